Source: an optimization exercise on an open RTL-to-GDS flow (aim: small area, a short achievable clock period and few clock cycles). Production flows keep margins and buffers that such runs may drop. Where RTL was checked, it was by simulation tests only, not by an equivalence proof against the original. The runs stand in the order in which they began. Some may have run side by side, so a run need not build on the results above it, and the first need not be the original design. The series may have gaps, and a smaller design here may also do less where the tests do not look. The RTL of run 3 was laid out without a check of its function.

File: design/flow/run.sh
#!/bin/bash
# synth_recipe.tcl (not shown) runs the flow's synth.tcl, then flattens the netlist and writes it again
# the make line also repeats each setting of config.mk as NAME=value (left out here)
make -C /OpenROAD-flow-scripts/flow DESIGN_CONFIG=/design/flow/config.mk WORK_HOME=/design/flow/orfs CLKGATE_MAP_FILE= SYNTH_SCRIPT=/design/flow/synth_recipe.tcl finish
File: design/flow/config.mk
export PLATFORM = sky130hd
export DESIGN_NAME = rc4_stream_cipher_unit
export DESIGN_NICKNAME = rc4_stream_cipher_unit
export VERILOG_FILES = /design/flow/design.v
export SDC_FILE = /design/flow/constraint.sdc
export NUM_CORES = 4
export LEC_CHECK = 0
export CAP_MARGIN = 20
export CORE_MARGIN = 2
export CORE_UTILIZATION = 45
export SLEW_MARGIN = 20
File: design/flow/constraint.sdc
create_clock -name core_clock -period 7.0 [get_ports {clk_i}]
set_input_delay 1.4000 -clock core_clock [delete_from_list [all_inputs] [get_ports {clk_i}]]
set_output_delay 1.4000 -clock core_clock [all_outputs]
set_load 0.01 [all_outputs]
File: design/flow/design.v
package rc4_pkg;
  localparam int unsigned PERM_SIZE     = 256;
  localparam int unsigned IDX_W         = $clog2(PERM_SIZE);
  localparam int unsigned MAX_KEY_BYTES = 16;
  localparam int unsigned KEY_W         = MAX_KEY_BYTES * 8;
  localparam int unsigned KSEL_W        = $clog2(MAX_KEY_BYTES);
  localparam int unsigned KLEN_W        = 5;
  localparam int unsigned CFG_IDX_W     = 3;
  localparam int unsigned CFG_DATA_W    = 64;
  typedef logic [IDX_W-1:0]  idx_t;
  typedef logic [7:0]        byte_t;
  typedef logic [KSEL_W-1:0] ksel_t;
  typedef enum logic [CFG_IDX_W-1:0] {
    REG_KEY_LOW    = 3'd0,
    REG_KEY_HIGH   = 3'd1,
    REG_KEY_LENGTH = 3'd2,
    REG_USE_RC4    = 3'd3,
    REG_XOR_BYTE   = 3'd4
  } cfg_reg_e;
  typedef enum logic [3:0] {
    ST_IDLE,
    ST_XOR,
    ST_INIT,
    ST_KSA_RD,
    ST_KSA_B,
    ST_KSA_WA,
    ST_KSA_WB,
    ST_COPY,
    ST_COPY_LAST,
    ST_KS1,
    ST_KS2,
    ST_KS3,
    ST_KS4,
    ST_HOLD
  } ctrl_state_e;
  typedef enum logic [2:0] {
    SOP_NONE,
    SOP_INIT,
    SOP_STEP_B,
    SOP_WRITE_A,
    SOP_WRITE_B
  } sop_e;
  typedef enum logic [1:0] {
    WOP_NONE,
    WOP_READ_J,
    WOP_SWAP_I,
    WOP_SWAP_J
  } wop_e;
  typedef enum logic [1:0] {
    OUT_NONE,
    OUT_XOR,
    OUT_KS,
    OUT_HELD
  } out_sel_e;
  typedef struct packed {
    logic     start;
    logic     a_inc;
    sop_e     sop;
    logic     copy_wr;
    wop_e     wop;
    logic     stream_clr;
    out_sel_e out_sel;
  } rc4_cmd_t;
  typedef struct packed {
    logic a_first;
    logic a_last;
  } rc4_status_t;
  function automatic ksel_t key_len_m1(input logic [KLEN_W-1:0] len);
    ksel_t res;
    if (len == '0) begin
      res = '0;
    end else if (len > KLEN_W'(MAX_KEY_BYTES)) begin
      res = ksel_t'(MAX_KEY_BYTES - 1);
    end else begin
      res = ksel_t'(len - KLEN_W'(1));
    end
    key_len_m1 = res;
  endfunction
endpackage
module rc4_ctrl (
  input  logic                clk_i,
  input  logic                rst_ni,
  input  logic                in_valid_i,
  input  logic                first_i,
  input  logic                use_rc4_i,
  input  logic                cfg_wr_i,
  input  logic                out_stall_i,
  input  rc4_pkg::rc4_status_t status_i,
  output logic                in_stall_o,
  output logic                out_valid_o,
  output rc4_pkg::rc4_cmd_t   cmd_o
);
  rc4_pkg::ctrl_state_e state_q, state_d;
  logic        sched_done_q, sched_done_d;
  logic        first_q, first_d;
  logic        out_valid_q, out_valid_d;
  logic        accept;
  logic        out_free;
  assign accept   = in_valid_i && (state_q == rc4_pkg::ST_IDLE);
  assign out_free = !out_valid_q || !out_stall_i;
  always_ff @(posedge clk_i or negedge rst_ni) begin
    if (!rst_ni) begin
      state_q      <= rc4_pkg::ST_IDLE;
      sched_done_q <= 1'b0;
      first_q      <= 1'b0;
      out_valid_q  <= 1'b0;
    end else begin
      state_q      <= state_d;
      sched_done_q <= sched_done_d;
      first_q      <= first_d;
      out_valid_q  <= out_valid_d;
    end
  end
  always_comb begin
    state_d      = state_q;
    sched_done_d = sched_done_q;
    first_d      = first_q;
    cmd_o        = '0;
    unique case (state_q)
      rc4_pkg::ST_IDLE: begin
        if (accept) begin
          cmd_o.start = 1'b1;
          first_d     = first_i;
          if (!use_rc4_i) begin
            state_d = rc4_pkg::ST_XOR;
          end else if (!sched_done_q) begin
            state_d = rc4_pkg::ST_INIT;
          end else if (first_i) begin
            state_d = rc4_pkg::ST_COPY;
          end else begin
            state_d = rc4_pkg::ST_KS2;
          end
        end
      end
      rc4_pkg::ST_XOR: begin
        if (out_free) begin
          cmd_o.out_sel = rc4_pkg::OUT_XOR;
          state_d       = rc4_pkg::ST_IDLE;
        end
      end
      rc4_pkg::ST_INIT: begin
        cmd_o.sop   = rc4_pkg::SOP_INIT;
        cmd_o.a_inc = 1'b1;
        if (status_i.a_last) begin
          state_d = rc4_pkg::ST_KSA_RD;
        end
      end
      rc4_pkg::ST_KSA_RD: begin
        state_d = rc4_pkg::ST_KSA_B;
      end
      rc4_pkg::ST_KSA_B: begin
        cmd_o.sop = rc4_pkg::SOP_STEP_B;
        state_d   = rc4_pkg::ST_KSA_WA;
      end
      rc4_pkg::ST_KSA_WA: begin
        cmd_o.sop = rc4_pkg::SOP_WRITE_A;
        state_d   = rc4_pkg::ST_KSA_WB;
      end
      rc4_pkg::ST_KSA_WB: begin
        cmd_o.sop   = rc4_pkg::SOP_WRITE_B;
        cmd_o.a_inc = 1'b1;
        if (status_i.a_last) begin
          sched_done_d = 1'b1;
          state_d      = first_q ? rc4_pkg::ST_COPY : rc4_pkg::ST_KS1;
        end else begin
          state_d = rc4_pkg::ST_KSA_RD;
        end
      end
      rc4_pkg::ST_COPY: begin
        cmd_o.a_inc   = 1'b1;
        cmd_o.copy_wr = !status_i.a_first;
        if (status_i.a_last) begin
          state_d = rc4_pkg::ST_COPY_LAST;
        end
      end
      rc4_pkg::ST_COPY_LAST: begin
        cmd_o.copy_wr    = 1'b1;
        cmd_o.stream_clr = 1'b1;
        state_d          = rc4_pkg::ST_KS1;
      end
      rc4_pkg::ST_KS1: begin
        state_d = rc4_pkg::ST_KS2;
      end
      rc4_pkg::ST_KS2: begin
        cmd_o.wop = rc4_pkg::WOP_READ_J;
        state_d   = rc4_pkg::ST_KS3;
      end
      rc4_pkg::ST_KS3: begin
        cmd_o.wop = rc4_pkg::WOP_SWAP_I;
        state_d   = rc4_pkg::ST_KS4;
      end
      rc4_pkg::ST_KS4: begin
        cmd_o.wop = rc4_pkg::WOP_SWAP_J;
        if (out_free) begin
          cmd_o.out_sel = rc4_pkg::OUT_KS;
          state_d       = rc4_pkg::ST_IDLE;
        end else begin
          state_d = rc4_pkg::ST_HOLD;
        end
      end
      rc4_pkg::ST_HOLD: begin
        if (out_free) begin
          cmd_o.out_sel = rc4_pkg::OUT_HELD;
          state_d       = rc4_pkg::ST_IDLE;
        end
      end
      default: begin
        state_d = rc4_pkg::ST_IDLE;
      end
    endcase
    if (cfg_wr_i) begin
      sched_done_d = 1'b0;
    end
  end
  always_comb begin
    if (cmd_o.out_sel != rc4_pkg::OUT_NONE) begin
      out_valid_d = 1'b1;
    end else begin
      out_valid_d = out_valid_q && out_stall_i;
    end
  end
  assign in_stall_o  = (state_q != rc4_pkg::ST_IDLE);
  assign out_valid_o = out_valid_q;
endmodule
module rc4_datapath (
  input  logic                          clk_i,
  input  logic                          rst_ni,
  input  rc4_pkg::rc4_cmd_t             cmd_i,
  input  logic [7:0]                    data_in_i,
  input  logic [rc4_pkg::KEY_W-1:0]     key_i,
  input  logic [rc4_pkg::KLEN_W-1:0]    key_length_i,
  input  logic [7:0]                    xor_byte_i,
  output rc4_pkg::rc4_status_t          status_o,
  output logic [7:0]                    data_out_o
);
  rc4_pkg::byte_t sched_mem [rc4_pkg::PERM_SIZE];
  rc4_pkg::byte_t work_mem  [rc4_pkg::PERM_SIZE];
  rc4_pkg::idx_t  a_q, b_q, si_q, sj_q;
  rc4_pkg::ksel_t k_q, len_m1_q;
  rc4_pkg::byte_t sa_q, wi_q, wj_q, res_q, data_q, out_q;
  rc4_pkg::byte_t sched_rd_q, work_rd_q;
  rc4_pkg::idx_t  b_new, sj_new, ks_sum;
  rc4_pkg::byte_t key_byte, ks_byte, ks_res;
  logic  sched_we, work_we;
  rc4_pkg::idx_t  sched_wa, sched_ra, work_wa, work_ra;
  rc4_pkg::byte_t sched_wd, work_wd;
  assign key_byte = key_i[{k_q, 3'b000} +: 8];
  assign b_new    = rc4_pkg::idx_t'(b_q + sched_rd_q + key_byte);
  assign sj_new   = rc4_pkg::idx_t'(sj_q + work_rd_q);
  assign ks_sum   = rc4_pkg::idx_t'(wi_q + wj_q);
  always_comb begin
    if (ks_sum == si_q) begin
      ks_byte = wj_q;
    end else if (ks_sum == sj_q) begin
      ks_byte = wi_q;
    end else begin
      ks_byte = work_rd_q;
    end
  end
  assign ks_res = data_q ^ ks_byte;
  always_comb begin
    sched_we = 1'b0;
    sched_wa = a_q;
    sched_wd = a_q;
    case (cmd_i.sop)
      rc4_pkg::SOP_INIT: begin
        sched_we = 1'b1;
      end
      rc4_pkg::SOP_WRITE_A: begin
        sched_we = 1'b1;
        sched_wd = sched_rd_q;
      end
      rc4_pkg::SOP_WRITE_B: begin
        sched_we = 1'b1;
        sched_wa = b_q;
        sched_wd = sa_q;
      end
      default: begin
        sched_we = 1'b0;
      end
    endcase
    sched_ra = (cmd_i.sop == rc4_pkg::SOP_STEP_B) ? b_new : a_q;
  end
  always_comb begin
    work_we = 1'b0;
    work_wa = rc4_pkg::idx_t'(a_q - rc4_pkg::idx_t'(1));
    work_wd = sched_rd_q;
    work_ra = rc4_pkg::idx_t'(si_q + rc4_pkg::idx_t'(1));
    if (cmd_i.copy_wr) begin
      work_we = 1'b1;
    end
    case (cmd_i.wop)
      rc4_pkg::WOP_READ_J: begin
        work_ra = sj_new;
      end
      rc4_pkg::WOP_SWAP_I: begin
        work_we = 1'b1;
        work_wa = si_q;
        work_wd = work_rd_q;
        work_ra = rc4_pkg::idx_t'(wi_q + work_rd_q);
      end
      rc4_pkg::WOP_SWAP_J: begin
        work_we = 1'b1;
        work_wa = sj_q;
        work_wd = wi_q;
      end
      default: begin
      end
    endcase
  end
  always_ff @(posedge clk_i) begin
    if (sched_we) begin
      sched_mem[sched_wa] <= sched_wd;
    end
    sched_rd_q <= sched_mem[sched_ra];
  end
  always_ff @(posedge clk_i) begin
    if (work_we) begin
      work_mem[work_wa] <= work_wd;
    end
    work_rd_q <= work_mem[work_ra];
  end
  always_ff @(posedge clk_i or negedge rst_ni) begin
    if (!rst_ni) begin
      a_q  <= '0;
      b_q  <= '0;
      k_q  <= '0;
      si_q <= '0;
      sj_q <= '0;
    end else begin
      if (cmd_i.start) begin
        a_q <= '0;
        b_q <= '0;
        k_q <= '0;
      end else begin
        if (cmd_i.a_inc) begin
          a_q <= rc4_pkg::idx_t'(a_q + rc4_pkg::idx_t'(1));
        end
        if (cmd_i.sop == rc4_pkg::SOP_STEP_B) begin
          b_q <= b_new;
        end
        if (cmd_i.sop == rc4_pkg::SOP_WRITE_B) begin
          k_q <= (k_q == len_m1_q) ? '0 : rc4_pkg::ksel_t'(k_q + rc4_pkg::ksel_t'(1));
        end
      end
      if (cmd_i.stream_clr) begin
        si_q <= '0;
        sj_q <= '0;
      end else if (cmd_i.wop == rc4_pkg::WOP_READ_J) begin
        si_q <= rc4_pkg::idx_t'(si_q + rc4_pkg::idx_t'(1));
        sj_q <= sj_new;
      end
    end
  end
  always_ff @(posedge clk_i) begin
    if (cmd_i.start) begin
      len_m1_q <= rc4_pkg::key_len_m1(key_length_i);
      data_q   <= data_in_i;
    end
    if (cmd_i.sop == rc4_pkg::SOP_STEP_B) begin
      sa_q <= sched_rd_q;
    end
    if (cmd_i.wop == rc4_pkg::WOP_READ_J) begin
      wi_q <= work_rd_q;
    end
    if (cmd_i.wop == rc4_pkg::WOP_SWAP_I) begin
      wj_q <= work_rd_q;
    end
    if (cmd_i.wop == rc4_pkg::WOP_SWAP_J) begin
      res_q <= ks_res;
    end
    case (cmd_i.out_sel)
      rc4_pkg::OUT_XOR:  out_q <= data_q ^ xor_byte_i;
      rc4_pkg::OUT_KS:   out_q <= ks_res;
      rc4_pkg::OUT_HELD: out_q <= res_q;
      default:  out_q <= out_q;
    endcase
  end
  assign status_o.a_first = (a_q == '0);
  assign status_o.a_last  = (a_q == rc4_pkg::idx_t'(rc4_pkg::PERM_SIZE - 1));
  assign data_out_o       = out_q;
endmodule
module rc4_stream_cipher_unit (
  input  logic                           clk_i,
  input  logic                           rst_ni,
  input  logic                           in_valid_i,
  output logic                           in_stall_o,
  input  logic [7:0]                     data_in_i,
  input  logic                           first_of_message_i,
  output logic                           out_valid_o,
  input  logic                           out_stall_i,
  output logic [7:0]                     data_out_o,
  input  logic                           cfg_valid_i,
  output logic                           cfg_ready_o,
  input  logic [rc4_pkg::CFG_IDX_W-1:0]  cfg_index_i,
  input  logic [rc4_pkg::CFG_DATA_W-1:0] cfg_data_i
);
  logic [rc4_pkg::CFG_DATA_W-1:0] key_low_q, key_high_q;
  logic [rc4_pkg::KLEN_W-1:0]     key_length_q;
  logic                  use_rc4_q;
  rc4_pkg::byte_t                 xor_byte_q;
  logic                  cfg_hit;
  rc4_pkg::rc4_cmd_t    cmd;
  rc4_pkg::rc4_status_t status;
  assign cfg_ready_o = 1'b1;
  always_comb begin
    unique case (cfg_index_i)
      rc4_pkg::REG_KEY_LOW, rc4_pkg::REG_KEY_HIGH, rc4_pkg::REG_KEY_LENGTH,
      rc4_pkg::REG_USE_RC4, rc4_pkg::REG_XOR_BYTE: cfg_hit = cfg_valid_i;
      default:                   cfg_hit = 1'b0;
    endcase
  end
  always_ff @(posedge clk_i or negedge rst_ni) begin
    if (!rst_ni) begin
      key_low_q    <= '0;
      key_high_q   <= '0;
      key_length_q <= rc4_pkg::KLEN_W'(rc4_pkg::MAX_KEY_BYTES);
      use_rc4_q    <= 1'b1;
      xor_byte_q   <= '0;
    end else if (cfg_valid_i) begin
      unique case (cfg_index_i)
        rc4_pkg::REG_KEY_LOW:    key_low_q    <= cfg_data_i;
        rc4_pkg::REG_KEY_HIGH:   key_high_q   <= cfg_data_i;
        rc4_pkg::REG_KEY_LENGTH: key_length_q <= cfg_data_i[rc4_pkg::KLEN_W-1:0];
        rc4_pkg::REG_USE_RC4:    use_rc4_q    <= cfg_data_i[0];
        rc4_pkg::REG_XOR_BYTE:   xor_byte_q   <= cfg_data_i[7:0];
        default:        key_low_q    <= key_low_q;
      endcase
    end
  end
  rc4_ctrl u_ctrl (
    .clk_i       (clk_i),
    .rst_ni      (rst_ni),
    .in_valid_i  (in_valid_i),
    .first_i     (first_of_message_i),
    .use_rc4_i   (use_rc4_q),
    .cfg_wr_i    (cfg_hit),
    .out_stall_i (out_stall_i),
    .status_i    (status),
    .in_stall_o  (in_stall_o),
    .out_valid_o (out_valid_o),
    .cmd_o       (cmd)
  );
  rc4_datapath u_datapath (
    .clk_i        (clk_i),
    .rst_ni       (rst_ni),
    .cmd_i        (cmd),
    .data_in_i    (data_in_i),
    .key_i        ({key_high_q, key_low_q}),
    .key_length_i (key_length_q),
    .xor_byte_i   (xor_byte_q),
    .status_o     (status),
    .data_out_o   (data_out_o)
  );
endmodule
==> results.tsv, run 1 <==
metric	value	unit
rrSetupSlack	0.61	ns
seq_area_frac_synth	0.738	
syn_to_final_growth	12.7	%
syn-num-nets	10700	
avgSynthCellArea	16.7	sq um
drt_iter0_markers	12300	
met1_usage	0.337	
clk_path_buf_depth	4	
ant_nets	0	
htree_levels	5	
min_from	key_high_q[19]$_DFFE_PN0P_	
arrival	7.29	ns
crit_type	register to register	
drc	0	
startpoint_type	register	
rr_startpoint	u_datapath.k_q[2]$_DFFE_PN0P_	
synth-seq-cells	4349	
post_cts_buffers	0	
synth_xor_area_frac	0.00377	
ios	92	
layout_min_cycle_time	6.39	ns
holdPathStages	1	
worstSetupStartpoint	u_datapath.k_q[2]$_DFFE_PN0P_	
ff2ff_path_depth	18	
clock_sinks	4349	
synth_top_cell_by_area	edfxtp_1	
synth-adder-area-share	0.00388	
synthCells	10500	
viasPerCell	6.10	
dp_cells	15400	
worst_slack	0.606	ns
yosysMostFrequentCell	edfxtp_1	
rsz0062_at_grt	false	
status	timing/DRC/antenna clean	
maxSlewHeadroom	0.162	
finalClockSkew	0.104	ns
grt_pass1_wl	699000	um
setup_viol	0	
slowest_delay	0.61	ns
grt_usage	0.239	
first_global_vias	98500	
fillers	31300	
yosysTopAreaCellShare	0.709	
synth_comb_area_leader	multiplexers	
cap_violations	0	
min_to	key_high_q[19]$_DFFE_PN0P_	
grt_max_degree	257	
hold_buffers	0	
fp.dieH	629	um
fin_nets	10800	
gp_congestion	0.894	
busiest_layer	met2	
grtUsageMet2	0.377	
r2r_end	u_datapath.sched_rd_q[6]$_DFF_P_	
post-dp-hpwl	291000	um
postSynth.asyncResetShare	0.0425	
worstPathCellList	nor2b_1 -> buf_4 -> a221oi_1 -> o21a_1 -> a221oi_1 -> fa_1 -> inv_1 -> ha_1 -> fa_1 -> mux2_8 -> buf_12 -> buf_4 -> mux4_2 -> nand2_1 -> a311oi_1 -> a311oi_1 -> nor3_1 -> or4_1	
antenna_found_initial	15	
synth_area_leaders	edfxtp_1 (71%), mux4_2 (8.8%), nand2_1 (3.2%), dfrtp_1 (2.6%), nand3_1 (1.4%)	
die_area	395000	sq um
ctsResizeCount	0	
clk_pin_slew	0.06	ns
ys.flop_type	edfxtp_1	
synth_area	176000	sq um
grt_overflow	0	
cts_buffers	438	
dr.pass1.iters	26	
fp-row-count	229	
finalHoldViolCount	0	
clk_latency	1.03	ns
crit_path_end_kind	register	
core	389000	sq um
cp_slowest_cell	dfrtp_1	
grt_use_met3	0.0462	
worst_slew_pin_slew	1.26	ns
die_w	629	um
synth_edf_count	4148	
synth-simple-area-share	0.0740	
port_buffers	90	
wirelength	481000	um
cts_tree	built	
muxShareOfSynthArea	0.112	
placed_area	183000	sq um
slew_viol_final	0	
fin_crit_sh	0.913	
synthTopCellsByCount	edfxtp_1 (4148), nand2_1 (1488), mux4_2 (687)	
ys_warn_count	3	
synth_compound_area_frac	0.0499	
hold_class	register to register	
vias	99100	
wl_per_cell	29.6	um
crit_path_max_fanout	45	
fmax	156	MHz
fin_cells	16300	
drive_gt1_frac	0.171	
cp.required	7.90	ns
post-place-ws	0.539	ns
start_util	0.452	
netlist-cell-type-count	97	
root_buffer	clkbuf_16	
design_area	198000	sq um
-- stage by stage --
stage | hold slack (ns) | utilization | setup TNS (ns)
detailed placement | 0.490 | 0.472 | 0
CTS | 0.504 | 0.508 | 0
floorplan | 0.431 | - | -1020.79
global placement | 0.485 | 0.472 | 0
finish | 0.501 | 0.509 | 0
global route | 0.514 | 0.509 | 0
-- flip-flops by register name, summed over array words and instances (netlist names), 5 cells and up --
| signal | flops |
|---|---|
| u_datapath.sched_mem | 2048 |
| u_datapath.wi_q | 8 |
| u_datapath.b_q | 8 |
| u_datapath.sched_rd_q | 8 |
| u_datapath.work_mem | 2048 |
| u_datapath.out_q | 8 |
| u_datapath.data_q | 8 |
| u_datapath.work_rd_q | 8 |
| key_high_q | 64 |
| u_datapath.sa_q | 8 |
| u_datapath.wj_q | 8 |
| u_datapath.sj_q | 8 |
| u_datapath.res_q | 8 |
| u_datapath.si_q | 8 |
| u_datapath.a_q | 8 |
| xor_byte_q | 8 |
| key_low_q | 64 |
| key_length_q | 5 |
-- cells in the final DEF, fill, tap and decap left out, types with 75 or more instances in the layout --
| cell | instances |
|---|---|
| o21ai_0 | 185 |
| clkdlybuf4s50_1 | 89 |
| clkbuf_1 | 86 |
| a221oi_1 | 123 |
| nand3_1 | 493 |
| edfxtp_1 | 4148 |
| mux2i_1 | 215 |
| mux4_2 | 687 |
| and3_1 | 166 |
| buf_12 | 75 |
| buf_4 | 224 |
| a21oi_1 | 174 |
| clkinv_1 | 115 |
| dfrtp_1 | 182 |
| a31oi_1 | 128 |
| nor2_1 | 625 |
| a211oi_1 | 172 |
| clkbuf_16 | 440 |
| clkinv_2 | 81 |
| mux2_2 | 170 |
| a22oi_1 | 99 |
| nand2_1 | 1466 |
-- layout make-up --
cell class	instances	area [sq um]	area share
well taps	5197	6500	0.0329
clock inverters	288	2840	0.0144
diodes	10	25.0	0.000127
inverters	24	92.6	0.000468
repair buffers	391	4140	0.0209
flip-flops and latches	4349	130000	0.655
clock buffers	533	11400	0.0578
multi-input cells	5460	43300	0.219
-- how the worst max path moves through the flow --
stage | to | slack, ns | depth (start not counted)
floorplan | u_datapath.work_mem[0][0]$_DFFE_PP_ | -0.57 | 14
global placement | u_datapath.sched_rd_q[6]$_DFF_P_ | 0.47 | 17
detailed placement | u_datapath.sched_rd_q[6]$_DFF_P_ | 0.54 | 16
CTS | u_datapath.sched_rd_q[6]$_DFF_P_ | 0.58 | 17
global route | u_datapath.sched_rd_q[2]$_DFF_P_ | 0.38 | 19
finish | u_datapath.sched_rd_q[6]$_DFF_P_ | 0.61 | 18
-- cell families (layout without fill, tap and decap cells) --
kind of cell / after synthesis / count (layout)
DFF: 4349 / 4349
other: 1 / 11
muxes: 1078 / 1078
AOI/OAI and AO/OA: 1253 / 1253
buffers and inverters: 723 / 1236
and+or+nand+nor: 3006 / 3006
adders and majority gates: 48 / 48
xor gates and xnor gates: 74 / 74
-- per-layer routing --
metal  vias to the layer above  share of wire
met5                         -       0.000027
met4                         2          0.035
met3                       856          0.087
met2                      4678           0.47
met1                     51700           0.41
li1                      41800              -
-- worst max-delay path: cells and delay by family (launching register included) --
family                   cells  cell delay (ns)
AO/OA/AOI/OAI                5             1.38
AND/OR/NAND/NOR              4             1.26
adder cells (fa/ha/maj)      3             1.18
buffers and inverters        4             0.90
multiplexers                 2             0.79
flip-flops                   1             0.61
Testbench counts, summed over its fixed seeds: cycles 93,160.
Power of run 1 is not shown: the default activity estimate is doubtful for this run.
==> run 2, diff against run 1 <==
==> design/flow/design.v (replaced) <==
package rc4_pkg;
  localparam logic [2:0] OP_NONE = 3'd0;
  localparam logic [2:0] OP_XOR  = 3'd1;   
  localparam logic [2:0] OP_FWD  = 3'd2;   
  localparam logic [2:0] OP_BWD  = 3'd3;   
  localparam logic [2:0] OP_INIT = 3'd4;   
  localparam logic [2:0] OP_KSA  = 3'd5;   
endpackage
module rc4_ctrl (
  input  logic       clk_i,
  input  logic       rst_ni,
  input  logic       push_i,
  input  logic [7:0] data_i,
  input  logic       pop_i,
  output logic       valid_o,
  output logic [1:0] count_o,
  output logic [7:0] data_o
);
  logic [7:0] r0_q, r1_q, r2_q;
  logic [1:0] cnt_q, cnt_d;
  logic [1:0] wpos;
  always_comb begin
    cnt_d = cnt_q;
    if (push_i && !pop_i) cnt_d = cnt_q + 2'd1;
    if (!push_i && pop_i) cnt_d = cnt_q - 2'd1;
  end
  assign wpos = pop_i ? (cnt_q - 2'd1) : cnt_q;
  always_ff @(posedge clk_i or negedge rst_ni) begin
    if (!rst_ni) begin
      cnt_q <= 2'd0;
    end else begin
      cnt_q <= cnt_d;
    end
  end
  always_ff @(posedge clk_i) begin
    if (push_i && wpos == 2'd0) r0_q <= data_i;
    else if (pop_i)             r0_q <= r1_q;
    if (push_i && wpos == 2'd1) r1_q <= data_i;
    else if (pop_i)             r1_q <= r2_q;
    if (push_i && wpos == 2'd2) r2_q <= data_i;
  end
  assign valid_o = (cnt_q != 2'd0);
  assign count_o = cnt_q;
  assign data_o  = r0_q;
endmodule
module rc4_datapath (
  input  logic       clk_i,
  input  logic       init_i,      
  input  logic       we_j_i,      
  input  logic [7:0] idx_j_i,
  input  logic [7:0] wd_j_i,
  input  logic       wv_i,        
  input  logic [7:0] wa_i,
  input  logic [7:0] wb_i,
  input  logic [7:0] idx_a_i,
  input  logic [7:0] idx_c_i,
  output logic [7:0] rd_a_o,
  output logic [7:0] rd_b_o,      
  output logic [7:0] rd_c_o
);
  logic [2047:0] s_q;
  logic [255:0] dec_j, dec_w, dec_a, dec_c;
  logic [255:0] col [8];
  function automatic logic [255:0] onehot(input logic [7:0] x);
    logic [15:0] lo, hi;
    logic [255:0] r;
    lo = 16'd1 << x[3:0];
    hi = 16'd1 << x[7:4];
    for (int k = 0; k < 256; k++) r[k] = hi[k/16] & lo[k%16];
    onehot = r;
  endfunction
  assign dec_j = onehot(idx_j_i);
  assign dec_w = onehot(wa_i);
  assign dec_a = onehot(idx_a_i);
  assign dec_c = onehot(idx_c_i);
  always_comb begin
    for (int b = 0; b < 8; b++)
      for (int e = 0; e < 256; e++) col[b][e] = s_q[8*e+b];
  end
  logic [7:0] ra, rb, rc;
  always_comb begin
    for (int b = 0; b < 8; b++) begin
      ra[b] = |(dec_a & col[b]);
      rb[b] = |(dec_j & col[b]);
      rc[b] = |(dec_c & col[b]);
    end
  end
  logic fa, fb, fc;
  assign fa = wv_i && (idx_a_i == wa_i);
  assign fb = wv_i && (idx_j_i == wa_i);
  assign fc = wv_i && (idx_c_i == wa_i);
  assign rd_a_o = fa ? wb_i : ra;
  assign rd_b_o = fb ? wb_i : rb;
  assign rd_c_o = fc ? wb_i : rc;
  genvar g;
  generate
    for (g = 0; g < 256; g++) begin : g_slot
      logic sj, sw, sh;
      logic [7:0] d;
      assign sj = we_j_i && dec_j[g];
      assign sw = wv_i && !init_i && dec_w[g] && !sj;
      assign sh = !init_i && !sj && !sw;
      assign d = ({8{init_i}} & 8'(g))
               | ({8{sj}} & wd_j_i)
               | ({8{sw}} & wb_i)
               | ({8{sh}} & s_q[8*g +: 8]);
      always_ff @(posedge clk_i) s_q[8*g +: 8] <= d;
    end
  endgenerate
endmodule
module rc4_stream_cipher_unit (
  input  logic        clk_i,
  input  logic        rst_ni,
  input  logic        in_valid_i,
  output logic        in_stall_o,
  input  logic [7:0]  data_in_i,
  input  logic        first_of_message_i,
  output logic        out_valid_o,
  input  logic        out_stall_i,
  output logic [7:0]  data_out_o,
  input  logic        cfg_valid_i,
  output logic        cfg_ready_o,
  input  logic [2:0]  cfg_index_i,
  input  logic [63:0] cfg_data_i
);
  logic [63:0] key_lo_q, key_hi_q;
  logic [4:0]  klen_q;
  logic        use_rc4_q;
  logic [7:0]  xor_q;
  logic        cfg_key_wr;
  assign cfg_ready_o = 1'b1;
  assign cfg_key_wr  = cfg_valid_i && (cfg_index_i <= 3'd2);
  always_ff @(posedge clk_i or negedge rst_ni) begin
    if (!rst_ni) begin
      key_lo_q  <= '0;
      key_hi_q  <= '0;
      klen_q    <= 5'd16;
      use_rc4_q <= 1'b1;
      xor_q     <= '0;
    end else if (cfg_valid_i) begin
      case (cfg_index_i)
        3'd0: key_lo_q  <= cfg_data_i;
        3'd1: key_hi_q  <= cfg_data_i;
        3'd2: klen_q    <= cfg_data_i[4:0];
        3'd3: use_rc4_q <= cfg_data_i[0];
        3'd4: xor_q     <= cfg_data_i[7:0];
        default: ;
      endcase
    end
  end
  logic [3:0] lenm1;
  always_comb begin
    if (klen_q == 5'd0)       lenm1 = 4'd0;
    else if (klen_q > 5'd16)  lenm1 = 4'd15;
    else                      lenm1 = 4'(klen_q - 5'd1);
  end
  logic [2:0] op_q, op_d;
  logic       v1_q, v2_q, x2_q, wv_q, cok_q;
  logic [7:0] d1_q, d2_q, p2_q;
  logic [7:0] i_q, j_q, p_q, pm_q, k_q, pa_q, wa_q, wb_q;
  logic [3:0] kidx_q;
  logic [8:0] n_q;
  logic [1:0] occ_q;
  logic is_fwd, is_ksa, is_bwd, is_init, is_xor, swap;
  assign is_fwd  = (op_q == rc4_pkg::OP_FWD);
  assign is_ksa  = (op_q == rc4_pkg::OP_KSA);
  assign is_bwd  = (op_q == rc4_pkg::OP_BWD);
  assign is_init = (op_q == rc4_pkg::OP_INIT);
  assign is_xor  = (op_q == rc4_pkg::OP_XOR);
  assign swap    = is_fwd || is_ksa || is_bwd;
  logic [7:0] jp, ip, t, rd_a, rd_b, rd_c;
  assign jp = j_q + pm_q + k_q;
  assign ip = i_q + 8'd1;
  assign t  = p2_q + wb_q;
  rc4_datapath u_datapath (
    .clk_i   (clk_i),
    .init_i  (is_init),
    .we_j_i  (swap),
    .idx_j_i (jp),
    .wd_j_i  (is_bwd ? rd_a : p_q),
    .wv_i    (wv_q),
    .wa_i    (wa_q),
    .wb_i    (wb_q),
    .idx_a_i (pa_q),
    .idx_c_i (t),
    .rd_a_o  (rd_a),
    .rd_b_o  (rd_b),
    .rd_c_o  (rd_c)
  );
  logic c1, ksa_last, bwd_last, pop, can_acc, acc;
  logic [8:0] n_a;
  logic       cok_a;
  assign c1       = is_fwd || is_xor;
  assign ksa_last = is_ksa && (i_q == 8'd254);
  assign bwd_last = is_bwd && (n_q == 9'd1);
  assign pop      = out_valid_o && !out_stall_i;
  assign can_acc  = (!v1_q || c1) && ((occ_q != 2'd3) || pop);
  assign acc      = in_valid_i && can_acc;
  assign in_stall_o = !can_acc;
  always_comb begin
    n_a = n_q;
    if (is_fwd)   n_a = n_q + 9'd1;
    if (is_bwd)   n_a = n_q - 9'd1;
    if (ksa_last) n_a = 9'd0;
  end
  assign cok_a = (cok_q && !(is_fwd && n_q == 9'd256)) || ksa_last;
  always_comb begin
    op_d = rc4_pkg::OP_NONE;
    if (acc) begin
      if (!use_rc4_q)               op_d = rc4_pkg::OP_XOR;
      else if (!first_of_message_i) op_d = rc4_pkg::OP_FWD;
      else if (!cok_a)              op_d = rc4_pkg::OP_INIT;
      else if (n_a == 9'd0)         op_d = rc4_pkg::OP_FWD;
      else                          op_d = rc4_pkg::OP_BWD;
    end else if (v1_q && !c1) begin
      case (op_q)
        rc4_pkg::OP_INIT: op_d = rc4_pkg::OP_KSA;
        rc4_pkg::OP_KSA:  op_d = ksa_last ? rc4_pkg::OP_FWD : rc4_pkg::OP_KSA;
        rc4_pkg::OP_BWD:  op_d = bwd_last ? rc4_pkg::OP_FWD : rc4_pkg::OP_BWD;
        default:          op_d = rc4_pkg::OP_NONE;
      endcase
    end
  end
  logic [7:0] i_d, j_d, p_d, pm_d, k_d, pa_d;
  logic [3:0] kidx_d;
  logic       nx_fwd, nx_ksa, nx_bwd;
  assign nx_fwd = (op_d == rc4_pkg::OP_FWD);
  assign nx_ksa = (op_d == rc4_pkg::OP_KSA);
  assign nx_bwd = (op_d == rc4_pkg::OP_BWD);
  always_comb begin
    i_d    = i_q;
    j_d    = j_q;
    p_d    = p_q;
    kidx_d = kidx_q;
    if (is_fwd || is_ksa) begin
      i_d = ksa_last ? 8'd0 : ip;
      j_d = ksa_last ? 8'd0 : jp;
      p_d = (jp == pa_q) ? p_q : rd_a;
      kidx_d = (kidx_q == lenm1) ? 4'd0 : kidx_q + 4'd1;
    end
    if (is_bwd) begin
      i_d = i_q - 8'd1;
      j_d = bwd_last ? 8'd0 : jp + 8'd1;
      p_d = rd_b;
    end
    if (is_init) begin
      i_d    = 8'd255;
      j_d    = 8'd0;
      p_d    = 8'd0;
      kidx_d = 4'd0;
    end
  end
  always_comb begin
    pm_d = 8'd0;
    if (nx_fwd || nx_ksa) pm_d = p_d;
    if (nx_bwd && is_bwd) pm_d = ~rd_b;
  end
  logic [127:0] key;
  assign key  = {key_hi_q, key_lo_q};
  assign k_d  = nx_ksa ? key[{kidx_d, 3'b000} +: 8] : 8'd0;
  assign pa_d = nx_bwd ? i_d : ((nx_ksa && i_d == 8'd254) ? 8'd1 : i_d + 8'd2);
  always_ff @(posedge clk_i or negedge rst_ni) begin
    if (!rst_ni) begin
      op_q  <= rc4_pkg::OP_NONE;
      v1_q  <= 1'b0;
      v2_q  <= 1'b0;
      wv_q  <= 1'b0;
      cok_q <= 1'b0;
      occ_q <= 2'd0;
    end else begin
      op_q  <= op_d;
      v1_q  <= acc || (v1_q && !c1);
      v2_q  <= c1;
      wv_q  <= swap;
      cok_q <= cok_a && !cfg_key_wr;
      occ_q <= occ_q + 2'(acc) - 2'(pop);
    end
  end
  always_ff @(posedge clk_i) begin
    if (acc) d1_q <= data_in_i;
    i_q    <= i_d;
    j_q    <= j_d;
    p_q    <= p_d;
    pm_q   <= pm_d;
    k_q    <= k_d;
    pa_q   <= pa_d;
    kidx_q <= kidx_d;
    n_q    <= n_a;
    wa_q   <= is_bwd ? i_q : ip;
    wb_q   <= rd_b;
    x2_q   <= is_xor;
    d2_q   <= is_xor ? (d1_q ^ xor_q) : d1_q;
    p2_q   <= p_q;
  end
  logic [7:0] res;
  assign res = x2_q ? d2_q : (d2_q ^ rd_c);
  rc4_ctrl u_out (
    .clk_i   (clk_i),
    .rst_ni  (rst_ni),
    .push_i  (v2_q),
    .data_i  (res),
    .pop_i   (pop),
    .valid_o (out_valid_o),
    .count_o (),
    .data_o  (data_out_o)
  );
endmodule
==> results.tsv, run 2 <==
metric	value	unit
synth_area_leaders	dfxtp_1 (28%), nand2_1 (13%), nand3_1 (8.3%), a22oi_1 (5.2%), nor2_1 (4.5%)	
post-place-ws	-0.506	ns
yosysMostFrequentCell	nand2_1	
synth_top_cell_by_area	dfxtp_1	
syn-num-nets	22200	
cts_buffers	238	
clk_path_buf_depth	4	
error	[ERROR GRT-0116] Global routing finished with congestion. Check the congestion regions in the DRC Viewer.	
start_util	0.452	
die_w	585	um
hold_buffers	0	
post-dp-hpwl	1820000	um
synth_area	152000	sq um
postSynth.asyncResetShare	0.0657	
fp-row-count	213	
fp.dieH	585	um
synthCells	22100	
ys_warn_count	4	
dp_cells	27800	
synth_edf_count	32	
synth-seq-cells	2327	
grt_overflow	96900	
ys.flop_type	dfxtp_1	
seq_area_frac_synth	0.314	
status	stopped before the end	
grt_usage	1.35	
htree_levels	4	
grt_pass1_wl	3020000	um
haltStage	5_1_grt	
clock_sinks	2327	
grt_max_degree	227	
avgSynthCellArea	6.87	sq um
first_global_vias	255000	
root_buffer	clkbuf_16	
gp_congestion	2.39	
netlist-cell-type-count	112	
port_buffers	90	
yosysTopAreaCellShare	0.282	
synthTopCellsByCount	nand2_1 (5083), nand3_1 (2525), dfxtp_1 (2142)	
ios	92	
## run 2: cell count changes after synthesis, moves of 372 or more
cell      delta
a21oi_1    +372
edfxtp_1  -4116
nand4_1    +461
a31oi_1    +938
mux4_2     -687
a22oi_1    +957
nand2_1   +3595
o21ai_0   +1134
nand3_1   +2031
dfxtp_1   +2126
nor2_1    +1196
clkbuf_1  +1244
## run 2: per-stage QoR
step	area, sq um	setup TNS [ns]
2_1_floorplan	152000	0
3_3_place_gp	179000	-17.64
3_5_place_dp	180000	-6.12
4_1_cts	188000	0
## run 2: timing repair
action,4_1_cts
setup buffers,3
resized for setup,11
setup endpoints to repair,97
gates cloned,0
pin swaps,3
## run 2: cell families after synthesis
kind of cell,count (synthesis),synth area share
other,1,0.0000247
DFF,2327,0.314
xor gates and xnor gates,97,0.00609
and+or+nand+nor,10900,0.317
muxes,268,0.0192
adders and majority gates,44,0.00403
AOI/OAI and AO/OA,6255,0.283
buffers and inverters,2198,0.0576
## run 2: worst min path at each step
| stage | startpoint | endpoint | cells after the start | slack, ns |
|---|---|---|---|---|
| 2_1_floorplan | p_q[3]$_DFF_P_ | p2_q[3]$_DFF_P_ | 0 | 0.34 |
| 3_3_place_gp | p_q[7]$_DFF_P_ | p2_q[7]$_DFF_P_ | 0 | 0.36 |
| 3_5_place_dp | p_q[7]$_DFF_P_ | p2_q[7]$_DFF_P_ | 0 | 0.36 |
| 4_1_cts | p_q[7]$_DFF_P_ | p2_q[7]$_DFF_P_ | 0 | 0.31 |
## run 2: layer usage
metal | GRT overflow | global-route usage
met1 | 24700 | 1.25
met2 | 54900 | 1.77
met3 | 8587 | 1.09
met4 | 7755 | 1.19
met5 | 1010 | 1.00
Testbench counts for the RTL of run 2, summed over its fixed seeds: cycles 15,059.
==> run 3, diff against run 2 <==
==> design/flow/design.v (replaced) <==
package rc4_pkg;
  localparam logic [2:0] ST_RUN   = 3'd0;   
  localparam logic [2:0] ST_DRAIN = 3'd1;   
  localparam logic [2:0] ST_INIT  = 3'd2;   
  localparam logic [2:0] ST_PREPK = 3'd3;   
  localparam logic [2:0] ST_KSA   = 3'd4;   
  localparam logic [2:0] ST_BRD   = 3'd5;   
  localparam logic [2:0] ST_BWR   = 3'd6;   
  localparam logic [2:0] ST_PREPB = 3'd7;   
endpackage
module rc4_ctrl (
  input  logic       clk_i,
  input  logic       rst_ni,
  input  logic       push_i,
  input  logic [7:0] data_i,
  input  logic       pop_i,
  output logic       valid_o,
  output logic [7:0] data_o
);
  logic [7:0] mem_q [5];
  logic [2:0] wp_q, rp_q;
  logic [2:0] cnt_q;
  function automatic logic [2:0] inc5(input logic [2:0] p);
    inc5 = (p == 3'd4) ? 3'd0 : p + 3'd1;
  endfunction
  always_ff @(posedge clk_i or negedge rst_ni) begin
    if (!rst_ni) begin
      wp_q  <= 3'd0;
      rp_q  <= 3'd0;
      cnt_q <= 3'd0;
    end else begin
      if (push_i) wp_q <= inc5(wp_q);
      if (pop_i)  rp_q <= inc5(rp_q);
      cnt_q <= cnt_q + 3'(push_i) - 3'(pop_i);
    end
  end
  always_ff @(posedge clk_i) begin
    for (int k = 0; k < 5; k++)
      if (push_i && wp_q == 3'(k)) mem_q[k] <= data_i;
  end
  assign valid_o = (cnt_q != 3'd0);
  assign data_o  = mem_q[rp_q];
endmodule
module rc4_datapath (
  input  logic       clk_i,
  input  logic       init_i,      
  input  logic       we_j_i,
  input  logic [7:0] idx_j_i,
  input  logic [7:0] wd_j_i,
  input  logic       we_i_i,
  input  logic [7:0] idx_i_i,
  input  logic [7:0] wd_i_i,
  input  logic [7:0] idx_a_i,
  input  logic [7:0] idx_c_i,
  output logic [7:0] rd_a_o,
  output logic [7:0] rd_b_o,      
  output logic [7:0] rd_c_o
);
  logic [2047:0] s_q;
  logic [255:0]  dec_j, dec_i, dec_a, dec_c;
  logic [255:0]  col [8];
  function automatic logic [255:0] onehot(input logic [7:0] x);
    logic [15:0] lo, hi;
    logic [255:0] r;
    lo = 16'd1 << x[3:0];
    hi = 16'd1 << x[7:4];
    for (int k = 0; k < 256; k++) r[k] = hi[k/16] & lo[k%16];
    onehot = r;
  endfunction
  assign dec_j = onehot(idx_j_i);
  assign dec_i = onehot(idx_i_i);
  assign dec_a = onehot(idx_a_i);
  assign dec_c = onehot(idx_c_i);
  always_comb begin
    for (int b = 0; b < 8; b++)
      for (int e = 0; e < 256; e++) col[b][e] = s_q[8*e+b];
  end
  always_comb begin
    for (int b = 0; b < 8; b++) begin
      rd_a_o[b] = |(dec_a & col[b]);
      rd_b_o[b] = |(dec_j & col[b]);
      rd_c_o[b] = |(dec_c & col[b]);
    end
  end
  genvar g;
  generate
    for (g = 0; g < 256; g++) begin : g_slot
      logic sj, si, sh;
      logic [7:0] d;
      assign sj = we_j_i && !init_i && dec_j[g];
      assign si = we_i_i && !init_i && dec_i[g] && !sj;
      assign sh = !init_i && !sj && !si;
      assign d = ({8{init_i}} & 8'(g))
               | ({8{sj}} & wd_j_i)
               | ({8{si}} & wd_i_i)
               | ({8{sh}} & s_q[8*g +: 8]);
      always_ff @(posedge clk_i) s_q[8*g +: 8] <= d;
    end
  endgenerate
endmodule
module rc4_stream_cipher_unit (
  input  logic        clk_i,
  input  logic        rst_ni,
  input  logic        in_valid_i,
  output logic        in_stall_o,
  input  logic [7:0]  data_in_i,
  input  logic        first_of_message_i,
  output logic        out_valid_o,
  input  logic        out_stall_i,
  output logic [7:0]  data_out_o,
  input  logic        cfg_valid_i,
  output logic        cfg_ready_o,
  input  logic [2:0]  cfg_index_i,
  input  logic [63:0] cfg_data_i
);
  logic [63:0] key_lo_q, key_hi_q;
  logic [4:0]  klen_q;
  logic        use_rc4_q;
  logic [7:0]  xor_q;
  logic        cfg_key_wr;
  assign cfg_ready_o = 1'b1;
  assign cfg_key_wr  = cfg_valid_i && (cfg_index_i <= 3'd2);
  always_ff @(posedge clk_i or negedge rst_ni) begin
    if (!rst_ni) begin
      key_lo_q  <= '0;
      key_hi_q  <= '0;
      klen_q    <= 5'd16;
      use_rc4_q <= 1'b1;
      xor_q     <= '0;
    end else if (cfg_valid_i) begin
      case (cfg_index_i)
        3'd0: key_lo_q  <= cfg_data_i;
        3'd1: key_hi_q  <= cfg_data_i;
        3'd2: klen_q    <= cfg_data_i[4:0];
        3'd3: use_rc4_q <= cfg_data_i[0];
        3'd4: xor_q     <= cfg_data_i[7:0];
        default: ;
      endcase
    end
  end
  logic [3:0]   lenm1;
  logic [127:0] key;
  always_comb begin
    if (klen_q == 5'd0)       lenm1 = 4'd0;
    else if (klen_q > 5'd16)  lenm1 = 4'd15;
    else                      lenm1 = 4'(klen_q - 5'd1);
  end
  assign key = {key_hi_q, key_lo_q};
  logic [2:0] st_q, st_d;
  logic       vE_q, fE_q, xE_q, doneE_q, tgt_q, cok_q;
  logic [7:0] dE_q;
  logic [8:0] n_q;
  logic [2:0] occ_q;
  logic [7:0] inext_q, jk_q, p_q, a_q, pa_q, ib_q;
  logic [3:0] kidx_q;
  logic       w1_q, v1_q, x1_q;
  logic [7:0] j1_q, p1_q, i1_q, d1_q;
  logic       w2_q, v2_q, x2_q;
  logic [7:0] i2_q, r2_q, p2_q, j2_q, d2_q;
  logic       v3_q, x3_q;
  logic [7:0] t3_q, d3_q;
  logic is_run, is_drain, is_init, is_prepk, is_ksa, is_brd, is_bwr, is_prepb;
  assign is_run   = (st_q == rc4_pkg::ST_RUN);
  assign is_drain = (st_q == rc4_pkg::ST_DRAIN);
  assign is_init  = (st_q == rc4_pkg::ST_INIT);
  assign is_prepk = (st_q == rc4_pkg::ST_PREPK);
  assign is_ksa   = (st_q == rc4_pkg::ST_KSA);
  assign is_brd   = (st_q == rc4_pkg::ST_BRD);
  assign is_bwr   = (st_q == rc4_pkg::ST_BWR);
  assign is_prepb = (st_q == rc4_pkg::ST_PREPB);
  logic [7:0] rd_a, rd_b, rd_c;
  rc4_datapath u_datapath (
    .clk_i   (clk_i),
    .init_i  (is_init),
    .we_j_i  (w1_q),
    .idx_j_i (j1_q),
    .wd_j_i  (p1_q),
    .we_i_i  (w2_q),
    .idx_i_i (i2_q),
    .wd_i_i  (r2_q),
    .idx_a_i (pa_q),
    .idx_c_i (t3_q),
    .rd_a_o  (rd_a),
    .rd_b_o  (rd_b),
    .rd_c_o  (rd_c)
  );
  logic run_e, xor_e, fwd_e, rst_e, ksa_e, step, ksa_last, bwr_last;
  logic [7:0] jc, isucc, afix, pn;
  assign run_e    = is_run && vE_q;
  assign xor_e    = run_e && xE_q;
  assign fwd_e    = run_e && !xE_q && (!fE_q || doneE_q || (cok_q && n_q == 9'd0));
  assign rst_e    = run_e && !xE_q && fE_q && !doneE_q && !(cok_q && n_q == 9'd0);
  assign ksa_e    = is_ksa;
  assign step     = fwd_e || ksa_e;
  assign ksa_last = ksa_e && (inext_q == 8'd255);
  assign bwr_last = is_bwr && (n_q == 9'd1);
  assign jc    = jk_q + p_q;
  assign isucc = ksa_last ? 8'd1 : inext_q + 8'd1;
  assign afix  = (w1_q && j1_q == isucc) ? p1_q :
                 (w2_q && j2_q == isucc) ? p2_q : a_q;
  assign pn    = (jc == isucc) ? p_q : afix;
  logic [7:0] rfix, cfix, res;
  assign rfix = (w2_q && j1_q == i2_q) ? r2_q : rd_b;
  assign cfix = (w2_q && j2_q == t3_q) ? r2_q : rd_c;
  assign res  = x3_q ? d3_q : (d3_q ^ cfix);
  logic pop, can_acc, acc;
  assign pop     = out_valid_o && !out_stall_i;
  assign can_acc = (!vE_q || xor_e || fwd_e) && ((occ_q != 3'd5) || pop);
  assign acc     = in_valid_i && can_acc;
  assign in_stall_o = !can_acc;
  logic       vE_d, fE_d, xE_d, doneE_d, cok_d, tgt_d;
  logic [8:0] n_d;
  always_comb begin
    vE_d    = vE_q;
    fE_d    = fE_q;
    xE_d    = xE_q;
    doneE_d = doneE_q;
    if (xor_e || fwd_e) vE_d = 1'b0;
    if (acc) begin
      vE_d    = 1'b1;
      fE_d    = first_of_message_i;
      xE_d    = !use_rc4_q;
      doneE_d = 1'b0;
    end
    if (ksa_last || bwr_last) doneE_d = 1'b1;
  end
  always_comb begin
    n_d   = n_q;
    cok_d = cok_q;
    if (fwd_e) begin
      n_d = n_q + 9'd1;
      if (n_q == 9'd256) cok_d = 1'b0;
    end
    if (is_bwr)   n_d = n_q - 9'd1;
    if (ksa_last) begin
      n_d   = 9'd0;
      cok_d = 1'b1;
    end
    if (cfg_key_wr) cok_d = 1'b0;
  end
  assign tgt_d = rst_e ? !cok_q : tgt_q;
  always_comb begin
    st_d = st_q;
    case (st_q)
      rc4_pkg::ST_RUN:   if (rst_e) st_d = rc4_pkg::ST_DRAIN;
      rc4_pkg::ST_DRAIN: if (!w1_q && !w2_q) st_d = tgt_q ? rc4_pkg::ST_INIT : rc4_pkg::ST_BRD;
      rc4_pkg::ST_INIT:  st_d = rc4_pkg::ST_PREPK;
      rc4_pkg::ST_PREPK: st_d = rc4_pkg::ST_KSA;
      rc4_pkg::ST_KSA:   if (ksa_last) st_d = rc4_pkg::ST_RUN;
      rc4_pkg::ST_BRD:   st_d = rc4_pkg::ST_BWR;
      rc4_pkg::ST_BWR:   st_d = bwr_last ? rc4_pkg::ST_PREPB : rc4_pkg::ST_BRD;
      rc4_pkg::ST_PREPB: st_d = rc4_pkg::ST_RUN;
      default:           st_d = rc4_pkg::ST_RUN;
    endcase
  end
  logic step_nx, ksa_nx;
  assign ksa_nx  = (st_d == rc4_pkg::ST_KSA);
  assign step_nx = ksa_nx ||
                   ((st_d == rc4_pkg::ST_RUN) && vE_d && !xE_d &&
                    (!fE_d || doneE_d || (cok_d && n_d == 9'd0)));
  logic [7:0] inext_d, jk_d, p_d, pa_d, ib_d, knext, s1;
  logic [3:0] kidx_d;
  always_comb begin
    inext_d = inext_q;
    jk_d    = jk_q;
    p_d     = p_q;
    kidx_d  = kidx_q;
    knext   = 8'd0;
    if (step) begin
      inext_d = isucc;
      p_d     = pn;
      jk_d    = jc;
    end
    if (ksa_e) begin
      kidx_d = (kidx_q == lenm1) ? 4'd0 : kidx_q + 4'd1;
      knext  = key[{kidx_d, 3'b000} +: 8];
      jk_d   = ksa_last ? 8'd0 : jc + knext;
    end
    if (is_init) begin
      inext_d = 8'd0;
      p_d     = 8'd0;
      kidx_d  = 4'd0;
      jk_d    = key[7:0];
    end
    if (bwr_last) begin
      inext_d = 8'd1;
      p_d     = r2_q;
      jk_d    = 8'd0;
    end
  end
  always_comb begin
    if (step_nx) s1 = (ksa_nx && inext_d == 8'd255) ? 8'd1 : inext_d + 8'd1;
    else         s1 = inext_d;
    if ((ksa_nx && inext_d != 8'd255 && s1 == 8'd255) ||
        ((st_d == rc4_pkg::ST_PREPK) && s1 == 8'd255))
      pa_d = 8'd1;
    else
      pa_d = s1 + 8'd1;
    ib_d = ib_q;
    if (is_drain) begin
      pa_d = inext_q - 8'd1;
      ib_d = inext_q - 8'd1;
    end
    if (is_brd) pa_d = pa_q;
    if (is_bwr) begin
      pa_d = bwr_last ? 8'd2 : ib_q - 8'd1;
      ib_d = ib_q - 8'd1;
    end
  end
  always_ff @(posedge clk_i or negedge rst_ni) begin
    if (!rst_ni) begin
      st_q  <= rc4_pkg::ST_RUN;
      vE_q  <= 1'b0;
      cok_q <= 1'b0;
      occ_q <= 3'd0;
      w1_q  <= 1'b0;
      w2_q  <= 1'b0;
      v1_q  <= 1'b0;
      v2_q  <= 1'b0;
      v3_q  <= 1'b0;
    end else begin
      st_q  <= st_d;
      vE_q  <= vE_d;
      cok_q <= cok_d;
      occ_q <= occ_q + 3'(acc) - 3'(pop);
      w1_q  <= step || is_brd;
      w2_q  <= is_brd || (w1_q && !is_bwr);
      v1_q  <= xor_e || fwd_e;
      v2_q  <= v1_q;
      v3_q  <= v2_q;
    end
  end
  always_ff @(posedge clk_i) begin
    if (acc) dE_q <= data_in_i;
    fE_q    <= fE_d;
    xE_q    <= xE_d;
    doneE_q <= doneE_d;
    tgt_q   <= tgt_d;
    n_q     <= n_d;
    inext_q <= inext_d;
    jk_q    <= jk_d;
    p_q     <= p_d;
    a_q     <= rd_a;
    pa_q    <= pa_d;
    ib_q    <= ib_d;
    kidx_q  <= kidx_d;
    if (step)        j1_q <= jc;
    else if (is_drain) j1_q <= jk_q;
    else if (is_bwr) j1_q <= j1_q - r2_q;
    p1_q <= is_brd ? rd_a : p_q;
    i1_q <= inext_q;
    x1_q <= xor_e;
    d1_q <= xor_e ? (dE_q ^ xor_q) : dE_q;
    i2_q <= is_brd ? ib_q : i1_q;
    r2_q <= rfix;
    p2_q <= p1_q;
    j2_q <= j1_q;
    x2_q <= x1_q;
    d2_q <= d1_q;
    t3_q <= r2_q + p2_q;
    x3_q <= x2_q;
    d3_q <= d2_q;
  end
  rc4_ctrl u_out (
    .clk_i   (clk_i),
    .rst_ni  (rst_ni),
    .push_i  (v3_q),
    .data_i  (res),
    .pop_i   (pop),
    .valid_o (out_valid_o),
    .data_o  (data_out_o)
  );
endmodule
--- a/design/flow/config.mk
+++ b/design/flow/config.mk
@@ -5,7 +5,9 @@
 export SDC_FILE = /design/flow/constraint.sdc
 export NUM_CORES = 4
 export LEC_CHECK = 0
+export ABC_CLOCK_PERIOD_IN_PS = 3500
 export CAP_MARGIN = 20
 export CORE_MARGIN = 2
-export CORE_UTILIZATION = 45
+export CORE_UTILIZATION = 30
+export SETUP_SLACK_MARGIN = 3.5
 export SLEW_MARGIN = 20
==> results.tsv, run 3 <==
metric	value	unit
yosysTopAreaCellShare	0.304	
avgSynthCellArea	7.37	sq um
clk_path_buf_depth	4	
muxShareOfSynthArea	0.0171	
synth_area_leaders	dfxtp_1 (30%), nand2_1 (11%), a22oi_1 (7.1%), nor2_1 (5.7%), nand3_1 (5.2%)	
first_global_vias	247000	
netlist-cell-type-count	90	
gp_congestion	2.36	
synth_xor_area_frac	0.00714	
ys.flop_type	dfxtp_1	
synthCells	19300	
cts_buffers	287	
fp-row-count	252	
synthTopCellsByCount	nand2_1 (4015), nor2_1 (2171), dfxtp_1 (2163)	
syn-num-nets	19400	
postSynth.asyncResetShare	0.0679	
seq_area_frac_synth	0.352	
grt_pass1_wl	3630000	um
status	stopped before the end	
synth_compound_area_frac	0.322	
start_util	0.302	
port_buffers	90	
htree_levels	5	
yosysMostFrequentCell	nand2_1	
synth_edf_count	89	
synth-simple-area-share	0.254	
ios	92	
die_w	693	um
synth-adder-area-share	0.00566	
synth_area	142000	sq um
synth-seq-cells	2416	
fp.dieH	693	um
post-dp-hpwl	1970000	um
dp_cells	26500	
grt_usage	1.18	
clock_sinks	2416	
hold_buffers	0	
error	[ERROR GRT-0116] Global routing finished with congestion. Check the congestion regions in the DRC Viewer.	
grt_overflow	88500	
haltStage	5_1_grt	
ys_warn_count	5	
root_buffer	clkbuf_16	
grt_max_degree	183	
synth_comb_area_leader	compound AO/OA/AOI/OAI gates	
synth_top_cell_by_area	dfxtp_1	
==> run 3: cell types whose count changed after synthesis, moves of 281 or more <==
cell	delta
a22o_1	+520
a32oi_1	-318
nor2_1	+345
a22oi_1	+281
nand3_1	-1046
a221oi_1	+577
o211ai_1	+590
a21oi_1	-427
buf_2	-328
nand2_1	-1068
==> run 3: logic make-up after synthesis <==
group	Yosys count
AND/OR/NAND/NOR	8524
flip-flops	2416
buffers and inverters	1606
multiplexers	219
XOR/XNOR	116
adder cells (fa/ha/maj)	61
other	1
AO/OA/AOI/OAI	6365
==> run 3: repair_timing <==
action,4_1_cts
hold endpoints to repair,0
cloned,19
resized for setup,1908
setup endpoints to repair,2120
pin swaps,544
setup buffers,953
==> run 3: through the flow <==
step / worst slack, ns / utilization / TNS (ns) / instance area (sq um) / hold WS, ns
4_1_cts: 2.17 / 0.417 / 0 / 197000 / 0.327
2_1_floorplan: 2.37 / - / 0 / 142000 / 0.310
3_5_place_dp: 0.281 / 0.357 / 0 / 168000 / 0.312
3_3_place_gp: -0.272 / 0.356 / -0.296 / 168000 / 0.314
==> run 3: how the worst min path moves through the flow <==
stage	to	slack, ns	depth (start not counted)
2_1_floorplan	d2_q[0]$_DFF_P_	0.31	0
3_3_place_gp	d3_q[5]$_DFF_P_	0.31	0
3_5_place_dp	d3_q[4]$_DFF_P_	0.31	0
4_1_cts	d3_q[4]$_DFF_P_	0.33	0
==> run 3: per-layer routing <==
layer | global-route usage | GRT overflow
met5 | 0.890 | 630
met4 | 1.08 | 8344
met3 | 1.04 | 10900
met2 | 1.46 | 49100
met1 | 1.10 | 19400
==> run 4, diff against run 3 <==
==> design/flow/design.v (replaced) <==
package rc4_pkg;
  localparam logic [2:0] ST_RUN   = 3'd0;   
  localparam logic [2:0] ST_DRAIN = 3'd1;
  localparam logic [2:0] ST_KSA   = 3'd4;   
  localparam logic [2:0] ST_BWD   = 3'd5;   
  localparam logic [2:0] ST_PREPB = 3'd6;   
endpackage
module rc4_ctrl (
  input  logic       clk_i,
  input  logic       rst_ni,
  input  logic       push_i,
  input  logic [7:0] data_i,
  input  logic       pop_i,
  output logic       valid_o,
  output logic [7:0] data_o
);
  localparam int N = 7;
  logic [7:0] q_q [N];
  logic [2:0] cnt_q, cnt_d, wpos;
  logic       valid_q;
  assign cnt_d = cnt_q + 3'(push_i) - 3'(pop_i);
  assign wpos  = pop_i ? (cnt_q - 3'd1) : cnt_q;
  always_ff @(posedge clk_i or negedge rst_ni) begin
    if (!rst_ni) begin
      cnt_q   <= 3'd0;
      valid_q <= 1'b0;
    end else begin
      cnt_q   <= cnt_d;
      valid_q <= (cnt_d != 3'd0);
    end
  end
  always_ff @(posedge clk_i) begin
    for (int k = 0; k < N; k++) begin
      if (push_i && wpos == 3'(k))  q_q[k] <= data_i;
      else if (pop_i && k < N - 1)  q_q[k] <= q_q[(k < N - 1) ? k + 1 : k];
    end
  end
  assign valid_o = valid_q;
  assign data_o  = q_q[0];
endmodule
module rc4_datapath (
  input  logic       clk_i,
  input  logic       init_i,      
  input  logic       we_j_i,
  input  logic [7:0] idx_j_i,     
  input  logic [7:0] idx_jw_i,    
  input  logic [7:0] wd_j_i,
  input  logic       we_i_i,
  input  logic [7:0] idx_i_i,
  input  logic [7:0] wd_i_i,
  input  logic [7:0] idx_a_i,
  input  logic [7:0] idx_c_i,
  output logic [7:0] rd_a_o,
  output logic [7:0] rd_b_o,      
  output logic [7:0] rd_c_o
);
  logic [2047:0] s_q;
  logic [255:0]  dec_j, dec_i;
  logic [255:0]  col [8];
  function automatic logic [255:0] onehot(input logic [7:0] x);
    logic [15:0] lo, hi;
    logic [255:0] r;
    lo = 16'd1 << x[3:0];
    hi = 16'd1 << x[7:4];
    for (int k = 0; k < 256; k++) r[k] = hi[k/16] & lo[k%16];
    onehot = r;
  endfunction
  assign dec_j = onehot(idx_jw_i);
  assign dec_i = onehot(idx_i_i);
  always_comb begin
    for (int b = 0; b < 8; b++)
      for (int e = 0; e < 256; e++) col[b][e] = s_q[8*e+b];
  end
  always_comb begin
    for (int b = 0; b < 8; b++) begin
      rd_a_o[b] = col[b][idx_a_i];
      rd_b_o[b] = col[b][idx_j_i];
      rd_c_o[b] = col[b][idx_c_i];
    end
  end
  genvar g;
  generate
    for (g = 0; g < 256; g++) begin : g_slot
      logic sj, si, sh;
      logic [7:0] d;
      assign sj = we_j_i && !init_i && dec_j[g];
      assign si = we_i_i && !init_i && dec_i[g] && !sj;
      assign sh = !init_i && !sj && !si;
      assign d = ({8{init_i}} & 8'(g))
               | ({8{sj}} & wd_j_i)
               | ({8{si}} & wd_i_i)
               | ({8{sh}} & s_q[8*g +: 8]);
      always_ff @(posedge clk_i) s_q[8*g +: 8] <= d;
    end
  endgenerate
endmodule
module rc4_stream_cipher_unit (
  input  logic        clk_i,
  input  logic        rst_ni,
  input  logic        in_valid_i,
  output logic        in_stall_o,
  input  logic [7:0]  data_in_i,
  input  logic        first_of_message_i,
  output logic        out_valid_o,
  input  logic        out_stall_i,
  output logic [7:0]  data_out_o,
  input  logic        cfg_valid_i,
  output logic        cfg_ready_o,
  input  logic [2:0]  cfg_index_i,
  input  logic [63:0] cfg_data_i
);
  logic [63:0] key_lo_q, key_hi_q;
  logic [4:0]  klen_q;
  logic        use_rc4_q;
  logic [7:0]  xor_q;
  logic        cfg_key_wr;
  assign cfg_ready_o = 1'b1;
  assign cfg_key_wr  = cfg_valid_i && (cfg_index_i <= 3'd2);
  always_ff @(posedge clk_i or negedge rst_ni) begin
    if (!rst_ni) begin
      key_lo_q  <= '0;
      key_hi_q  <= '0;
      klen_q    <= 5'd16;
      use_rc4_q <= 1'b1;
      xor_q     <= '0;
    end else if (cfg_valid_i) begin
      case (cfg_index_i)
        3'd0: key_lo_q  <= cfg_data_i;
        3'd1: key_hi_q  <= cfg_data_i;
        3'd2: klen_q    <= cfg_data_i[4:0];
        3'd3: use_rc4_q <= cfg_data_i[0];
        3'd4: xor_q     <= cfg_data_i[7:0];
        default: ;
      endcase
    end
  end
  logic [3:0]   lenm1, lenm1_q;
  logic [127:0] key;
  always_comb begin
    if (klen_q == 5'd0)       lenm1 = 4'd0;
    else if (klen_q > 5'd16)  lenm1 = 4'd15;
    else                      lenm1 = 4'(klen_q - 5'd1);
  end
  assign key = {key_hi_q, key_lo_q};
  logic [2:0] st_q, st_d;
  logic       vE_q, fE_q, xE_q, doneE_q, tgt_q, cok_q;
  logic [7:0] dE_q;
  logic [8:0] n_q;
  logic [2:0] occ_q;
  logic [7:0] inext_q, jk_q, p_q, a_q, pa_q;
  logic [3:0] kidx_q;
  logic [7:0] kb_q;
  logic       w1_q, b1_q, v1_q, x1_q;
  logic [7:0] j1_q, jw_q, p1_q, i1_q, d1_q;
  logic       w2_q, f2_q, v2_q, x2_q;
  logic [7:0] i2_q, r2_q, p2_q, j2_q, d2_q;
  logic       v3_q, x3_q;
  logic [7:0] t3_q, d3_q;
  logic       v4_q;
  logic [7:0] r4_q;
  logic is_run, is_drain, is_init, is_ksa, is_bwd, is_prepb;
  assign is_run   = (st_q == rc4_pkg::ST_RUN);
  assign is_drain = (st_q == rc4_pkg::ST_DRAIN);
  logic clear;
  assign clear    = (st_q == rc4_pkg::ST_DRAIN) && !w1_q && !w2_q;
  assign is_init  = clear && tgt_q;
  assign is_ksa   = (st_q == rc4_pkg::ST_KSA);
  logic bsel_q, bsel_d;
  assign is_bwd   = bsel_q;
  assign is_prepb = (st_q == rc4_pkg::ST_PREPB);
  logic [7:0] rd_a, rd_b, rd_c;
  rc4_datapath u_datapath (
    .clk_i   (clk_i),
    .init_i  (is_init),
    .we_j_i  (w1_q),
    .idx_j_i (j1_q),
    .idx_jw_i(jw_q),
    .wd_j_i  (p1_q),
    .we_i_i  (w2_q),
    .idx_i_i (i2_q),
    .wd_i_i  (r2_q),
    .idx_a_i (pa_q),
    .idx_c_i (t3_q),
    .rd_a_o  (rd_a),
    .rd_b_o  (rd_b),
    .rd_c_o  (rd_c)
  );
  logic run_e, xor_e, fwd_e, rst_e, ksa_e, step, ksa_last, bwd_last;
  logic [7:0] jc, isucc, afix, pn;
  assign run_e    = is_run && vE_q;
  assign xor_e    = run_e && xE_q;
  assign fwd_e    = run_e && !xE_q && (!fE_q || doneE_q);
  assign rst_e    = run_e && !xE_q && fE_q && !doneE_q && !(cok_q && n_q == 9'd0);
  assign ksa_e    = is_ksa;
  assign step     = fwd_e || ksa_e;
  assign ksa_last = ksa_e && (inext_q == 8'd255);
  assign bwd_last = is_bwd && (n_q == 9'd1);
  assign jc    = jk_q + p_q;
  assign isucc = ksa_last ? 8'd1 : inext_q + 8'd1;
  assign afix  = (w1_q && jw_q == isucc) ? p1_q :
                 (f2_q && j2_q == isucc) ? p2_q : a_q;
  assign pn    = (jc == isucc) ? p_q : afix;
  logic [7:0] rfix, cfix, res;
  assign rfix = (w2_q && j1_q == i2_q) ? r2_q : rd_b;
  logic [7:0] bfix, afb, r2_d;
  assign bfix = (b1_q && w1_q && jw_q == j1_q) ? p1_q : rfix;
  assign afb  = (w1_q && jw_q == pa_q) ? p1_q : rd_a;
  assign r2_d = is_bwd ? bfix : rfix;
  logic [511:0] lg_q;
  logic [7:0]   lg_top;
  assign lg_top = lg_q[7:0];
  assign cfix = (f2_q && j2_q == t3_q) ? r2_q : rd_c;
  assign res  = x3_q ? d3_q : (d3_q ^ cfix);
  logic pop, can_acc, acc;
  assign pop     = out_valid_o && !out_stall_i;
  logic can_acc_q, can_acc_d;
  logic [2:0] occ_d;
  assign can_acc = can_acc_q;
  assign acc     = in_valid_i && can_acc;
  assign in_stall_o = !can_acc;
  logic       vE_d, fE_d, xE_d, doneE_d, cok_d, tgt_d;
  logic [8:0] n_d;
  always_comb begin
    vE_d    = vE_q;
    fE_d    = fE_q;
    xE_d    = xE_q;
    doneE_d = doneE_q;
    if (xor_e || fwd_e) vE_d = 1'b0;
    if (acc) begin
      vE_d    = 1'b1;
      fE_d    = first_of_message_i;
      xE_d    = !use_rc4_q;
      doneE_d = 1'b0;
    end
    if (ksa_last || bwd_last) doneE_d = 1'b1;
    if (run_e && !xE_q && fE_q && !doneE_q && cok_q && n_q == 9'd0) doneE_d = 1'b1;
  end
  always_comb begin
    n_d   = n_q;
    cok_d = cok_q;
    if (fwd_e) begin
      n_d = n_q + 9'd1;
      if (n_q == 9'd64) cok_d = 1'b0;
    end
    if (is_bwd)   n_d = n_q - 9'd1;
    if (ksa_last) begin
      n_d   = 9'd0;
      cok_d = 1'b1;
    end
    if (cfg_key_wr) cok_d = 1'b0;
  end
  assign tgt_d = rst_e ? !cok_q : tgt_q;
  always_comb begin
    st_d = st_q;
    case (st_q)
      rc4_pkg::ST_RUN:   if (rst_e) st_d = rc4_pkg::ST_DRAIN;
      rc4_pkg::ST_DRAIN: if (clear) st_d = tgt_q ? rc4_pkg::ST_KSA :
                                           bwd_last ? rc4_pkg::ST_PREPB : rc4_pkg::ST_BWD;
      rc4_pkg::ST_KSA:   if (ksa_last) st_d = rc4_pkg::ST_RUN;
      rc4_pkg::ST_BWD:   st_d = bwd_last ? rc4_pkg::ST_PREPB : rc4_pkg::ST_BWD;
      rc4_pkg::ST_PREPB: st_d = rc4_pkg::ST_RUN;
      default:           st_d = rc4_pkg::ST_RUN;
    endcase
  end
  logic step_nx, ksa_nx;
  assign ksa_nx  = (st_d == rc4_pkg::ST_KSA);
  assign step_nx = ksa_nx ||
                   ((st_d == rc4_pkg::ST_RUN) && vE_d && !xE_d && (!fE_d || doneE_d));
  logic w1_d, w2_d;
  assign w1_d  = step || is_bwd;
  assign w2_d  = is_bwd || (w1_q && !b1_q);
  assign occ_d = occ_q + 3'(acc) - 3'(pop);
  assign bsel_d = (st_d == rc4_pkg::ST_BWD) ||
                  ((st_d == rc4_pkg::ST_DRAIN) && !w1_d && !w2_d && !tgt_d);
  assign can_acc_d = (!vE_d || ((st_d == rc4_pkg::ST_RUN) &&
                                (xE_d || !fE_d || doneE_d))) && (occ_d != 3'd7);
  logic [7:0] inext_d, jk_d, p_d, pa_d, kb_d;
  logic [3:0] kidx_d;
  always_comb begin
    inext_d = inext_q;
    jk_d    = jk_q;
    p_d     = p_q;
    kidx_d  = kidx_q;
    kb_d    = kb_q;
    if (step) begin
      inext_d = isucc;
      p_d     = pn;
      jk_d    = jc;
    end
    if (ksa_e) begin
      kidx_d = (kidx_q == lenm1_q) ? 4'd0 : kidx_q + 4'd1;
      kb_d   = key[{kidx_d, 3'b000} +: 8];
      jk_d   = ksa_last ? 8'd0 : jc + kb_q;
    end
    if (is_init) begin
      inext_d = 8'd0;
      p_d     = 8'd0;
      kidx_d  = (lenm1_q == 4'd0) ? 4'd0 : 4'd1;
      kb_d    = key[{kidx_d, 3'b000} +: 8];
      jk_d    = key[7:0];
    end
    if (bwd_last) begin
      inext_d = 8'd1;
      p_d     = bfix;
      jk_d    = 8'd0;
    end
  end
  logic [7:0] pa_s, pa_n;
  always_comb begin
    if (ksa_nx && inext_d == 8'd254)      pa_s = 8'd1;
    else if (ksa_nx && inext_d == 8'd255) pa_s = 8'd2;
    else                                  pa_s = inext_d + 8'd2;
    pa_n = inext_d + 8'd1;
    pa_d = step_nx ? pa_s : pa_n;
    if (rst_e || (is_drain && !clear)) pa_d = inext_q - 8'd1;
    if (is_bwd) pa_d = bwd_last ? 8'd2 : pa_q - 8'd1;
  end
  always_ff @(posedge clk_i or negedge rst_ni) begin
    if (!rst_ni) begin
      st_q  <= rc4_pkg::ST_RUN;
      vE_q  <= 1'b0;
      cok_q <= 1'b0;
      occ_q <= 3'd0;
      w1_q  <= 1'b0;
      w2_q  <= 1'b0;
      bsel_q    <= 1'b0;
      can_acc_q <= 1'b1;
      f2_q  <= 1'b0;
      v1_q  <= 1'b0;
      v2_q  <= 1'b0;
      v3_q  <= 1'b0;
      v4_q  <= 1'b0;
    end else begin
      st_q  <= st_d;
      vE_q  <= vE_d;
      cok_q <= cok_d;
      occ_q <= occ_d;
      w1_q  <= w1_d;
      w2_q  <= w2_d;
      bsel_q    <= bsel_d;
      can_acc_q <= can_acc_d;
      f2_q  <= w1_q;
      v1_q  <= xor_e || fwd_e;
      v2_q  <= v1_q;
      v3_q  <= v2_q;
      v4_q  <= v3_q;
    end
  end
  always_ff @(posedge clk_i) begin
    if (acc) dE_q <= data_in_i;
    fE_q    <= fE_d;
    xE_q    <= xE_d;
    doneE_q <= doneE_d;
    tgt_q   <= tgt_d;
    n_q     <= n_d;
    inext_q <= inext_d;
    jk_q    <= jk_d;
    p_q     <= p_d;
    a_q     <= is_init ? 8'd1 : rd_a;
    pa_q    <= pa_d;
    kidx_q  <= kidx_d;
    kb_q    <= kb_d;
    lenm1_q <= lenm1;
    if (step)        j1_q <= jc;
    else if (rst_e || (is_drain && !clear)) j1_q <= jk_q;
    else if (is_bwd) j1_q <= lg_top;
    if (step)        jw_q <= jc;
    else if (is_bwd) jw_q <= j1_q;
    b1_q <= is_bwd;
    p1_q <= is_bwd ? afb : p_q;
    i1_q <= inext_q;
    x1_q <= xor_e;
    d1_q <= xor_e ? (dE_q ^ xor_q) : dE_q;
    i2_q <= is_bwd ? pa_q : i1_q;
    r2_q <= r2_d;
    p2_q <= p1_q;
    j2_q <= jw_q;
    x2_q <= x1_q;
    d2_q <= d1_q;
    t3_q <= r2_q + p2_q;
    x3_q <= x2_q;
    d3_q <= d2_q;
    r4_q <= res;
  end
  logic [511:0] lg_d;
  logic         lg_hold;
  assign lg_hold = !fwd_e && !is_bwd;
  assign lg_d = ({512{fwd_e}} & {lg_q[503:0], jk_q})
              | ({512{is_bwd}} & {8'd0, lg_q[511:8]})
              | ({512{lg_hold}} & lg_q);
  always_ff @(posedge clk_i) lg_q <= lg_d;
  rc4_ctrl u_out (
    .clk_i   (clk_i),
    .rst_ni  (rst_ni),
    .push_i  (v4_q),
    .data_i  (r4_q),
    .pop_i   (pop),
    .valid_o (out_valid_o),
    .data_o  (data_out_o)
  );
endmodule
--- a/design/flow/config.mk
+++ b/design/flow/config.mk
@@ -6,8 +6,11 @@
 export NUM_CORES = 4
 export LEC_CHECK = 0
 export ABC_CLOCK_PERIOD_IN_PS = 3500
-export CAP_MARGIN = 20
+export CAP_MARGIN = 35
+export CELL_PAD_IN_SITES_DETAIL_PLACEMENT = 1
+export CELL_PAD_IN_SITES_GLOBAL_PLACEMENT = 1
 export CORE_MARGIN = 2
-export CORE_UTILIZATION = 30
-export SETUP_SLACK_MARGIN = 3.5
-export SLEW_MARGIN = 20
+export CORE_UTILIZATION = 45
+export PLACE_DENSITY = 0.6
+export SETUP_SLACK_MARGIN = 3.3
+export SLEW_MARGIN = 35
==> results.tsv, run 4 <==
metric	value	unit
status	timing/DRC/antenna clean	
clk_path_buf_depth	4	
gp_congestion	1.08	
reg.largest.list	u_datapath.s_q (2048), lg_q (512)	
grt_overflow	0	
ios	92	
ant_nets	0	
setup_tns	0	ns
seq_area_frac_synth	0.368	
avgSynthCellArea	9.82	sq um
vias	168000	
maxSlewHeadroom	0.158	
arrival	4.91	ns
worstPathCellList	buf_6 -> buf_12 -> buf_16 -> buf_16 -> buf_4 -> mux4_2 -> mux2i_1 -> o211ai_1 -> a211oi_4 -> buf_4 -> o32ai_4 -> a222oi_1 -> o21ai_1	
cp_slowest_cell	a211oi_4	
crit_path_max_fanout	7	
synthCells	16900	
cp.required	7.71	ns
fillers	39200	
yosysMostFrequentCell	nand2_1	
fp-row-count	223	
viasPerCell	7.78	
hold_buffers	0	
synth_area	166000	sq um
setup_viol	0	
design_area	192000	sq um
slew_viol_final	0	
htree_levels	5	
synth_top_cell_by_area	dfxtp_1	
final_common_cell	nand2_1	
crit_type	register to register	
finalHoldViolCount	0	
multi_input_area	99600	sq um
netlist-cell-type-count	101	
synth_area_leaders	dfxtp_1 (32%), mux4_2 (20%), nand2_1 (7.7%), a221oi_1 (5.3%), a222oi_1 (4.8%)	
layout_min_cycle_time	4.20	ns
dr.pass1.iters	15	
grt_max_degree	201	
syn-num-nets	17000	
grt_pass1_wl	1280000	um
post-dp-hpwl	605000	um
die_area	374000	sq um
fp.dieH	612	um
start_util	0.451	
synthTopCellsByCount	nand2_1 (3391), dfxtp_1 (2693), mux4_2 (1507)	
synth-seq-cells	2964	
drc	0	
root_buffer	clkbuf_16	
largest_register_ffs	2048	
rsz0062_at_grt	true	
cts_buffers	351	
wirelength	932000	um
hold_ws	0.286	ns
yosysTopAreaCellShare	0.324	
syn_to_final_growth	15.4	%
grt_usage	0.478	
clk_latency	1.03	ns
first_global_vias	159000	
fin_crit_sh	0.599	
largest-register	u_datapath.s_q	
ys.flop_type	dfxtp_1	
placed_area	173000	sq um
core	368000	sq um
synth_edf_count	108	
port_buffers	90	
fmax	238	MHz
ys_warn_count	5	
final-seq-area	61300	sq um
fin_nets	16500	
cap_violations	0	
cts_tree	built	
worst_slew_pin_slew	1.26	ns
final_cell_mix	nand2_1 (3359), dfxtp_1 (2670), mux4_2 (1507), a22oi_1 (945), a221oi_1 (942)	
drt_iter0_markers	31200	
die_w	612	um
crit_path_end_kind	register	
startpoint_type	register	
slowest_delay	0.67	ns
clk_pin_slew	0.07	ns
hold_class	input pin to asynchronous set/reset pin	
drive_gt1_frac	0.232	
wl_per_cell	43.2	um
antenna_found_initial	85	
postSynth.asyncResetShare	0.0550	
clock_sinks	2964	
finalClockSkew	0.0773	ns
run 4: layout make-up:
class                           count  share of cell area
Inverter                          849              0.0167
Clock buffer                      507              0.0532
Tap cell                         4837              0.0316
Timing Repair Buffer              813              0.0496
Antenna cell                       61            0.000796
Clock inverter                    136             0.00882
Multi-Input combinational cell  11400               0.520
Sequential cell                  2964               0.320
run 4: stage by stage:
stage	setup slack, ns	std cells	util
6_report	2.80	21600	0.521
5_1_grt	2.88	21500	0.520
4_1_cts	3.04	21400	0.513
3_5_place_dp	1.83	20600	0.468
3_3_place_gp	1.31	20600	0.465
2_1_floorplan	3.54	16900	-
run 4: worst paths after layout:
path                                   start  depth (start not counted)  slack (ns)                  endpoint
max reg2reg                j1_q[0]$_DFFE_PP_                         13        2.80          p_q[1]$_DFFE_PP_
min in group core_clock      d1_q[3]$_DFF_P_                          0        0.33           d2_q[3]$_DFF_P_
min                                   rst_ni                          1        0.29  key_lo_q[32]$_DFFE_PN0P_
max in group asynchronous             rst_ni                          2        5.60          bsel_q$_DFF_PN0_
max                        j1_q[0]$_DFFE_PP_                         13        2.80          p_q[1]$_DFFE_PP_
min reg2reg                  d1_q[3]$_DFF_P_                          0        0.33           d2_q[3]$_DFF_P_
run 4: cell families (layout without fill, tap and decap cells):
logic type,after synthesis,in the layout,synth area share
and+or+nand+nor,5347,5350,0.135
AOI/OAI and AO/OA,3922,3922,0.192
DFF,2964,2964,0.368
buffers and inverters,2562,2305,0.0609
muxes,1961,1961,0.233
xor gates and xnor gates,124,124,0.00662
adders and majority gates,43,43,0.00346
other,1,62,0.0000226
run 4: what timing repair did:
item	CTS	global route
setup buffers	115	50
resized for setup	531	266
gates cloned	29	11
pin swaps	47	64
setup endpoints to repair	1512	819
run 4: critical path: cells and delay by family, from the launching register on:
| kind | cells | cell delay, ns |
|---|---|---|
| DFF | 1 | 0.43 |
| muxes | 2 | 0.86 |
| AOI/OAI and AO/OA | 5 | 1.61 |
| buffers and inverters | 6 | 0.98 |
run 4: layer usage:
layer | global-route usage | share of wire | up-vias
li1 | - | - | 64600
met5 | 0.00155 | 0.00043 | -
met3 | 0.182 | 0.15 | 3913
met4 | 0.386 | 0.099 | 60
met1 | 0.580 | 0.34 | 84700
met2 | 0.675 | 0.41 | 14400
Testbench counts for the RTL of run 4, summed over its fixed seeds: cycles 15,442.
Power of run 4 is not shown: the default activity estimate is doubtful for this run.

-- static timing again, ports no longer ideal --
Ports are ideal in the flow. The routed layouts listed here were re-timed in OpenROAD.
Step 1 assumes that a clkbuf_16 drives the clock port and a buf_2 every other input.
Step 2 adds t to the input delays and takes it off the output delays; t is the mean of the earliest and latest rising clock arrival at the registers after step 1. Input paths then give back, and output paths get back, about the clock's delay inside the block.
Slacks: ideal / step 1 / step 2; pairs: ideal / step 1.
run | shift t [ns] | slack for setup (ns) | worst hold slack (ns) | pins driven straight from the clock port
run 1 | 1.085 | 0.606 / 0.606 / 0.606 | 0.501 / 0.472 / 0.501 | 1
run 4 | 1.116 | 2.804 / 2.804 / 2.605 | 0.286 / 0.200 / 0.329 | 1
After both steps every run listed still meets setup and hold. For run 4, which loses most, drivers alone change the setup slack by 0.000 ns; drivers and shift together by -0.199 ns.
